This is an optimization exercise on Yosys and OpenROAD, whose aim is small area, a short achievable clock period and few clock cycles per item, not a production implementation.
Only simulation tests tie the RTL to the original design; equivalence was not proved.
The runs stand in the order in which they began. Some may have run side by side, so a run need not build on the results above it, and the first need not be the original design.
Not every run is shown, and edits may drop behaviour that the tests do not exercise.
Power figures rest on the tool's default switching activity, not on a simulated workload.

==> design/flow/design.v <==
package fkvc_pkg;
  localparam int DEPTH    = 32;
  localparam int KEY_BITS = 64;
  localparam int SLOT_W  = (DEPTH > 1) ? $clog2(DEPTH) : 1;
  localparam int COUNT_W = $clog2(DEPTH + 1);
  localparam int CAP_W   = 7;
  localparam int KEY_W   = 64;
  localparam int VAL_W   = 32;
  localparam logic [CAP_W-1:0] CAP_RESET  = CAP_W'(64);
  localparam logic signed [VAL_W-1:0] MISS_VALUE = -32'sd1;
  typedef enum logic {
    CMD_GET = 1'b0,
    CMD_PUT = 1'b1
  } command_e;
  typedef struct packed {
    logic start;
    logic issue;
    logic finish;
    logic load_out;
  } dp_cmd_t;
  typedef struct packed {
    logic match;
    logic exhausted;
    logic out_free;
  } dp_stat_t;
endpackage
module fkvc_ram #(
  parameter int Width = 8,
  parameter int Depth = 16
) (
  input  logic                                       clk_i,
  input  logic                                       we_i,
  input  logic [((Depth > 1) ? $clog2(Depth) : 1)-1:0] waddr_i,
  input  logic [Width-1:0]                           wdata_i,
  input  logic                                       re_i,
  input  logic [((Depth > 1) ? $clog2(Depth) : 1)-1:0] raddr_i,
  output logic [Width-1:0]                           rdata_o
);
  logic [Width-1:0] mem_q [Depth];
  logic [Width-1:0] rdata_q;
  always_ff @(posedge clk_i) begin
    if (we_i) begin
      mem_q[waddr_i] <= wdata_i;
    end
    if (re_i) begin
      rdata_q <= mem_q[raddr_i];
    end
  end
  assign rdata_o = rdata_q;
endmodule
import fkvc_pkg::*;
module fkvc_ctrl
(
  input  logic     clk_i,
  input  logic     rst_ni,
  input  logic     in_valid_i,
  output logic     in_ready_o,
  input  fkvc_pkg::dp_stat_t stat_i,
  output fkvc_pkg::dp_cmd_t  cmd_o
);
  typedef enum logic [1:0] {
    ST_IDLE,
    ST_SEARCH,
    ST_FINISH
  } state_e;
  state_e state_q, state_d;
  always_comb begin
    state_d = state_q;
    cmd_o   = '0;
    unique case (state_q)
      ST_IDLE: begin
        if (in_valid_i) begin
          cmd_o.start = 1'b1;
          state_d     = ST_SEARCH;
        end
      end
      ST_SEARCH: begin
        if (stat_i.match || stat_i.exhausted) begin
          cmd_o.finish = 1'b1;
          state_d      = ST_FINISH;
        end else begin
          cmd_o.issue = 1'b1;
        end
      end
      ST_FINISH: begin
        if (stat_i.out_free) begin
          cmd_o.load_out = 1'b1;
          state_d        = ST_IDLE;
        end
      end
      default: state_d = ST_IDLE;
    endcase
  end
  always_ff @(posedge clk_i or negedge rst_ni) begin
    if (!rst_ni) begin
      state_q <= ST_IDLE;
    end else begin
      state_q <= state_d;
    end
  end
  assign in_ready_o = (state_q == ST_IDLE);
endmodule
import fkvc_pkg::*;
module fkvc_dpath
(
  input  logic                    clk_i,
  input  logic                    rst_ni,
  input  fkvc_pkg::dp_cmd_t                 cmd_i,
  output fkvc_pkg::dp_stat_t                stat_o,
  input  logic                    command_i,
  input  logic [KEY_W-1:0]        key_i,
  input  logic signed [VAL_W-1:0] value_i,
  input  logic                    cfg_we_i,
  input  logic [CAP_W-1:0]        cfg_wdata_i,
  output logic                    out_valid_o,
  input  logic                    out_ready_i,
  output logic                    found_o,
  output logic signed [VAL_W-1:0] read_value_o
);
  localparam int SUM_W = COUNT_W + 1;
  function automatic logic [SLOT_W-1:0] slot_add(input logic [SLOT_W-1:0]  base,
                                                 input logic [COUNT_W-1:0] off);
    logic [SUM_W-1:0] sum;
    sum = SUM_W'(base) + SUM_W'(off);
    if (sum >= SUM_W'(DEPTH)) begin
      sum = sum - SUM_W'(DEPTH);
    end
    slot_add = sum[SLOT_W-1:0];
  endfunction
  logic                    cmd_q;
  logic [KEY_BITS-1:0]     key_q;
  logic signed [VAL_W-1:0] value_q;
  logic [CAP_W-1:0]        cap_q;
  logic [SLOT_W-1:0]       oldest_q, oldest_d;
  logic [COUNT_W-1:0]      count_q, count_d;
  logic [COUNT_W-1:0]      rank_q, rank_d;
  logic                    cmp_vld_q;
  logic [SLOT_W-1:0]       cmp_slot_q;
  logic                    res_found_q;
  logic signed [VAL_W-1:0] res_value_q;
  logic                    out_valid_q, out_valid_d;
  logic                    out_found_q;
  logic signed [VAL_W-1:0] out_value_q;
  logic [COUNT_W-1:0]  eff_cap;
  logic                evict;
  logic                match;
  logic [SLOT_W-1:0]   rd_addr;
  logic [SLOT_W-1:0]   append_slot;
  logic [KEY_BITS-1:0] key_rd;
  logic [VAL_W-1:0]    val_rd;
  logic                key_we;
  logic                val_we;
  logic [SLOT_W-1:0]   val_waddr;
  always_comb begin
    if (cap_q == '0) begin
      eff_cap = COUNT_W'(1);
    end else if (int'(cap_q) > DEPTH) begin
      eff_cap = COUNT_W'(DEPTH);
    end else begin
      eff_cap = COUNT_W'(cap_q);
    end
  end
  assign evict       = (count_q >= eff_cap);
  assign rd_addr     = slot_add(oldest_q, rank_q);
  assign append_slot = slot_add(oldest_q, count_q);
  assign match       = cmp_vld_q && (key_rd == key_q);
  assign stat_o.match     = match;
  assign stat_o.exhausted = (rank_q == count_q);
  assign stat_o.out_free  = !out_valid_q || out_ready_i;
  assign key_we    = cmd_i.finish && (cmd_q == CMD_PUT) && !match;
  assign val_we    = cmd_i.finish && (cmd_q == CMD_PUT);
  assign val_waddr = match ? cmp_slot_q : append_slot;
  fkvc_ram #(
    .Width (KEY_BITS),
    .Depth (DEPTH)
  ) u_key_ram (
    .clk_i   (clk_i),
    .we_i    (key_we),
    .waddr_i (append_slot),
    .wdata_i (key_q),
    .re_i    (cmd_i.issue),
    .raddr_i (rd_addr),
    .rdata_o (key_rd)
  );
  fkvc_ram #(
    .Width (VAL_W),
    .Depth (DEPTH)
  ) u_val_ram (
    .clk_i   (clk_i),
    .we_i    (val_we),
    .waddr_i (val_waddr),
    .wdata_i (value_q),
    .re_i    (cmd_i.issue),
    .raddr_i (rd_addr),
    .rdata_o (val_rd)
  );
  always_comb begin
    oldest_d = oldest_q;
    count_d  = count_q;
    if (key_we) begin
      if (evict) begin
        oldest_d = slot_add(oldest_q, COUNT_W'(1));
      end else begin
        count_d = count_q + COUNT_W'(1);
      end
    end
  end
  always_comb begin
    rank_d = rank_q;
    if (cmd_i.start) begin
      rank_d = '0;
    end else if (cmd_i.issue) begin
      rank_d = rank_q + COUNT_W'(1);
    end
  end
  always_comb begin
    out_valid_d = out_valid_q;
    if (cmd_i.load_out) begin
      out_valid_d = 1'b1;
    end else if (out_ready_i) begin
      out_valid_d = 1'b0;
    end
  end
  always_ff @(posedge clk_i or negedge rst_ni) begin
    if (!rst_ni) begin
      cap_q       <= CAP_RESET;
      oldest_q    <= '0;
      count_q     <= '0;
      rank_q      <= '0;
      cmp_vld_q   <= 1'b0;
      out_valid_q <= 1'b0;
    end else begin
      if (cfg_we_i) begin
        cap_q <= cfg_wdata_i;
      end
      oldest_q    <= oldest_d;
      count_q     <= count_d;
      rank_q      <= rank_d;
      cmp_vld_q   <= cmd_i.issue;
      out_valid_q <= out_valid_d;
    end
  end
  always_ff @(posedge clk_i) begin
    if (cmd_i.start) begin
      cmd_q   <= command_i;
      key_q   <= key_i[KEY_BITS-1:0];
      value_q <= value_i;
    end
    if (cmd_i.issue) begin
      cmp_slot_q <= rd_addr;
    end
    if (cmd_i.finish) begin
      res_found_q <= match;
      if (cmd_q == CMD_GET) begin
        res_value_q <= match ? $signed(val_rd) : MISS_VALUE;
      end else begin
        res_value_q <= '0;
      end
    end
    if (cmd_i.load_out) begin
      out_found_q <= res_found_q;
      out_value_q <= res_value_q;
    end
  end
  assign out_valid_o  = out_valid_q;
  assign found_o      = out_found_q;
  assign read_value_o = out_value_q;
endmodule
import fkvc_pkg::*;
module fifo_replacement_kv_cache
(
  input  logic                    clk_i,
  input  logic                    rst_ni,
  input  logic                    in_valid_i,
  output logic                    in_ready_o,
  input  logic                    command_i,
  input  logic [KEY_W-1:0]        key_i,
  input  logic signed [VAL_W-1:0] value_i,
  output logic                    out_valid_o,
  input  logic                    out_ready_i,
  output logic                    found_o,
  output logic signed [VAL_W-1:0] read_value_o,
  input  logic                    cfg_we_i,
  input  logic [CAP_W-1:0]        cfg_wdata_i
);
  fkvc_pkg::dp_cmd_t  cmd;
  fkvc_pkg::dp_stat_t stat;
  fkvc_ctrl u_ctrl (
    .clk_i      (clk_i),
    .rst_ni     (rst_ni),
    .in_valid_i (in_valid_i),
    .in_ready_o (in_ready_o),
    .stat_i     (stat),
    .cmd_o      (cmd)
  );
  fkvc_dpath u_dpath (
    .clk_i        (clk_i),
    .rst_ni       (rst_ni),
    .cmd_i        (cmd),
    .stat_o       (stat),
    .command_i    (command_i),
    .key_i        (key_i),
    .value_i      (value_i),
    .cfg_we_i     (cfg_we_i),
    .cfg_wdata_i  (cfg_wdata_i),
    .out_valid_o  (out_valid_o),
    .out_ready_i  (out_ready_i),
    .found_o      (found_o),
    .read_value_o (read_value_o)
  );
endmodule
==> design/flow/run.sh <==
#!/bin/bash
# synth_recipe.tcl (not shown) runs the flow's synth.tcl, then flattens the netlist and writes it again
# the make line also repeats each setting of config.mk as NAME=value (left out here)
make -C /OpenROAD-flow-scripts/flow DESIGN_CONFIG=/design/flow/config.mk WORK_HOME=/design/flow/orfs CLKGATE_MAP_FILE= SYNTH_SCRIPT=/design/flow/synth_recipe.tcl finish
==> design/flow/config.mk <==
export PLATFORM = sky130hd
export DESIGN_NAME = fifo_replacement_kv_cache
export DESIGN_NICKNAME = fifo_replacement_kv_cache
export VERILOG_FILES = /design/flow/design.v
export SDC_FILE = /design/flow/constraint.sdc
export NUM_CORES = 4
export LEC_CHECK = 0
export CAP_MARGIN = 20
export CORE_MARGIN = 2
export CORE_UTILIZATION = 35
export PLACE_DENSITY = 0.45
export SLEW_MARGIN = 20
export SYNTH_MEMORY_MAX_BITS = 16384
==> design/flow/constraint.sdc <==
create_clock -name core_clock -period 8.0 [get_ports {clk_i}]
set_input_delay 1.6000 -clock core_clock [delete_from_list [all_inputs] [get_ports {clk_i}]]
set_output_delay 1.6000 -clock core_clock [all_outputs]
set_load 0.01 [all_outputs]
==> results of run 1 <==
worst max-delay path, stage by stage, from the launching register on:
cell and delay [ns]:
edfxtp_1 1.02, xor2_1 0.79, nor4_1 0.12, nand4b_1 0.17, or3_1 0.14, nor4_2 0.10
buf_4 0.20, or4_1 0.69, nor2_4 0.85, buf_4 0.90
sequential cells by signal, summed over array words and instances (netlist names), 2 cells and up:
name / cells
u_dpath.cap_q: 7
u_dpath.key_q: 64
u_dpath.rank_q: 6
u_dpath.count_q: 6
u_dpath.res_value_q: 32
u_dpath.u_key_ram.rdata_q: 64
u_dpath.u_val_ram.mem_q: 1024
u_dpath.cmp_slot_q: 5
u_dpath.out_value_q: 32
u_dpath.oldest_q: 5
u_dpath.u_val_ram.rdata_q: 32
u_ctrl.state_q: 2
u_dpath.u_key_ram.mem_q: 2048
u_dpath.value_q: 32
cell type report:
type	count	share of cell area, %
Antenna cell	2	0.00336
Clock buffer	454	6.57
Clock inverter	220	1.51
Inverter	42	0.121
Multi-Input combinational cell	1677	17.5
Sequential cell	3364	67.8
Tap cell	4794	4.03
Timing Repair Buffer	365	2.50
final timing paths:
kind | end | cells after the start | startpoint | slack, ns
setup / recovery | u_dpath.u_key_ram.mem_q[10][22]$_DFFE_PP_ | 9 | u_dpath.key_q[58]$_DFFE_PP_ | 2.53
hold / removal | u_dpath.out_value_q[20]$_DFFE_PP_ | 0 | u_dpath.res_value_q[20]$_SDFFCE_PP0P_ | 0.42
setup reg to reg | u_dpath.u_key_ram.mem_q[10][22]$_DFFE_PP_ | 9 | u_dpath.key_q[58]$_DFFE_PP_ | 2.53
hold reg to reg | u_dpath.out_value_q[20]$_DFFE_PP_ | 0 | u_dpath.res_value_q[20]$_SDFFCE_PP0P_ | 0.42
max in group asynchronous | u_dpath.count_q[1]$_DFFE_PN0P_ | 1 | rst_ni | 6.44
min in group asynchronous | u_dpath.out_valid_q$_DFFE_PN0P_ | 1 | rst_ni | 0.86
cells by family after synthesis:
kind of cell,count (synthesis),synth area share [%]
DFF,3364,79.1
muxes,986,17.2
and+or+nand+nor,550,1.93
buffers and inverters,289,0.872
xor gates and xnor gates,73,0.501
AOI/OAI and AO/OA,49,0.210
adders and majority gates,19,0.198
cell usage in the layout (no fill, tap or decap), drive strengths merged, types with 5 or more instances in the layout:
cell type	count
nor3b	5
nor2	72
nand2	321
nor3	18
nand2b	32
edfxtp	3336
xor2	26
clkinvlp	15
xnor2	47
nor4	23
clkdlybuf4s50	142
ha	17
nor2b	11
inv	55
buf	223
mux2i	13
clkinv	155
mux2	13
mux4	960
nand4	30
clkbuf	454
nand3	18
or3	11
a21oi	38
a21o	5
bufinv	37
dfrtp	27
through the flow:
stage	instances	worst slack [ns]	utilization, %	cell area [um2]	hold WS, ns
3_3_place_gp	10200	2.35	37.6	136000	0.409
2_1_floorplan	5330	1.15	-	128000	0.400
4_1_cts	10900	2.38	41.0	149000	0.421
5_1_grt	10900	2.22	41.1	149000	0.434
3_5_place_dp	10200	2.38	37.7	137000	0.405
6_report	10900	2.53	41.1	149000	0.417
metal layers:
layer | vias up | part of all wire, %
met5 | - | 0
met4 | 0 | 2.0
met3 | 445 | 4.2
met2 | 1418 | 50
met1 | 32000 | 43
li1 | 23700 | -
==> qor.csv, run 1 <==
stage;metric;value;unit
run_status;status;complete, no violations;
place;PortBufs;143;
routing;vias per inst;5.27;
synthesis;Post-synth ARST share;0.832;%
critical_path;CP Capture Type;register;
sta;actual slew at the worst max-slew pin;1.10;ns
final_layout;register area;0.101;mm2
die;die height;608;um
synthesis;most frequent cell after synthesis;edfxtp_1;
clock_tree;CTS resizes;0;
clock_tree;Skew-Pair Late Insertion Delay;0.94;ns
die;# rows;221;
place;DP HPWL;187000;um
clock_tree;Num CTS Buffers;373;
sta;Max transition margin;26.4;%
sta;period utilization;68.3;%
synthesis;cells after synthesis;5330;
die;Die Wd;608;um
sta;Period minus WS final;5.47;ns
die;core area;0.363;mm2
routing;ANT nets after route;0;
sta;final hold vios;0;
global_routing;initial antenna violation count;16;
clock_tree;clk slew on worst S/H paths;0.06;ns
clock_tree;TritonCTS clock tree;done;
final_layout;FILL cells;31400;
critical_path;Critical Path Fanout Max;44;
final_layout;share of cells above drive strength 1;29.5;%
critical_path;Crit Path Class;register to register;
clock_tree;H-tree lvl count;5;
sta;RSZ-0062 raised after global routing;false;
synthesis;sequential area share after synthesis;79.1;%
routing;DR vias;57500;
routing;first-pass iteration count of the detailed router;5;
global_routing;busiest layer in global routing;met2;
global_routing;gr ovfl total;0;
synthesis;top cell type's share of synthesized area;78.6;%
min_path;worst hold path class;register to register;
synthesis;Post-synth EDFFs;3336;
final_layout;NumNets Final;5951;
sta;fmax;0.183;GHz
clock_tree;post-CTS setup repair buffer count;0;
die;I/O pin count;144;
synthesis;Yosys top cell by area;edfxtp_1;
global_routing;met1 GRT Util;25.4;%
clock_tree;deepest clock path buffer count;4;
routing;DRC violations left;0;
sta;setup violators final;0;
synthesis;Synth Cell Area;0.128;mm2
run;maxcap violations;0;
critical_path;CP required;8.54;ns
sta;final count of pins violating max slew;0;
final_layout;Area Growth Syn to Fin;16.7;%
clock_tree;clk sink count;3364;
synthesis;synth unique cells;43;
global_routing;first-pass GRT wire length;483000;um
clock_tree;CTS Root Cell;clkbuf_16;
synthesis;top post-synthesis cells by area;edfxtp_1 (79%), mux4_2 (17%), nand2_1 (0.94%), dfrtp_1 (0.53%), clkbuf_1 (0.47%);
synthesis;Mean Syn Cell Area;23.9;um2
global_routing;vias in the first global route;60500;
place;global placer's final weighted congestion;0.787;
synthesis;ys flop type;edfxtp_1;
synthesis;Synth Register Bits;3364;
global_routing;pin count of the biggest net entering global routing;120;
routing;routed wire length;343000;um
sta;Final Skew;0.0698;ns
global_routing;Total GRT Usage;18.4;%
global_routing;met3 usage;2.24;%
critical_path;kind of start point of the critical path;register;
sta;Fin Setup TNS;0;ns
die;initial core utilization;35.2;%
routing;WL/cell;31.4;um
synthesis;Synth warnings;4;
final_layout;footprint of the multi-input gates;0.0261;mm2
synthesis;Synthesized Nets;5458;
routing;Iter 0 DRT Violations;5691;
clock_tree;CTS hold repair buffers;0;
synthesis;synth cell count leaders;edfxtp_1 (3336), mux4_2 (960), nand2_1 (321);
die;full die area;0.369;mm2
critical_path;Crit path arrival time;6.01;ns
global_routing;GR Util met2;31.4;%
Testbench counts, summed over its fixed seeds: cycles 219,289, items 8,000.
Power of run 1 is not shown: the default activity estimate is doubtful for this run.
==> run 2, diff against run 1 <==
==> design/flow/design.v (replaced) <==
package fkvc_pkg;
  localparam int DEPTH    = 32;
  localparam int KEY_BITS = 64;
  localparam int SLOT_W  = (DEPTH > 1) ? $clog2(DEPTH) : 1;
  localparam int COUNT_W = $clog2(DEPTH + 1);
  localparam int CAP_W   = 7;
  localparam int KEY_W   = 64;
  localparam int VAL_W   = 32;
  localparam logic [CAP_W-1:0] CAP_RESET  = CAP_W'(64);
  localparam logic signed [VAL_W-1:0] MISS_VALUE = -32'sd1;
  typedef enum logic {
    CMD_GET = 1'b0,
    CMD_PUT = 1'b1
  } command_e;
  typedef struct packed {
    logic start;
    logic issue;
    logic finish;
    logic load_out;
  } dp_cmd_t;
  typedef struct packed {
    logic match;
    logic exhausted;
    logic out_free;
  } dp_stat_t;
endpackage
import fkvc_pkg::*;
module fifo_replacement_kv_cache
(
  input  logic                    clk_i,
  input  logic                    rst_ni,
  input  logic                    in_valid_i,
  output logic                    in_ready_o,
  input  logic                    command_i,
  input  logic [KEY_W-1:0]        key_i,
  input  logic signed [VAL_W-1:0] value_i,
  output logic                    out_valid_o,
  input  logic                    out_ready_i,
  output logic                    found_o,
  output logic signed [VAL_W-1:0] read_value_o,
  input  logic                    cfg_we_i,
  input  logic [CAP_W-1:0]        cfg_wdata_i
);
  logic               s1_vld_q;
  logic               s1_cmd_q;
  logic [KEY_W-1:0]   s1_key_q;
  logic [VAL_W-1:0]   s1_val_q;
  logic               in_ready_q;
  always_ff @(posedge clk_i or negedge rst_ni) begin
    if (!rst_ni) begin
      s1_vld_q <= 1'b0;
    end else begin
      s1_vld_q <= in_valid_i && in_ready_q;
    end
  end
  always_ff @(posedge clk_i) begin
    s1_cmd_q <= command_i;
    s1_key_q <= key_i;
    s1_val_q <= value_i;
  end
  logic [KEY_W-1:0]   tkey_q [DEPTH];
  logic [VAL_W-1:0]   tval_q [DEPTH];
  logic [DEPTH-1:0]   valid_q;
  logic [SLOT_W-1:0]  oldest_q;
  logic [SLOT_W-1:0]  ins_q;       
  logic [COUNT_W-1:0] count_q;
  logic [COUNT_W-1:0] cap_q;       
  logic [DEPTH-1:0]   match;
  logic               hit;
  logic [VAL_W-1:0]   rd_val;
  logic               put, insert, evict, full;
  logic [DEPTH-1:0]   we_key, we_val;
  always_comb begin
    rd_val = '0;
    for (int i = 0; i < DEPTH; i++) begin
      match[i] = valid_q[i] && (tkey_q[i] == s1_key_q);
      rd_val   = rd_val | ({VAL_W{match[i]}} & tval_q[i]);
    end
  end
  assign hit    = |match;
  assign put    = s1_vld_q && s1_cmd_q;
  assign full   = count_q[COUNT_W-1];            
  assign insert = put && !hit;
  assign evict  = insert && (count_q >= cap_q);
  always_comb begin
    for (int i = 0; i < DEPTH; i++) begin
      we_key[i] = put && !(full && hit) && (ins_q == SLOT_W'(i));
      we_val[i] = we_key[i] || (put && match[i]);
    end
  end
  for (genvar i = 0; i < DEPTH; i++) begin : g_entry
    always_ff @(posedge clk_i) begin
      if (we_key[i]) tkey_q[i] <= s1_key_q;
      if (we_val[i]) tval_q[i] <= s1_val_q;
    end
    always_ff @(posedge clk_i or negedge rst_ni) begin
      if (!rst_ni) begin
        valid_q[i] <= 1'b0;
      end else if (insert && ins_q == SLOT_W'(i)) begin
        valid_q[i] <= 1'b1;
      end else if (evict && oldest_q == SLOT_W'(i)) begin
        valid_q[i] <= 1'b0;
      end
    end
  end
  always_ff @(posedge clk_i or negedge rst_ni) begin
    if (!rst_ni) begin
      oldest_q <= '0;
      ins_q    <= '0;
      count_q  <= '0;
      cap_q    <= COUNT_W'(DEPTH);
    end else begin
      if (cfg_we_i) begin
        if (cfg_wdata_i == '0)                cap_q <= COUNT_W'(1);
        else if (int'(cfg_wdata_i) > DEPTH)   cap_q <= COUNT_W'(DEPTH);
        else                                  cap_q <= COUNT_W'(cfg_wdata_i);
      end
      if (insert) begin
        ins_q <= ins_q + SLOT_W'(1);
        if (evict) oldest_q <= oldest_q + SLOT_W'(1);
        else       count_q  <= count_q + COUNT_W'(1);
      end
    end
  end
  logic             r_found;
  logic [VAL_W-1:0] r_value;
  assign r_found = hit;
  assign r_value = s1_cmd_q ? '0 : (rd_val | {VAL_W{!hit}});
  logic [2:0]       qv_q;               
  logic             qf_q [3];
  logic [VAL_W-1:0] qd_q [3];
  logic             deq;
  logic [2:0]       qv_s;               
  logic [2:0]       qv_d;
  assign deq  = qv_q[0] && out_ready_i;
  assign qv_s = deq ? {1'b0, qv_q[2:1]} : qv_q;
  assign qv_d = s1_vld_q ? {qv_s[1:0], 1'b1} : qv_s;
  always_ff @(posedge clk_i or negedge rst_ni) begin
    if (!rst_ni) begin
      qv_q       <= '0;
      in_ready_q <= 1'b1;
    end else begin
      qv_q       <= qv_d;
      in_ready_q <= !(qv_d[2] || (qv_d[1] && in_valid_i && in_ready_q));
    end
  end
  for (genvar j = 0; j < 3; j++) begin : g_q
    always_ff @(posedge clk_i) begin
      if (s1_vld_q && !qv_s[j] && (j == 0 || qv_s[j-1])) begin
        qf_q[j] <= r_found;
        qd_q[j] <= r_value;
      end else if (deq) begin
        if (j < 2) begin
          qf_q[j] <= qf_q[(j < 2) ? j + 1 : j];
          qd_q[j] <= qd_q[(j < 2) ? j + 1 : j];
        end
      end
    end
  end
  assign in_ready_o   = in_ready_q;
  assign out_valid_o  = qv_q[0];
  assign found_o      = qf_q[0];
  assign read_value_o = qd_q[0];
endmodule
==> qor.csv, run 2 <==
stage;metric;value;unit;change
run_status;status;complete, no violations;;
critical_path;critical path cell sequence;buf_4 -> buf_4 -> xnor2_1 -> nand3_1 -> nor3_1 -> nand4_1 -> a2bb2o_1 -> nor4_1 -> and4_4 -> buf_4 -> o21ai_0 -> inv_2 -> buf_4;;
critical_path;Critical Path Fanout Max;64;;+45%
global_routing;vias in the first global route;83800;;+38%
final_layout;Area Growth Syn to Fin;15.9;%;
synthesis;synth unique cells;74;;+72%
clock_tree;clk sink count;3327;;-1.1%
synthesis;Synth Cell Area;0.139;mm2;+8.8%
global_routing;initial antenna violation count;58;;+42
die;core area;0.395;mm2;+9.1%
pwr;sequential share of power;50.7;%;
sta;RSZ-0062 raised after global routing;false;;
synthesis;most frequent cell after synthesis;edfxtp_1;;
final_layout;NumNets Final;9760;;+64%
min_path;worst hold path class;register to register;;
critical_path;worst r2r path cells;13;;+4
pwr;Net Sw Frac;24.4;%;
die;die height;634;um;+4.3%
final_layout;Largest Register;tkey_q;;
pwr;Power, Total;40.2;mW;
sta;fmax;0.149;GHz;-18%
clock_tree;TritonCTS clock tree;done;;
place;pre-CTS worst setup slack;1.50;ns;-0.874 ns
synthesis;top post-synthesis cells by area;edfxtp_1 (69%), xnor2_1 (6.7%), xor2_1 (3.6%), nand4_1 (3.1%), dfxtp_1 (1.4%);;
sta;setup violators final;0;;unchanged
critical_path;CP Capture Type;register;;
final_layout;post-route cell area;0.161;mm2;+8.0%
synthesis;Synth Register Bits;3327;;-1.1%
routing;Iter 0 DRT Violations;11300;;+99%
place;Post-Place Cells;14500;;+42%
die;full die area;0.401;mm2;+8.7%
sta;actual slew at the worst max-slew pin;1.20;ns;+0.0987 ns
pwr;clock network power share;42.2;%;
clock_tree;Num CTS Buffers;375;;+0.54%
final_layout;fin cells;15200;;+39%
pwr;internal power;30.4;mW;
sta;final hold vios;0;;unchanged
clock_tree;CTS resizes;0;;unchanged
global_routing;pin count of the biggest net entering global routing;65;;-46%
routing;DR vias;86900;;+51%
sta;final count of pins violating max slew;0;;unchanged
place;global placer's final weighted congestion;0.912;;+16%
die;Die Wd;634;um;+4.3%
pwr;sw power;9.79;mW;
synthesis;Yosys top cell by area;edfxtp_1;;
sta;Period minus WS final;6.71;ns;+1.24 ns
final_layout;top flop regs;tkey_q x2048, tval_q x1024, qd_q x96;;
routing;ANT nets after route;0;;unchanged
routing;vias per inst;5.72;;+8.6%
pwr;combinational share of power;7.1;%;
die;I/O pin count;144;;unchanged
synthesis;Mean Syn Cell Area;14.9;um2;-38%
final_layout;commonest cells after routing, fill and taps aside;edfxtp_1 (3171), xnor2_1 (1054), nand4_1 (694);;
critical_path;CP required;8.57;ns;+0.03 ns
critical_path;Crit path arrival time;7.28;ns;+1.27 ns
final_layout;final core occ;40.7;%;-0.40 points
critical_path;kind of start point of the critical path;register;;
place;dpl cell area;0.149;mm2;+9.0%
sta;final hold slack;0.506;ns;+0.0889 ns
pwr;worst vdd ir;0.173;mV;
place;PortBufs;143;;unchanged
place;DP HPWL;344000;um;+84%
synthesis;ys flop type;edfxtp_1;;
final_layout;max FFs per register;2048;;unchanged
synthesis;Synth warnings;6;;+2
clock_tree;clk slew on worst S/H paths;0.06;ns;about the same
sta;Max transition margin;19.9;%;-6.6 points
final_layout;commonest non-fill, non-tap cell in the layout;edfxtp_1;;
routing;DRC violations left;0;;unchanged
synthesis;Post-synth EDFFs;3171;;-4.9%
critical_path;critical-path cell with the highest stage delay;nor3_1;;
routing;routed wire length;549000;um;+60%
sta;period utilization;83.9;%;+16 points
global_routing;gr ovfl total;0;;unchanged
critical_path;Crit Path Class;register to register;;
critical_path;CP peak stage delay;0.92;ns;-0.10 ns
clock_tree;CTS Root Cell;clkbuf_16;;
routing;WL/cell;36.1;um;+15%
critical_path;most used cell, CP;buf_4;;
clock_tree;H-tree lvl count;5;;unchanged
synthesis;Post-synth ARST share;1.77;%;+0.94 points
clock_tree;Skew-Pair Late Insertion Delay;0.99;ns;+0.05 ns
routing;first-pass iteration count of the detailed router;9;;+4
min_path;hold path depth;0;;unchanged
clock_tree;CTS hold repair buffers;0;;unchanged
clock_tree;post-CTS setup repair buffer count;0;;unchanged
sta;Fin Setup TNS;0;ns;unchanged
die;# rows;231;;+4.5%
sta;Final WS setup;1.29;ns;-1.24 ns
sta;Final Skew;0.0758;ns;+0.00604 ns
synthesis;synth cell count leaders;edfxtp_1 (3171), xnor2_1 (1054), nand4_1 (694);;
synthesis;Synthesized Nets;9435;;+73%
die;initial core utilization;35.1;%;-0.088 points
synthesis;top cell type's share of synthesized area;68.6;%;-9.9 points
pwr;Cell Pwr Density;250;mW/mm2;
synthesis;cells after synthesis;9307;;+75%
final_layout;share of cells above drive strength 1;12.2;%;-17 points
run;maxcap violations;0;;unchanged
clock_tree;deepest clock path buffer count;4;;unchanged
synthesis;sequential area share after synthesis;71.1;%;-8.0 points
global_routing;first-pass GRT wire length;739000;um;+53%
pwr;leak pwr;49.4;nW;
global_routing;Total GRT Usage;26.7;%;+8.3 points
run 2: changes by cell type after synthesis, sizes merged, moves of 137 or more:
cell    previous run  this run
nor3              18       367
nand4             30       694
inv               42       179
mux4             960         0
nand2b            32       188
clkbuf           160       351
xnor2             47      1054
edfxtp          3336      3171
buf               87       266
nor4              23       333
nand3             18       369
xor2              26       575
run 2: layout make-up:
cell class	count	area (um2)
Sequential cell	3327	98900
Inverter	180	676
Tap cell	5242	6560
Antenna cell	8	20.0
Fill cell	36300	235000
Multi-Input combinational cell	5183	37400
Timing Repair Buffer	565	5450
Clock buffer	488	10100
Clock inverter	192	1660
run 2: logic make-up (layout without fill, tap and decap cells):
logic type / after synthesis / in the layout / synth area share [%]
mux: 3 / 3 / 0.0234
fa+ha+maj: 19 / 19 / 0.171
simple gates: 2841 / 2841 / 12.0
compound gates: 691 / 691 / 3.85
flops: 3327 / 3327 / 71.1
other cells: 0 / 8 / 0
xor+xnor: 1629 / 1629 / 10.3
buf+inv: 797 / 1425 / 2.61
run 2: final timing paths:
kind	from	end	slack (ns)
min in group asynchronous	rst_ni	qv_q[0]$_DFF_PN0_	0.55
max	s1_key_q[6]$_DFF_P_	tkey_q[25][8]$_DFFE_PP_	1.29
min	s1_key_q[54]$_DFF_P_	tkey_q[9][54]$_DFFE_PP_	0.51
max in group asynchronous	rst_ni	cap_q[5]$_DFFE_PN1P_	6.76
min reg2reg	s1_key_q[54]$_DFF_P_	tkey_q[9][54]$_DFFE_PP_	0.51
max reg2reg	s1_key_q[6]$_DFF_P_	tkey_q[25][8]$_DFFE_PP_	1.29
run 2: metal layers:
| metal | wire length, um | global-route usage, % | up-vias | part of all wire [%] |
|---|---|---|---|---|
| li1 | - | - | 36400 | - |
| met1 | 231000 | 36.6 | 45600 | 42 |
| met2 | 255000 | 42.9 | 4079 | 46 |
| met3 | 37600 | 3.57 | 859 | 6.8 |
| met4 | 25000 | 10.8 | 6 | 4.6 |
| met5 | 148 | 0 | - | 0.027 |
run 2: critical path: cells and delay by family, from the launching register on:
family                 cells  cell delay [ns]
AND/OR/NAND/NOR            5             2.10
buffers and inverters      5             1.68
AO/OA/AOI/OAI              2             1.30
flip-flops                 1             0.79
XOR/XNOR                   1             0.17
run 2: power by group through the flow:
stage | Sequential [mW] | Clock [mW] | Combinational, mW
after floorplan | 20.5 | 0 | 1.43
after global placement | 20.7 | 0 | 2.84
after detailed placement | 20.7 | 0 | 2.86
after CTS | 20.4 | 17.2 | 2.87
after global routing | 20.4 | 17.8 | 3.03
final | 20.4 | 16.9 | 2.86
Testbench counts for the RTL of run 2, summed over its fixed seeds: cycles 8,016, items 8,000.
==> run 3, diff against run 2 <==
--- a/design/flow/design.v
+++ b/design/flow/design.v
@@ -41,11 +41,31 @@
   input  logic                    cfg_we_i,
   input  logic [CAP_W-1:0]        cfg_wdata_i
 );
+  localparam int QN = 2;               
+  localparam int QW = 1;
+  logic [KEY_W-1:0]   tkey_q [DEPTH];
+  logic [VAL_W-1:0]   tval_q [DEPTH];
+  logic [DEPTH-1:0]   valid_q;
+  logic [SLOT_W-1:0]  oldest_q;
+  logic [SLOT_W-1:0]  ins_q;           
+  logic [COUNT_W-1:0] count_q;
+  logic [COUNT_W-1:0] cap_q;           
+  logic               in_ready_q;
   logic               s1_vld_q;
   logic               s1_cmd_q;
   logic [KEY_W-1:0]   s1_key_q;
   logic [VAL_W-1:0]   s1_val_q;
-  logic               in_ready_q;
+  logic [DEPTH-1:0]   s1_m_q;          
+  logic [DEPTH-1:0]   pmatch;
+  logic               eqprev;
+  logic [DEPTH-1:0]   valid_d;
+  logic [DEPTH-1:0]   we_key, we_val;
+  assign eqprev = (key_i == s1_key_q);
+  always_comb begin
+    for (int i = 0; i < DEPTH; i++) begin
+      pmatch[i] = valid_d[i] && (we_key[i] ? eqprev : (tkey_q[i] == key_i));
+    end
+  end
   always_ff @(posedge clk_i or negedge rst_ni) begin
     if (!rst_ni) begin
       s1_vld_q <= 1'b0;
@@ -57,35 +77,32 @@
     s1_cmd_q <= command_i;
     s1_key_q <= key_i;
     s1_val_q <= value_i;
+    s1_m_q   <= pmatch;
   end
-  logic [KEY_W-1:0]   tkey_q [DEPTH];
-  logic [VAL_W-1:0]   tval_q [DEPTH];
-  logic [DEPTH-1:0]   valid_q;
-  logic [SLOT_W-1:0]  oldest_q;
-  logic [SLOT_W-1:0]  ins_q;       
-  logic [COUNT_W-1:0] count_q;
-  logic [COUNT_W-1:0] cap_q;       
   logic [DEPTH-1:0]   match;
   logic               hit;
+  logic [DEPTH-1:0]   ins_dec, old_dec;
   logic [VAL_W-1:0]   rd_val;
   logic               put, insert, evict, full;
-  logic [DEPTH-1:0]   we_key, we_val;
   always_comb begin
     rd_val = '0;
     for (int i = 0; i < DEPTH; i++) begin
-      match[i] = valid_q[i] && (tkey_q[i] == s1_key_q);
+      match[i] = s1_m_q[i];
       rd_val   = rd_val | ({VAL_W{match[i]}} & tval_q[i]);
     end
   end
-  assign hit    = |match;
+  assign hit    = |s1_m_q;
   assign put    = s1_vld_q && s1_cmd_q;
   assign full   = count_q[COUNT_W-1];            
   assign insert = put && !hit;
   assign evict  = insert && (count_q >= cap_q);
   always_comb begin
     for (int i = 0; i < DEPTH; i++) begin
-      we_key[i] = put && !(full && hit) && (ins_q == SLOT_W'(i));
-      we_val[i] = we_key[i] || (put && match[i]);
+      ins_dec[i] = (ins_q == SLOT_W'(i));
+      old_dec[i] = (oldest_q == SLOT_W'(i));
+      we_key[i]  = put && !(full && hit) && ins_dec[i];
+      we_val[i]  = we_key[i] || (put && match[i]);
+      valid_d[i] = (insert && ins_dec[i]) || (valid_q[i] && !(evict && old_dec[i]));
     end
   end
   for (genvar i = 0; i < DEPTH; i++) begin : g_entry
@@ -96,10 +113,8 @@
     always_ff @(posedge clk_i or negedge rst_ni) begin
       if (!rst_ni) begin
         valid_q[i] <= 1'b0;
-      end else if (insert && ins_q == SLOT_W'(i)) begin
-        valid_q[i] <= 1'b1;
-      end else if (evict && oldest_q == SLOT_W'(i)) begin
-        valid_q[i] <= 1'b0;
+      end else begin
+        valid_q[i] <= valid_d[i];
       end
     end
   end
@@ -126,39 +141,57 @@
   logic [VAL_W-1:0] r_value;
   assign r_found = hit;
   assign r_value = s1_cmd_q ? '0 : (rd_val | {VAL_W{!hit}});
-  logic [2:0]       qv_q;               
-  logic             qf_q [3];
-  logic [VAL_W-1:0] qd_q [3];
-  logic             deq;
-  logic [2:0]       qv_s;               
-  logic [2:0]       qv_d;
-  assign deq  = qv_q[0] && out_ready_i;
-  assign qv_s = deq ? {1'b0, qv_q[2:1]} : qv_q;
-  assign qv_d = s1_vld_q ? {qv_s[1:0], 1'b1} : qv_s;
-  always_ff @(posedge clk_i or negedge rst_ni) begin
-    if (!rst_ni) begin
-      qv_q       <= '0;
-      in_ready_q <= 1'b1;
-    end else begin
-      qv_q       <= qv_d;
-      in_ready_q <= !(qv_d[2] || (qv_d[1] && in_valid_i && in_ready_q));
-    end
-  end
-  for (genvar j = 0; j < 3; j++) begin : g_q
+  logic             ov_q;              
+  logic             of_q;              
+  logic [VAL_W-1:0] od_q;
+  logic             bf_q [QN];         
+  logic [VAL_W-1:0] bd_q [QN];
+  logic [QW-1:0]    rd_q, wr_q;
+  logic [QW:0]      bn_q;              
+  logic             enq, deq, b_empty, to_head, b_pop, b_push;
+  logic [QW+1:0]    total_d;
+  assign enq     = s1_vld_q;
+  assign deq     = ov_q && out_ready_i;
+  assign b_empty = (bn_q == '0);
+  assign to_head = enq && (!ov_q || (deq && b_empty));
+  assign b_pop   = deq && !b_empty;
+  assign b_push  = enq && !to_head;
+  assign total_d = (QW+2)'(bn_q) + (QW+2)'(ov_q) + (QW+2)'(enq) - (QW+2)'(deq);
+  for (genvar j = 0; j < QN; j++) begin : g_buf
     always_ff @(posedge clk_i) begin
-      if (s1_vld_q && !qv_s[j] && (j == 0 || qv_s[j-1])) begin
-        qf_q[j] <= r_found;
-        qd_q[j] <= r_value;
-      end else if (deq) begin
-        if (j < 2) begin
-          qf_q[j] <= qf_q[(j < 2) ? j + 1 : j];
-          qd_q[j] <= qd_q[(j < 2) ? j + 1 : j];
-        end
+      if (enq && wr_q == QW'(j)) begin
+        bf_q[j] <= r_found;
+        bd_q[j] <= r_value;
       end
     end
   end
+  always_ff @(posedge clk_i) begin
+    if (to_head) begin
+      of_q <= r_found;
+      od_q <= r_value;
+    end else if (b_pop) begin
+      of_q <= bf_q[rd_q];
+      od_q <= bd_q[rd_q];
+    end
+  end
+  always_ff @(posedge clk_i or negedge rst_ni) begin
+    if (!rst_ni) begin
+      ov_q       <= 1'b0;
+      rd_q       <= '0;
+      wr_q       <= '0;
+      bn_q       <= '0;
+      in_ready_q <= 1'b1;
+    end else begin
+      ov_q <= (total_d != '0);
+      if (b_pop)  rd_q <= rd_q + QW'(1);
+      if (b_push) wr_q <= wr_q + QW'(1);
+      bn_q <= bn_q + (QW+1)'(b_push) - (QW+1)'(b_pop);
+      in_ready_q <= ((QW+2)'(total_d) + (QW+2)'(in_valid_i && in_ready_q))
+                    <= (QW+2)'(QN);
+    end
+  end
   assign in_ready_o   = in_ready_q;
-  assign out_valid_o  = qv_q[0];
-  assign found_o      = qf_q[0];
-  assign read_value_o = qd_q[0];
+  assign out_valid_o  = ov_q;
+  assign found_o      = of_q;
+  assign read_value_o = od_q;
 endmodule
--- a/design/flow/config.mk
+++ b/design/flow/config.mk
@@ -7,7 +7,10 @@
 export LEC_CHECK = 0
 export CAP_MARGIN = 20
 export CORE_MARGIN = 2
-export CORE_UTILIZATION = 35
-export PLACE_DENSITY = 0.45
+export CORE_UTILIZATION = 45
+export CTS_CLUSTER_DIAMETER = 100
+export CTS_CLUSTER_SIZE = 24
+export PLACE_DENSITY = 0.55
+export SETUP_SLACK_MARGIN = 4.5
 export SLEW_MARGIN = 20
 export SYNTH_MEMORY_MAX_BITS = 16384
==> qor.csv, run 3 <==
stage;metric;value;unit;change
sta;RSZ-0062 raised after global routing;true;;
sta;Fin Setup TNS;0;ns;unchanged
pwr;worst vdd ir;0.212;mV;+23%
pwr;sw power;8.31;mW;-15%
pwr;internal power;24.5;mW;-19%
sta;setup violators final;0;;unchanged
sta;final hold vios;0;;unchanged
global_routing;first-pass GRT wire length;702000;um;-5.0%
sta;fmax;0.274;GHz;+84%
final_layout;top flop regs;tkey_q x2048, tval_q x1024;;
sta;Max transition margin;10.3;%;-9.6 points
synthesis;Post-synth ARST share;1.81;%;+0.042 points
routing;Iter 0 DRT Violations;15200;;+35%
global_routing;gr ovfl total;0;;unchanged
pwr;leak pwr;48.4;nW;-2.0%
critical_path;Critical Path Fanout Max;18;;-72%
critical_path;critical path's top delay family;simple AND/OR/NAND/NOR gates;;
pwr;Cell Pwr Density;222;mW/mm2;-11%
sta;period utilization;45.7;%;-38 points
die;full die area;0.299;mm2;-26%
clock_tree;CTS Root Cell;clkbuf_16;;
pwr;Net Sw Frac;25.3;%;+0.94 points
final_layout;max FFs per register;2048;;unchanged
synthesis;Synth Cell Area;0.133;mm2;-4.4%
critical_path;Crit path arrival time;4.49;ns;-2.79 ns
routing;first-pass iteration count of the detailed router;6;;-3
die;initial core utilization;45.2;%;+10 points
critical_path;most used cell, CP;buf_6;;
critical_path;Crit path buffers/inverters;2;;-3
synthesis;cells after synthesis;7926;;-15%
pwr;combinational share of power;9.2;%;+2.1 points
final_layout;final core occ;50.4;%;+9.7 points
synthesis;synth cell count leaders;edfxtp_1 (3171), xor2_1 (2106), nor4_1 (561);;
die;core area;0.294;mm2;-26%
synthesis;most frequent cell after synthesis;edfxtp_1;;
clock_tree;TritonCTS clock tree;done;;
clock_tree;clk slew on worst S/H paths;0.10;ns;+0.04 ns
synthesis;ys flop type;edfxtp_1;;
global_routing;vias in the first global route;73900;;-12%
synthesis;synth unique cells;55;;-26%
global_routing;initial antenna violation count;66;;+14%
synthesis;sequential area share after synthesis;74.9;%;+3.8 points
critical_path;critical path cell sequence;buf_6 -> buf_6 -> xor2_1 -> nor4_1 -> nand4_1 -> nor4_4 -> o21ai_0 -> a21boi_1;;
final_layout;Area Growth Syn to Fin;11.5;%;
run_status;status;complete, no violations;;
run;maxcap violations;0;;unchanged
final_layout;commonest cells after routing, fill and taps aside;edfxtp_1 (3171), xor2_1 (2106), a22oi_1 (531);;
die;die height;547;um;-14%
clock_tree;H-tree lvl count;4;;-1
die;I/O pin count;144;;unchanged
synthesis;top post-synthesis cells by area;edfxtp_1 (72%), xor2_1 (14%), a22oi_1 (3.0%), nor4_1 (2.6%), dfxtp_1 (1.9%);;
sta;final count of pins violating max slew;0;;unchanged
routing;DR vias;79900;;-8.1%
final_layout;commonest non-fill, non-tap cell in the layout;edfxtp_1;;
die;Die Wd;547;um;-14%
place;global placer's final weighted congestion;0.882;;-3.3%
routing;DRC violations left;0;;unchanged
die;# rows;199;;-14%
pwr;sequential share of power;60.8;%;+10 points
final_layout;NumNets Final;8325;;-15%
clock_tree;Skew-Pair Late Insertion Delay;0.93;ns;-0.06 ns
global_routing;Total GRT Usage;35.3;%;+8.5 points
synthesis;Yosys top cell by area;edfxtp_1;;
critical_path;kind of start point of the critical path;input pin;;
routing;WL/cell;44.0;um;+22%
sta;actual slew at the worst max-slew pin;1.34;ns;+0.137 ns
sta;Final Skew;0.0585;ns;-0.0173 ns
critical_path;CP Capture Type;register;;
clock_tree;clk sink count;3361;;+1.0%
routing;vias per inst;6.52;;+14%
critical_path;critical-path cell with the highest stage delay;nor4_1;;
synthesis;Synth warnings;5;;-1
final_layout;share of cells above drive strength 1;11.2;%;-1.0 points
pwr;clock network power share;30.0;%;-12 points
synthesis;Synth Register Bits;3361;;+1.0%
critical_path;CP required;8.83;ns;+0.26 ns
clock_tree;Num CTS Buffers;165;;-56%
final_layout;FILL cells;24200;;-33%
place;DP HPWL;287000;um;-17%
clock_tree;deepest clock path buffer count;4;;unchanged
pwr;Power, Total;32.8;mW;-18%
routing;ANT nets after route;0;;unchanged
min_path;worst hold path class;register to register;;
critical_path;Crit Path Class;input pin to register;;
synthesis;Synthesized Nets;8060;;-15%
final_layout;Largest Register;tkey_q;;
place;PortBufs;143;;unchanged
synthesis;Post-synth EDFFs;3171;;unchanged
routing;routed wire length;539000;um;-1.7%
synthesis;Mean Syn Cell Area;16.7;um2;+12%
global_routing;pin count of the biggest net entering global routing;68;;+4.6%
clock_tree;CTS hold repair buffers;0;;unchanged
sta;Period minus WS final;3.65;ns;-3.05 ns
synthesis;top cell type's share of synthesized area;71.8;%;+3.2 points
critical_path;CP peak stage delay;0.77;ns;-0.15 ns
## run 3: cell types whose count changed after synthesis, moves of 123 or more
cell | before | now
xor2_1 | 575 | 2106
nor4_1 | 291 | 561
nand4_1 | 694 | 241
xnor2_1 | 1054 | 19
a22oi_1 | 16 | 531
nand2b_1 | 188 | 6
nand3_1 | 369 | 34
nand2_1 | 359 | 139
inv_1 | 157 | 34
nor3_1 | 367 | 34
## run 3: final cells by class
cell class	instances	area (um2)	share of cell area [%]
Clock buffer	265	4590	3.10
Clock inverter	14	196	0.133
Tap cell	3919	4900	3.32
Inverter	35	131	0.0889
Sequential cell	3361	99500	67.3
Antenna cell	26	65.1	0.0440
Timing Repair Buffer	515	5680	3.85
Multi-Input combinational cell	4113	32800	22.2
## run 3: tightest hold or removal path, cell delays in order, from the launching register on
cell     delay [ns]
dfrtp_1        0.34
o21ai_1        0.07
nand2_1        0.07
## run 3: metal layers
metal  up-vias  part of all wire [%]  global-route usage (%)
met1     42000                    36                    47.4
met2      6233                    46                    55.9
met5         -                 0.022                       0
met3      1170                    12                    5.68
li1      30400                     -                       -
met4        16                   6.1                    17.5
## run 3: logic make-up (layout without fill, tap and decap cells)
| kind of cell | after synthesis | after routing | share of synthesized area (%) |
|---|---|---|---|
| compound gates | 725 | 740 | 3.93 |
| fa+ha+maj | 25 | 25 | 0.247 |
| simple gates | 1179 | 1183 | 5.09 |
| flops | 3361 | 3361 | 74.9 |
| other cells | 1 | 27 | 0.00283 |
| xor+xnor | 2125 | 2125 | 14.0 |
| buf+inv | 471 | 829 | 1.49 |
| mux | 39 | 39 | 0.297 |
## run 3: per-stage QoR
step	cells	area, um2	worst slack [ns]	hold WS (ns)
after floorplan	7926	133000	4.41	0.450
final	12200	148000	4.35	0.505
after global placement	11800	140000	2.32	0.472
after CTS	12200	147000	4.37	0.500
after detailed placement	11900	140000	2.65	0.476
after global routing	12200	148000	4.43	0.523
## run 3: what timing repair did
item	CTS	global route
setup buffers	35	36
endpoints found under the setup margin	2934	1281
pin swaps	20	24
gates cloned	20	1
gates resized for setup	279	135
## run 3: power groups by stage
stage	clock, mW	combinational (mW)	sequential [mW]
after global routing	10.4	3.07	20.0
after CTS	9.86	2.92	20.0
final	9.84	3.02	20.0
after detailed placement	0	2.83	20.4
after floorplan	0	1.30	20.3
after global placement	0	2.81	20.4
## run 3: final timing paths
kind	start	endpoint	slack, ns	cells past startpoint
max	key_i[23]	s1_m_q[4]$_DFF_P_	4.35	8
min	valid_q[22]$_DFF_PN0_	valid_q[22]$_DFF_PN0_	0.50	2
max reg2reg	s1_m_q[12]$_DFF_P_	tval_q[7][4]$_DFFE_PP_	4.45	9
min reg2reg	valid_q[22]$_DFF_PN0_	valid_q[22]$_DFF_PN0_	0.50	2
max in group asynchronous	rst_ni	ins_q[4]$_DFFE_PN0P_	6.32	2
min in group asynchronous	rst_ni	count_q[5]$_DFFE_PN0P_	0.57	1
Testbench counts for the RTL of run 3, summed over its fixed seeds: cycles 8,016, items 8,000.
==> run 4, diff against run 3 <==
--- a/design/flow/design.v
+++ b/design/flow/design.v
@@ -42,6 +42,8 @@
   input  logic [CAP_W-1:0]        cfg_wdata_i
 );
   localparam int QN = 2;               
+  localparam int HG = 8;               
+  localparam int NG = DEPTH / HG;
   localparam int QW = 1;
   logic [KEY_W-1:0]   tkey_q [DEPTH];
   logic [VAL_W-1:0]   tval_q [DEPTH];
@@ -56,6 +58,7 @@
   logic [KEY_W-1:0]   s1_key_q;
   logic [VAL_W-1:0]   s1_val_q;
   logic [DEPTH-1:0]   s1_m_q;          
+  logic [NG-1:0]      s1_hg_q;         
   logic [DEPTH-1:0]   pmatch;
   logic               eqprev;
   logic [DEPTH-1:0]   valid_d;
@@ -78,6 +81,9 @@
     s1_key_q <= key_i;
     s1_val_q <= value_i;
     s1_m_q   <= pmatch;
+    for (int g = 0; g < NG; g++) begin
+      s1_hg_q[g] <= |pmatch[g*HG +: HG];
+    end
   end
   logic [DEPTH-1:0]   match;
   logic               hit;
@@ -91,7 +97,7 @@
       rd_val   = rd_val | ({VAL_W{match[i]}} & tval_q[i]);
     end
   end
-  assign hit    = |s1_m_q;
+  assign hit    = |s1_hg_q;
   assign put    = s1_vld_q && s1_cmd_q;
   assign full   = count_q[COUNT_W-1];            
   assign insert = put && !hit;
--- a/design/flow/config.mk
+++ b/design/flow/config.mk
@@ -11,6 +11,6 @@
 export CTS_CLUSTER_DIAMETER = 100
 export CTS_CLUSTER_SIZE = 24
 export PLACE_DENSITY = 0.55
-export SETUP_SLACK_MARGIN = 4.5
+export SETUP_SLACK_MARGIN = 5.0
 export SLEW_MARGIN = 20
 export SYNTH_MEMORY_MAX_BITS = 16384
==> qor.csv, run 4 <==
stage;metric;value;unit;change
sta;setup violators final;0;;unchanged
final_layout;commonest non-fill, non-tap cell in the layout;edfxtp_1;;
global_routing;initial antenna violation count;69;;+4.5%
clock_tree;clk sink count;3365;;+0.12%
sta;actual slew at the worst max-slew pin;1.22;ns;-0.123 ns
sta;Final Skew;0.0569;ns;-0.00161 ns
critical_path;Crit path arrival time;4.34;ns;-0.15 ns
die;I/O pin count;144;;unchanged
run;maxcap violations;0;;unchanged
critical_path;most used cell, CP;nand4_1;;
synthesis;most frequent cell after synthesis;edfxtp_1;;
place;DP HPWL;290000;um;+1.3%
sta;Max transition margin;18.9;%;+8.6 points
clock_tree;CTS Root Cell;clkbuf_16;;
pwr;Net Sw Frac;25.0;%;-0.34 points
die;core area;0.293;mm2;-0.17%
final_layout;max FFs per register;2048;;unchanged
critical_path;critical path cell sequence;buf_16 -> buf_12 -> xnor2_4 -> nand4_1 -> nor4_4 -> nand4_1 -> mux2i_2 -> a22oi_1 -> nand4_1;;
clock_tree;CTS hold repair buffers;0;;unchanged
pwr;worst vdd ir;0.307;mV;+45%
clock_tree;clk slew on worst S/H paths;0.10;ns;about the same
sta;period utilization;43.8;%;-1.9 points
pwr;leak pwr;47.4;nW;-2.1%
global_routing;gr ovfl total;0;;unchanged
synthesis;sequential area share after synthesis;75.2;%;+0.29 points
min_path;hold path depth;2;;unchanged
synthesis;Yosys top cell by area;edfxtp_1;;
pwr;clock network power share;29.5;%;-0.5 points
die;# rows;199;;unchanged
critical_path;CP required;8.84;ns;about the same
final_layout;commonest cells after routing, fill and taps aside;edfxtp_1 (3171), xnor2_1 (1980), nand4_1 (628);;
place;PortBufs;143;;unchanged
pwr;internal power;24.9;mW;+1.5%
synthesis;top post-synthesis cells by area;edfxtp_1 (72%), xnor2_1 (14%), nand4_1 (3.0%), dfxtp_1 (2.0%), a22oi_1 (1.7%);;
critical_path;critical-path cell with the highest stage delay;nand4_1;;
synthesis;Synth warnings;5;;unchanged
global_routing;pin count of the biggest net entering global routing;68;;unchanged
clock_tree;H-tree lvl count;4;;unchanged
critical_path;worst r2r path cells;8;;-1
place;global placer's final weighted congestion;0.867;;-1.7%
pwr;sequential share of power;60.1;%;-0.7 points
critical_path;Crit Path Class;input pin to register;;
critical_path;kind of start point of the critical path;input pin;;
synthesis;synth cell count leaders;edfxtp_1 (3171), xnor2_1 (2110), nand4_1 (628);;
synthesis;Synthesized Nets;7877;;-2.3%
sta;fmax;0.286;GHz;+4.3%
critical_path;Critical Path Fanout Max;6;;-12
min_path;worst hold path class;register to register;;
pwr;combinational share of power;10.4;%;+1.2 points
run_status;status;complete, no violations;;
final_layout;Area Growth Syn to Fin;16.8;%;
clock_tree;TritonCTS clock tree;done;;
synthesis;Synth Cell Area;0.132;mm2;-0.30%
global_routing;vias in the first global route;74600;;+0.96%
synthesis;synth unique cells;52;;-5.5%
routing;vias per inst;6.58;;+0.90%
global_routing;first-pass GRT wire length;724000;um;+3.2%
final_layout;top flop regs;tkey_q x2048, tval_q x1024;;
routing;routed wire length;562000;um;+4.2%
die;die height;546;um;-0.15%
critical_path;CP peak stage delay;0.64;ns;-0.13 ns
sta;RSZ-0062 raised after global routing;true;;
sta;final count of pins violating max slew;0;;unchanged
synthesis;Post-synth ARST share;1.81;%;-0.0022 points
synthesis;Post-synth EDFFs;3171;;unchanged
sta;final hold vios;0;;unchanged
die;Die Wd;546;um;-0.15%
final_layout;share of cells above drive strength 1;16.8;%;+5.6 points
die;initial core utilization;45.1;%;-0.060 points
pwr;Cell Pwr Density;215;mW/mm2;-3.3%
routing;ANT nets after route;0;;unchanged
routing;DR vias;81900;;+2.6%
sta;Period minus WS final;3.50;ns;-0.152 ns
synthesis;top cell type's share of synthesized area;72.0;%;+0.22 points
die;full die area;0.298;mm2;-0.30%
synthesis;Synth Register Bits;3365;;+0.12%
final_layout;Largest Register;tkey_q;;
clock_tree;Skew-Pair Late Insertion Delay;0.91;ns;-0.02 ns
clock_tree;Num CTS Buffers;164;;-0.61%
synthesis;cells after synthesis;7743;;-2.3%
routing;Iter 0 DRT Violations;16300;;+7.0%
routing;DRC violations left;0;;unchanged
global_routing;Total GRT Usage;36.7;%;+1.4 points
synthesis;Mean Syn Cell Area;17.1;um2;+2.1%
clock_tree;deepest clock path buffer count;4;;unchanged
routing;WL/cell;45.1;um;+2.5%
pwr;sw power;8.29;mW;-0.29%
final_layout;NumNets Final;8489;;+2.0%
critical_path;CP Capture Type;register;;
pwr;Power, Total;33.2;mW;+1.1%
synthesis;ys flop type;edfxtp_1;;
routing;first-pass iteration count of the detailed router;6;;unchanged
sta;Fin Setup TNS;0;ns;unchanged
==> run 4: final timing paths <==
kind	slack, ns	startpoint	end
max in group asynchronous	6.45	rst_ni	valid_q[31]$_DFF_PN0_
hold / removal	0.51	cap_q[5]$_DFFE_PN1P_	cap_q[5]$_DFFE_PN1P_
setup / recovery	4.50	key_i[28]	s1_hg_q[0]$_DFF_P_
min in group asynchronous	0.91	rst_ni	rd_q$_DFFE_PN0P_
hold reg to reg	0.51	cap_q[5]$_DFFE_PN1P_	cap_q[5]$_DFFE_PN1P_
setup reg to reg	4.83	s1_vld_q$_DFF_PN0_	s1_hg_q[2]$_DFF_P_
==> run 4: kinds of logic (layout without fill, tap and decap cells) <==
kind of cell / Yosys count / in the layout / share of synthesized area (%)
DFF: 3365 / 3365 / 75.2
xor gates and xnor gates: 2120 / 2120 / 14.0
other: 1 / 63 / 0.00284
muxes: 64 / 64 / 0.485
buffers and inverters: 434 / 1145 / 1.42
and+or+nand+nor: 1021 / 1022 / 4.58
AOI/OAI and AO/OA: 713 / 727 / 4.04
adders and majority gates: 25 / 25 / 0.248
==> run 4: final cells by class <==
cell class | count | area (um2)
fillers | 23600 | 139000
flip-flops and latches | 3365 | 99600
well taps | 3919 | 4900
repair buffers | 821 | 10800
diodes | 62 | 155
repair inverters | 3 | 22.5
clock inverters | 12 | 139
inverters | 41 | 188
multi-input cells | 3959 | 34000
clock buffers | 268 | 4640
==> run 4: through the flow <==
step / area, um2 / std cells / util [%] / worst slack (ns) / hold slack (ns)
finish: 154000 / 12500 / 52.7 / 4.50 / 0.509
global route: 154000 / 12400 / 52.6 / 4.58 / 0.523
CTS: 152000 / 12300 / 51.8 / 4.74 / 0.513
detailed placement: 139000 / 11700 / 47.5 / 2.55 / 0.496
global placement: 139000 / 11700 / 47.5 / 2.07 / 0.492
floorplan: 133000 / 7743 / - / 4.80 / 0.461
==> run 4: what timing repair did <==
item / 4_1_cts / 5_1_grt
endpoints found under the hold margin: 0 / 0
setup buffers: 281 / 107
pin swaps: 148 / 171
gates resized for setup: 979 / 229
setup endpoints to repair: 2975 / 911
gates cloned: 30 / 8
==> run 4: critical path: cells and delay by family <==
family          cells  cell delay [ns]
mux                 1             0.45
simple gates        4             1.60
xor+xnor            1             0.20
compound gates      1             0.15
buf+inv             2             0.31
==> run 4: layer usage <==
| metal | vias to the layer above | wire length [um] | global-route usage (%) |
|---|---|---|---|
| met3 | 1425 | 74500 | 7.81 |
| met2 | 7036 | 253000 | 56.9 |
| li1 | 30800 | - | - |
| met5 | - | 172 | 0 |
| met1 | 42700 | 199000 | 49.0 |
| met4 | 24 | 35500 | 18.4 |
==> run 4: power groups by stage <==
stage | Clock [mW] | Combinational [mW] | Sequential [mW]
2_1_floorplan | 0 | 1.38 | 20.3
3_3_place_gp | 0 | 2.83 | 20.3
3_5_place_dp | 0 | 2.84 | 20.3
4_1_cts | 9.79 | 3.23 | 19.9
5_1_grt | 10.3 | 3.48 | 20.0
6_report | 9.78 | 3.45 | 20.0
Testbench counts for the RTL of run 4, summed over its fixed seeds: cycles 8,016, items 8,000.
==> run 5, diff against run 4 <==
--- a/design/flow/design.v
+++ b/design/flow/design.v
@@ -41,10 +41,10 @@
   input  logic                    cfg_we_i,
   input  logic [CAP_W-1:0]        cfg_wdata_i
 );
-  localparam int QN = 2;               
+  localparam int QN = 3;               
   localparam int HG = 8;               
   localparam int NG = DEPTH / HG;
-  localparam int QW = 1;
+  localparam int QW = 2;
   logic [KEY_W-1:0]   tkey_q [DEPTH];
   logic [VAL_W-1:0]   tval_q [DEPTH];
   logic [DEPTH-1:0]   valid_q;
@@ -53,6 +53,10 @@
   logic [COUNT_W-1:0] count_q;
   logic [COUNT_W-1:0] cap_q;           
   logic               in_ready_q;
+  logic               s0_vld_q;
+  logic               s0_cmd_q;
+  logic [KEY_W-1:0]   s0_key_q;
+  logic [VAL_W-1:0]   s0_val_q;
   logic               s1_vld_q;
   logic               s1_cmd_q;
   logic [KEY_W-1:0]   s1_key_q;
@@ -63,23 +67,28 @@
   logic               eqprev;
   logic [DEPTH-1:0]   valid_d;
   logic [DEPTH-1:0]   we_key, we_val;
-  assign eqprev = (key_i == s1_key_q);
+  assign eqprev = (s0_key_q == s1_key_q);
   always_comb begin
     for (int i = 0; i < DEPTH; i++) begin
-      pmatch[i] = valid_d[i] && (we_key[i] ? eqprev : (tkey_q[i] == key_i));
+      pmatch[i] = valid_d[i] && (we_key[i] ? eqprev : (tkey_q[i] == s0_key_q));
     end
   end
   always_ff @(posedge clk_i or negedge rst_ni) begin
     if (!rst_ni) begin
+      s0_vld_q <= 1'b0;
       s1_vld_q <= 1'b0;
     end else begin
-      s1_vld_q <= in_valid_i && in_ready_q;
+      s0_vld_q <= in_valid_i && in_ready_q;
+      s1_vld_q <= s0_vld_q;
     end
   end
   always_ff @(posedge clk_i) begin
-    s1_cmd_q <= command_i;
-    s1_key_q <= key_i;
-    s1_val_q <= value_i;
+    s0_cmd_q <= command_i;
+    s0_key_q <= key_i;
+    s0_val_q <= value_i;
+    s1_cmd_q <= s0_cmd_q;
+    s1_key_q <= s0_key_q;
+    s1_val_q <= s0_val_q;
     s1_m_q   <= pmatch;
     for (int g = 0; g < NG; g++) begin
       s1_hg_q[g] <= |pmatch[g*HG +: HG];
@@ -189,11 +198,11 @@
       in_ready_q <= 1'b1;
     end else begin
       ov_q <= (total_d != '0);
-      if (b_pop)  rd_q <= rd_q + QW'(1);
-      if (b_push) wr_q <= wr_q + QW'(1);
+      if (b_pop)  rd_q <= (rd_q == QW'(QN - 1)) ? '0 : rd_q + QW'(1);
+      if (b_push) wr_q <= (wr_q == QW'(QN - 1)) ? '0 : wr_q + QW'(1);
       bn_q <= bn_q + (QW+1)'(b_push) - (QW+1)'(b_pop);
-      in_ready_q <= ((QW+2)'(total_d) + (QW+2)'(in_valid_i && in_ready_q))
-                    <= (QW+2)'(QN);
+      in_ready_q <= ((QW+2)'(total_d) + (QW+2)'(s0_vld_q)
+                     + (QW+2)'(in_valid_i && in_ready_q)) <= (QW+2)'(QN);
     end
   end
   assign in_ready_o   = in_ready_q;
==> qor.csv, run 5 <==
stage;metric;value;unit;change
sta;actual slew at the worst max-slew pin;1.36;ns;+0.143 ns
synthesis;sequential area share after synthesis;75.4;%;+0.19 points
sta;setup violators final;0;;unchanged
synthesis;synth unique cells;73;;+40%
critical_path;CP required;8.85;ns;about the same
final_layout;commonest non-fill, non-tap cell in the layout;edfxtp_1;;
critical_path;worst r2r path cells;9;;+1
global_routing;Total GRT Usage;35.9;%;-0.82 points
final_layout;share of cells above drive strength 1;13.6;%;-3.2 points
die;I/O pin count;144;;unchanged
critical_path;Critical Path Fanout Max;10;;+4
clock_tree;deepest clock path buffer count;4;;unchanged
clock_tree;clk sink count;3499;;+4.0%
routing;first-pass iteration count of the detailed router;9;;+3
place;global placer's final weighted congestion;0.895;;+3.2%
synthesis;Synth Cell Area;0.136;mm2;+2.8%
place;DP HPWL;279000;um;-4.0%
sta;Period minus WS final;3.18;ns;-0.326 ns
synthesis;post-synthesis mux area share;0.0672;%;-0.42 points
place;Post-Place Cells;12000;;+2.7%
clock_tree;Num CTS Buffers;169;;+3.0%
routing;routed wire length;567000;um;+0.94%
synthesis;cells after synthesis;8034;;+3.8%
die;Die Wd;554;um;+1.4%
final_layout;NumNets Final;8677;;+2.2%
synthesis;Synth Register Bits;3499;;+4.0%
pwr;worst vdd ir;0.223;mV;-27%
final_layout;fin cells;12600;;+1.5%
sta;fmax;0.315;GHz;+10%
pwr;leak pwr;48.6;nW;+2.6%
global_routing;vias in the first global route;76300;;+2.3%
global_routing;initial antenna violation count;72;;+4.3%
routing;ANT nets after route;0;;unchanged
final_layout;max FFs per register;2048;;unchanged
sta;period utilization;39.7;%;-4.1 points
synthesis;synth cell count leaders;edfxtp_1 (3204), xor2_1 (1060), xnor2_1 (1046);;
final_layout;commonest cells after routing, fill and taps aside;edfxtp_1 (3204), xor2_1 (1060), xnor2_1 (1042);;
global_routing;gr ovfl total;0;;unchanged
synthesis;Post-synth ARST share;1.86;%;+0.045 points
synthesis;most frequent cell after synthesis;edfxtp_1;;
synthesis;Synth warnings;5;;unchanged
synthesis;post-synthesis simple-gate area fraction;4.71;%;+0.14 points
critical_path;kind of start point of the critical path;register;;
sta;Fin Setup TNS;0;ns;unchanged
pwr;Power, Total;34.2;mW;+3.0%
die;# rows;201;;+1.0%
critical_path;Crit path arrival time;4.03;ns;-0.31 ns
routing;Iter 0 DRT Violations;16500;;+1.2%
synthesis;largest family of logic cells by synthesized area;XOR/XNOR gates;;
sta;Final WS setup;4.82;ns;+0.326 ns
min_path;worst hold path class;register to register;;
sta;final hold slack;0.333;ns;-0.176 ns
clock_tree;CTS Root Cell;clkbuf_16;;
die;full die area;0.306;mm2;+2.8%
routing;DR vias;83800;;+2.4%
synthesis;top post-synthesis cells by area;edfxtp_1 (71%), xor2_1 (6.8%), xnor2_1 (6.7%), dfxtp_1 (3.4%), nand4_1 (1.9%);;
synthesis;top cell type's share of synthesized area;70.8;%;-1.2 points
final_layout;Largest Register;tkey_q;;
routing;WL/cell;44.9;um;-0.59%
final_layout;Area Growth Syn to Fin;13.4;%;
sta;final count of pins violating max slew;0;;unchanged
routing;DRC violations left;0;;unchanged
synthesis;ys flop type;edfxtp_1;;
final_layout;FILL cells;24800;;+4.8%
clock_tree;H-tree lvl count;4;;unchanged
min_path;hold path depth;0;;-2
place;pre-CTS worst setup slack;3.45;ns;+0.903 ns
synthesis;Post-synth EDFFs;3204;;+1.0%
die;initial core utilization;45.3;%;+0.14 points
synthesis;Yosys top cell by area;edfxtp_1;;
sta;Max transition margin;9.43;%;-9.5 points
critical_path;CP Capture Type;register;;
synthesis;Mean Syn Cell Area;16.9;um2;-0.93%
synthesis;Synthesized Nets;8175;;+3.8%
routing;vias per inst;6.63;;+0.82%
sta;RSZ-0062 raised after global routing;true;;
run;maxcap violations;0;;unchanged
synthesis;XOR/XNOR Fraction of Synth Area;13.6;%;-0.47 points
sta;final hold vios;0;;unchanged
critical_path;Crit Path Class;register to register;;
clock_tree;Skew-Pair Late Insertion Delay;0.93;ns;+0.02 ns
sta;Final Skew;0.0607;ns;+0.00382 ns
die;core area;0.300;mm2;+2.5%
synthesis;complex-gate fraction of the synthesized area;4.44;%;+0.40 points
run_status;status;complete, no violations;;
clock_tree;clk slew on worst S/H paths;0.10;ns;about the same
global_routing;first-pass GRT wire length;729000;um;+0.66%
final_layout;top flop regs;tkey_q x2048, tval_q x1024, bd_q x96;;
pwr;Cell Pwr Density;222;mW/mm2;+3.2%
synthesis;adder-cell share of the synthesized area;0.311;%;+0.063 points
die;die height;554;um;+1.4%
clock_tree;TritonCTS clock tree;done;;
global_routing;pin count of the biggest net entering global routing;69;;+1.5%
place;PortBufs;143;;unchanged
## run 5: changes by cell type in the layout (fill, tap and decap cells not counted), moves of 61 or more
cell,change
dfxtp_4,+61
clkdlybuf4s50_1,+64
nor4_1,+252
nand2_1,+91
nand4_1,-217
buf_16,-84
buf_4,-75
xnor2_1,-938
xor2_1,+1050
xnor2_2,-99
## run 5: layout make-up
class | instances | area [um2] | area share (%)
sequential | 3499 | 103000 | 66.7
multi-input combinational | 4078 | 32800 | 21.3
timing repair buffer | 718 | 8330 | 5.41
tap | 3958 | 4950 | 3.21
clock buffer | 279 | 4640 | 3.01
inverter | 70 | 294 | 0.191
clock inverter | 11 | 148 | 0.0958
antenna | 28 | 70.1 | 0.0455
## run 5: timing repair
action,4_1_cts,5_1_grt
pin swaps,30,37
gates resized for setup,469,127
setup endpoints to repair,3181,745
setup buffers,203,67
gates cloned,40,14
hold buffers,0,0
## run 5: worst max-delay path, cell delays in order, from the launching register on
cell and delay, ns:
dfxtp_4 0.57, buf_4 0.43, xnor2_1 0.17, nand4_1 0.16, nor4_4 0.34, nand4_1 0.66, nor3_2 0.37, a21oi_1 0.08
o2111ai_1 0.21, or4b_1 0.14
## run 5: through the flow
| step | utilization (%) | instance area, um2 |
|---|---|---|
| 4_1_cts | 50.8 | 152000 |
| 3_5_place_dp | 47.8 | 143000 |
| 6_report | 51.3 | 154000 |
| 2_1_floorplan | - | 136000 |
| 5_1_grt | 51.3 | 154000 |
| 3_3_place_gp | 47.8 | 143000 |
## run 5: final timing paths
check / startpoint / to / slack, ns
max: s0_key_q[52]$_DFF_P_ / s1_hg_q[1]$_DFF_P_ / 4.82
min: s0_val_q[22]$_DFF_P_ / s1_val_q[22]$_DFF_P_ / 0.33
max reg2reg: s0_key_q[52]$_DFF_P_ / s1_hg_q[1]$_DFF_P_ / 4.82
min reg2reg: s0_val_q[22]$_DFF_P_ / s1_val_q[22]$_DFF_P_ / 0.33
max in group asynchronous: rst_ni / oldest_q[4]$_DFFE_PN0P_ / 6.37
min in group asynchronous: rst_ni / bn_q[1]$_DFF_PN0_ / 0.55
## run 5: where the power goes
part           internal (mW)  leakage (nW)  total [mW]  switching [mW]
clock                   4.05          2.28        10.0            5.96
sequential              20.4          31.7        20.7           0.351
combinational           1.01          14.7        3.46            2.45
total                   25.4          48.6        34.2            8.76
## run 5: cell families after synthesis
group | Yosys count
compound gates | 798
xor+xnor | 2106
fa+ha+maj | 32
buf+inv | 476
flops | 3499
mux | 9
other cells | 1
simple gates | 1113
## run 5: layer usage
layer	vias to the layer above	track usage [%]	share of wire [%]
met1	43900	49.0	36
met2	7098	54.4	44
met5	-	0	0.019
li1	31500	-	-
met4	18	19.2	6.7
met3	1345	6.95	13
Testbench counts for the RTL of run 5, summed over its fixed seeds: cycles 8,024, items 8,000.
==> run 6, diff against run 5 <==
--- a/design/flow/config.mk
+++ b/design/flow/config.mk
@@ -7,10 +7,10 @@
 export LEC_CHECK = 0
 export CAP_MARGIN = 20
 export CORE_MARGIN = 2
-export CORE_UTILIZATION = 45
-export CTS_CLUSTER_DIAMETER = 100
+export CORE_UTILIZATION = 55
+export CTS_CLUSTER_DIAMETER = 80
 export CTS_CLUSTER_SIZE = 24
-export PLACE_DENSITY = 0.55
+export PLACE_DENSITY = 0.65
 export SETUP_SLACK_MARGIN = 5.0
 export SLEW_MARGIN = 20
 export SYNTH_MEMORY_MAX_BITS = 16384
==> qor.csv, run 6 <==
stage;metric;value;unit;change
run_status;status;complete, no violations;;
sta;final hold vios;0;;unchanged
critical_path;Crit path arrival time;4.05;ns;+0.02 ns
min_path;worst hold path class;register to register;;
final_layout;FILL cells;17600;;-29%
die;core area;0.246;mm2;-18%
routing;vias per inst;7.06;;+6.4%
routing;routed wire length;538000;um;-5.1%
synthesis;Yosys top cell by area;edfxtp_1;;
sta;period utilization;40.0;%;+0.31 points
global_routing;pin count of the biggest net entering global routing;69;;unchanged
routing;Max Used Layer;met5;;
routing;WL/cell;45.1;um;+0.55%
critical_path;Crit Path Class;register to register;;
routing;ANT nets after route;0;;unchanged
clock_tree;clk sink count;3499;;unchanged
die;die height;501;um;-9.5%
sta;fmax;0.312;GHz;-0.78%
pwr;worst vdd ir;0.226;mV;+1.4%
final_layout;Area Growth Syn to Fin;12.7;%;
clock_tree;clk slew on worst S/H paths;0.10;ns;about the same
sta;Fin Setup TNS;0;ns;unchanged
global_routing;Total GRT Usage;42.2;%;+6.3 points
synthesis;ys flop type;edfxtp_1;;
sta;Final Skew;0.0612;ns;+0.000445 ns
synthesis;top cell type's share of synthesized area;70.8;%;unchanged
final_layout;Largest Register;tkey_q;;
final_layout;commonest cells after routing, fill and taps aside;edfxtp_1 (3204), xor2_1 (1060), xnor2_1 (1044);;
synthesis;synth unique cells;73;;unchanged
final_layout;final core occ;62.4;%;+11 points
critical_path;Critical Path Fanout Max;18;;+8
pwr;Cell Pwr Density;225;mW/mm2;+1.4%
sta;actual slew at the worst max-slew pin;1.20;ns;-0.159 ns
synthesis;top post-synthesis cells by area;edfxtp_1 (71%), xor2_1 (6.8%), xnor2_1 (6.7%), dfxtp_1 (3.4%), nand4_1 (1.9%);;
clock_tree;CTS Root Cell;clkbuf_16;;
sta;Period minus WS final;3.20;ns;+0.0249 ns
critical_path;critical-path cell with the highest stage delay;xnor2_1;;
die;initial core utilization;55.3;%;+10 points
min_path;hold path depth;0;;unchanged
critical_path;worst r2r path cells;9;;unchanged
synthesis;cells after synthesis;8034;;unchanged
sta;RSZ-0062 raised after global routing;true;;
synthesis;Synth Cell Area;0.136;mm2;unchanged
final_layout;NumNets Final;8656;;-0.24%
synthesis;Mean Syn Cell Area;16.9;um2;unchanged
place;PortBufs;143;;unchanged
pwr;leak pwr;48.6;nW;about the same
synthesis;Post-synth EDFFs;3204;;unchanged
global_routing;vias in the first global route;76700;;+0.58%
critical_path;most used cell, CP;nand4_1;;
die;Die Wd;501;um;-9.5%
place;DP HPWL;260000;um;-6.7%
clock_tree;deepest clock path buffer count;3;;-1
sta;final count of pins violating max slew;0;;unchanged
synthesis;Synth Register Bits;3499;;unchanged
critical_path;CP required;8.85;ns;about the same
synthesis;synth cell count leaders;edfxtp_1 (3204), xor2_1 (1060), xnor2_1 (1046);;
critical_path;CP peak stage delay;0.65;ns;about the same
synthesis;Post-synth ARST share;1.86;%;unchanged
synthesis;Synthesized Nets;8175;;unchanged
routing;met3 wire len;86700;um;+17%
routing;first-pass iteration count of the detailed router;8;;-1
global_routing;initial antenna violation count;61;;-15%
critical_path;kind of start point of the critical path;register;;
synthesis;Synth warnings;5;;unchanged
clock_tree;H-tree lvl count;4;;unchanged
die;full die area;0.251;mm2;-18%
critical_path;CP Capture Type;register;;
clock_tree;Skew-Pair Late Insertion Delay;0.91;ns;-0.02 ns
clock_tree;Num CTS Buffers;172;;+1.8%
synthesis;most frequent cell after synthesis;edfxtp_1;;
global_routing;gr ovfl total;0;;unchanged
routing;DRC violations left;0;;unchanged
synthesis;sequential area share after synthesis;75.4;%;unchanged
routing;Iter 0 DRT Violations;17900;;+8.8%
sta;Max transition margin;20.0;%;+11 points
die;# rows;182;;-9.5%
sta;setup violators final;0;;unchanged
run;maxcap violations;0;;unchanged
final_layout;commonest non-fill, non-tap cell in the layout;edfxtp_1;;
clock_tree;TritonCTS clock tree;done;;
routing;Met1 Routed Length;177000;um;-14%
place;global placer's final weighted congestion;0.902;;+0.82%
routing;DR vias;84200;;+0.41%
die;I/O pin count;144;;unchanged
final_layout;max FFs per register;2048;;unchanged
critical_path;critical path cell sequence;buf_8 -> xnor2_1 -> nand4_1 -> nor4_1 -> nand4_1 -> nor3_4 -> a21oi_1 -> o2111ai_1 -> or4b_1;;
routing;Routed met2 length;227000;um;-9.1%
final_layout;share of cells above drive strength 1;13.4;%;-0.18 points
global_routing;first-pass GRT wire length;699000;um;-4.2%
final_layout;top flop regs;tkey_q x2048, tval_q x1024, bd_q x96;;
run 6: cell count changes in the layout (fill, tap and decap cells not counted), sizes merged, moves of 3 or more:
cell / previous run / this run
bufinv: 0 / 3
diode: 28 / 53
bufbuf: 19 / 22
clkinv: 7 / 26
inv: 66 / 74
buf: 579 / 555
clkbuf: 292 / 280
run 6: per-layer routing:
metal	vias up	global-route usage, %
li1	31500	-
met1	42600	54.8
met2	8250	60.6
met3	1870	13.2
met4	20	29.2
met5	-	0
run 6: critical path, delay by kind of cell (launching register included):
family	cells	cell delay, ns
buffers and inverters	1	0.22
and+or+nand+nor	5	1.53
AOI/OAI and AO/OA	2	0.34
DFF	1	0.40
xor gates and xnor gates	1	0.65
run 6: power by group:
part,switching [mW],internal [mW],leakage (nW)
Clock,5.99,4.31,2.55
Combinational,2.43,1.02,14.4
Sequential,0.339,20.4,31.6
Total,8.76,25.7,48.6
run 6: worst paths after layout:
check / from / slack (ns) / endpoint
setup / recovery: s0_key_q[39]$_DFF_P_ / 4.80 / s1_hg_q[1]$_DFF_P_
hold / removal: s0_val_q[10]$_DFF_P_ / 0.33 / s1_val_q[10]$_DFF_P_
setup reg to reg: s0_key_q[39]$_DFF_P_ / 4.80 / s1_hg_q[1]$_DFF_P_
hold reg to reg: s0_val_q[10]$_DFF_P_ / 0.33 / s1_val_q[10]$_DFF_P_
max in group asynchronous: rst_ni / 6.38 / valid_q[23]$_DFF_PN0_
min in group asynchronous: rst_ni / 0.55 / ov_q$_DFF_PN0_
run 6: repair_timing:
item,4_1_cts,5_1_grt
gates cloned,42,7
setup buffers,202,66
resized for setup,422,108
setup endpoints to repair,3185,741
hold buffers,0,0
pin swaps,28,28
run 6: cell families after synthesis:
group,after synthesis,synth area share [%]
adder cells (fa/ha/maj),32,0.311
XOR/XNOR,2106,13.6
flip-flops,3499,75.4
buffers and inverters,476,1.51
AO/OA/AOI/OAI,798,4.44
other,1,0.00276
AND/OR/NAND/NOR,1113,4.71
multiplexers,9,0.0672
run 6: layout make-up:
type / count / area, um2 / area share [%]
Multi-Input combinational cell: 4079 / 32700 / 21.4
Inverter: 70 / 292 / 0.190
Tap cell: 3220 / 4030 / 2.63
Clock buffer: 271 / 4720 / 3.08
Sequential cell: 3499 / 103000 / 67.1
Timing Repair Buffer: 693 / 7880 / 5.14
Antenna cell: 53 / 133 / 0.0866
Clock inverter: 40 / 618 / 0.403
run 6: through the flow:
stage          hold slack, ns  setup slack, ns  instances  power (mW)  instance area, um2
2_1_floorplan           0.310             4.53       8034        22.5              136000
3_3_place_gp            0.311             3.25      11200        24.1              142000
5_1_grt                 0.338             4.83      11900        35.1              153000
3_5_place_dp            0.312             3.26      11200        24.1              142000
6_report                0.331             4.80      11900        34.4              153000
4_1_cts                 0.333             4.86      11800        34.2              152000
==> run 7, diff against run 6 <==
--- a/design/flow/config.mk
+++ b/design/flow/config.mk
@@ -7,10 +7,11 @@
 export LEC_CHECK = 0
 export CAP_MARGIN = 20
 export CORE_MARGIN = 2
-export CORE_UTILIZATION = 55
-export CTS_CLUSTER_DIAMETER = 80
+export CORE_UTILIZATION = 45
+export CTS_CLUSTER_DIAMETER = 100
 export CTS_CLUSTER_SIZE = 24
-export PLACE_DENSITY = 0.65
+export PLACE_DENSITY = 0.55
 export SETUP_SLACK_MARGIN = 5.0
 export SLEW_MARGIN = 20
 export SYNTH_MEMORY_MAX_BITS = 16384
+export TNS_END_PERCENT = 0
==> qor.csv, run 7 <==
stage;metric;value;unit;change
min_path;Hold EP;s1_val_q[0]$_DFF_P_;;
run_status;status;complete, no violations;;
pwr;leak pwr;48.3;nW;-0.71%
global_routing;gr ovfl total;0;;unchanged
routing;ANT nets after route;0;;unchanged
critical_path;Critical Path Fanout Max;9;;-9
routing;first-pass iteration count of the detailed router;6;;-2
clock_tree;deepest clock path buffer count;4;;+1
sta;Max transition margin;15.0;%;-5.1 points
routing;DR vias;82900;;-1.5%
die;# rows;201;;+10%
critical_path;most used cell, CP;nand4_1;;
global_routing;vias in the first global route;75000;;-2.2%
critical_path;r2r startpoint;s0_key_q[17]$_DFF_P_;;
final_layout;FILL cells;24600;;+40%
place;PortBufs;143;;unchanged
clock_tree;clk sink count;3499;;unchanged
synthesis;Yosys top cell by area;edfxtp_1;;
global_routing;first-pass GRT wire length;718000;um;+2.8%
final_layout;register area;0.103;mm2;about the same
synthesis;Synth Register Bits;3499;;unchanged
critical_path;CP peak stage delay;0.63;ns;-0.02 ns
critical_path;Crit path arrival time;4.25;ns;+0.20 ns
global_routing;initial antenna violation count;74;;+21%
pwr;worst vdd ir;0.166;mV;-26%
sta;Final WS setup;4.61;ns;-0.193 ns
synthesis;sequential area share after synthesis;75.4;%;unchanged
synthesis;Post-synth EDFFs;3204;;unchanged
final_layout;footprint of the multi-input gates;0.0324;mm2;-0.99%
final_layout;top flop regs;tkey_q x2048, tval_q x1024, bd_q x96;;
synthesis;cells after synthesis;8034;;unchanged
sta;final count of pins violating max slew;0;;unchanged
synthesis;Synthesized Nets;8175;;unchanged
clock_tree;clk slew on worst S/H paths;0.10;ns;about the same
final_layout;NumNets Final;8636;;-0.23%
critical_path;critical path cell sequence;buf_12 -> buf_4 -> xnor2_1 -> nand4_1 -> nor4_1 -> nand4_1 -> o21ai_1 -> and2_1 -> or4_1;;
global_routing;pin count of the biggest net entering global routing;69;;unchanged
run;maxcap violations;0;;unchanged
synthesis;Mean Syn Cell Area;16.9;um2;unchanged
die;initial core utilization;45.3;%;-10 points
synthesis;synth unique cells;73;;unchanged
clock_tree;CTS Root Cell;clkbuf_16;;
final_layout;final core occ;51.0;%;-11 points
min_path;Worst Hold Launch;s0_val_q[0]$_DFF_P_;;
routing;vias per inst;6.56;;-7.1%
routing;WL/cell;44.2;um;-1.9%
final_layout;share of cells above drive strength 1;12.8;%;-0.60 points
synthesis;top post-synthesis cells by area;edfxtp_1 (71%), xor2_1 (6.8%), xnor2_1 (6.7%), dfxtp_1 (3.4%), nand4_1 (1.9%);;
critical_path;CP startpoint;s0_key_q[17]$_DFF_P_;;
die;core area;0.300;mm2;+22%
clock_tree;CTS hold repair buffers;0;;unchanged
clock_tree;Num CTS Buffers;170;;-1.2%
critical_path;critical-path cell with the highest stage delay;nand4_1;;
clock_tree;Skew-Pair Late Insertion Delay;0.95;ns;+0.04 ns
place;DP HPWL;274000;um;+5.4%
sta;Final Skew;0.101;ns;+0.0400 ns
synthesis;synth cell count leaders;edfxtp_1 (3204), xor2_1 (1060), xnor2_1 (1046);;
die;die height;554;um;+10%
place;global placer's final weighted congestion;0.895;;-0.73%
critical_path;critical path's top delay family;simple AND/OR/NAND/NOR gates;;
critical_path;register-to-register setup slack;4.61;ns;-0.19 ns
critical_path;kind of start point of the critical path;register;;
global_routing;Total GRT Usage;35.4;%;-6.8 points
synthesis;Synth warnings;5;;unchanged
synthesis;Synth Cell Area;0.136;mm2;unchanged
min_path;worst hold path class;register to register;;
clock_tree;H-tree lvl count;4;;unchanged
routing;Iter 0 DRT Violations;16600;;-7.3%
sta;fmax;0.295;GHz;-5.7%
sta;Fin Setup TNS;0;ns;unchanged
sta;actual slew at the worst max-slew pin;1.28;ns;+0.0758 ns
pwr;Cell Pwr Density;224;mW/mm2;-0.52%
synthesis;Post-synth ARST share;1.86;%;unchanged
die;full die area;0.306;mm2;+22%
critical_path;worst r2r path cells;9;;unchanged
min_path;hold path depth;0;;unchanged
final_layout;commonest non-fill, non-tap cell in the layout;edfxtp_1;;
sta;final hold vios;0;;unchanged
synthesis;ys flop type;edfxtp_1;;
place;pre-CTS worst setup slack;3.41;ns;+0.149 ns
sta;setup violators final;0;;unchanged
sta;Period minus WS final;3.39;ns;+0.193 ns
critical_path;Crit path buffers/inverters;2;;+1
critical_path;CP Capture Type;register;;
clock_tree;TritonCTS clock tree;done;;
final_layout;Area Growth Syn to Fin;12.7;%;about the same
die;I/O pin count;144;;unchanged
synthesis;most frequent cell after synthesis;edfxtp_1;;
sta;period utilization;42.4;%;+2.4 points
critical_path;Crit Path Class;register to register;;
synthesis;top cell type's share of synthesized area;70.8;%;unchanged
sta;RSZ-0062 raised after global routing;true;;
final_layout;Largest Register;tkey_q;;
routing;routed wire length;560000;um;+4.0%
critical_path;Reg-to-Reg End;s1_hg_q[0]$_DFF_P_;;
routing;DRC violations left;0;;unchanged
final_layout;max FFs per register;2048;;unchanged
final_layout;commonest cells after routing, fill and taps aside;edfxtp_1 (3204), xor2_1 (1059), xnor2_1 (1042);;
critical_path;CP required;8.86;ns;about the same
die;Die Wd;554;um;+10%
==> run 7: cell counts after synthesis <==
Identical to the previous run, type by type.
==> run 7: per-layer routing <==
metal / track usage (%) / part of all wire (%) / vias to the layer above
li1: - / - / 31400
met1: 48.3 / 36 / 43200
met2: 54.0 / 44 / 7095
met3: 6.83 / 13 / 1205
met4: 18.3 / 6.3 / 14
met5: 0 / 0.016 / -
==> run 7: layout make-up <==
class	count	area share [%]
clock inverters	17	0.203
clock buffers	286	3.10
flip-flops and latches	3499	67.1
repair buffers	688	4.89
well taps	3958	3.23
diodes	63	0.103
inverters	70	0.175
multi-input cells	4066	21.2
==> run 7: worst max path at each step <==
stage / slack [ns] / cells after the start / to
after floorplan: 4.53 / 9 / s1_hg_q[0]$_DFF_P_
after global placement: 3.46 / 10 / s1_hg_q[0]$_DFF_P_
after detailed placement: 3.41 / 10 / s1_hg_q[0]$_DFF_P_
after CTS: 4.73 / 10 / s1_hg_q[2]$_DFF_P_
after global routing: 4.83 / 9 / s1_hg_q[0]$_DFF_P_
final: 4.61 / 9 / s1_hg_q[0]$_DFF_P_
==> run 7: repair_timing <==
action                     in CTS  in global routing
hold endpoints to repair        0                  0
gates cloned                   22                 18
setup endpoints to repair    3188               1884
setup buffers                 144                 85
resized for setup             242                201
pin swaps                      20                 37
==> run 7: logic make-up (layout without fill, tap and decap cells) <==
group	count (synthesis)	after routing	synth area share [%]
AO/OA/AOI/OAI	798	804	4.44
XOR/XNOR	2106	2106	13.6
adder cells (fa/ha/maj)	32	32	0.311
buffers and inverters	476	1061	1.51
flip-flops	3499	3499	75.4
multiplexers	9	9	0.0672
other	1	64	0.00276
AND/OR/NAND/NOR	1113	1114	4.71
==> run 7: power by group <==
part	switching (mW)	internal, mW	total (mW)
registers	0.360	20.4	20.7
clock network	6.00	4.19	10.2
logic	2.39	0.955	3.34
==> run 7: per-stage QoR <==
stage	cell area (um2)	hold WS [ns]	total power, mW	instances
5_1_grt	153000	0.339	34.9	12600
3_3_place_gp	143000	0.314	24.2	12000
4_1_cts	151000	0.336	34.1	12500
3_5_place_dp	143000	0.312	24.2	12000
2_1_floorplan	136000	0.310	22.5	8034
6_report	153000	0.331	34.2	12600
==> run 8, diff against run 7 <==
--- a/design/flow/design.v
+++ b/design/flow/design.v
@@ -42,7 +42,7 @@
   input  logic [CAP_W-1:0]        cfg_wdata_i
 );
   localparam int QN = 3;               
-  localparam int HG = 8;               
+  localparam int HG = 4;               
   localparam int NG = DEPTH / HG;
   localparam int QW = 2;
   logic [KEY_W-1:0]   tkey_q [DEPTH];
--- a/design/flow/config.mk
+++ b/design/flow/config.mk
@@ -14,4 +14,3 @@
 export SETUP_SLACK_MARGIN = 5.0
 export SLEW_MARGIN = 20
 export SYNTH_MEMORY_MAX_BITS = 16384
-export TNS_END_PERCENT = 0
==> qor.csv, run 8 <==
stage;metric;value;unit;change
pwr;leak pwr;50.4;nW;+4.4%
routing;first-pass iteration count of the detailed router;6;;unchanged
synthesis;most frequent cell after synthesis;edfxtp_1;;
clock_tree;clk slew on worst S/H paths;0.10;ns;about the same
critical_path;Crit Path Class;register to output pin;;
sta;period utilization;39.1;%;-3.3 points
min_path;worst hold path class;register to register;;
critical_path;critical path cell sequence;buf_6;;
global_routing;vias in the first global route;75800;;+1.1%
place;Post-Place Cells;12000;;-0.15%
routing;DRC violations left;0;;unchanged
final_layout;top flop regs;tkey_q x2048, tval_q x1024, bd_q x96;;
synthesis;cells after synthesis;8036;;+0.025%
synthesis;Mean Syn Cell Area;16.9;um2;about the same
routing;Iter 0 DRT Violations;15400;;-7.6%
synthesis;synth unique cells;55;;-25%
routing;ANT nets after route;0;;unchanged
global_routing;initial antenna violation count;58;;-22%
die;# rows;201;;unchanged
clock_tree;TritonCTS clock tree;done;;
final_layout;NumNets Final;8668;;+0.37%
synthesis;ys flop type;edfxtp_1;;
critical_path;critical-path cell with the highest stage delay;dfstp_2;;
synthesis;sequential area share after synthesis;75.4;%;about the same
critical_path;CP peak stage delay;0.56;ns;-0.07 ns
sta;actual slew at the worst max-slew pin;1.24;ns;-0.0355 ns
synthesis;top cell type's share of synthesized area;70.8;%;about the same
critical_path;kind of start point of the critical path;register;;
synthesis;Synthesized Nets;8177;;+0.024%
synthesis;Yosys top cell by area;edfxtp_1;;
synthesis;Post-synth ARST share;1.86;%;-0.0021 points
clock_tree;clk sink count;3503;;+0.11%
die;Die Wd;554;um;about the same
sta;final hold slack;0.330;ns;-0.000320 ns
pwr;Cell Pwr Density;222;mW/mm2;-0.68%
synthesis;Synth Cell Area;0.136;mm2;about the same
critical_path;critical path's top delay family;flip-flops;;
clock_tree;Skew-Pair Late Insertion Delay;0.92;ns;-0.03 ns
final_layout;post-route cell area;0.154;mm2;+0.82%
run;maxcap violations;0;;unchanged
critical_path;Critical Path Fanout Max;2;;-7
pwr;Power, Total;34.3;mW;+0.14%
clock_tree;CTS Root Cell;clkbuf_16;;
sta;Final WS setup;4.87;ns;+0.266 ns
sta;fmax;0.320;GHz;+8.5%
routing;routed wire length;557000;um;-0.48%
sta;Max transition margin;17.3;%;+2.4 points
final_layout;Largest Register;tkey_q;;
place;PortBufs;143;;unchanged
global_routing;Total GRT Usage;35.4;%;about the same
clock_tree;Num CTS Buffers;170;;unchanged
sta;setup violators final;0;;unchanged
clock_tree;deepest clock path buffer count;4;;unchanged
synthesis;top post-synthesis cells by area;edfxtp_1 (71%), xor2_1 (12%), dfxtp_1 (3.4%), nor4_1 (2.4%), a22oi_1 (1.7%);;
place;DP HPWL;284000;um;+3.6%
final_layout;final core occ;51.4;%;+0.42 points
place;dpl cell area;0.144;mm2;+0.12%
die;core area;0.300;mm2;unchanged
sta;Final Skew;0.0706;ns;-0.0306 ns
die;full die area;0.306;mm2;about the same
routing;vias per inst;6.55;;about the same
sta;final hold vios;0;;unchanged
critical_path;CP Capture Type;output pin;;
final_layout;max FFs per register;2048;;unchanged
sta;final count of pins violating max slew;0;;unchanged
run_status;status;complete, no violations;;
routing;DR vias;82900;;-0.052%
sta;Fin Setup TNS;0;ns;unchanged
synthesis;Synth warnings;5;;unchanged
synthesis;synth cell count leaders;edfxtp_1 (3204), xor2_1 (1916), nor4_1 (517);;
pwr;worst vdd ir;0.195;mV;+17%
global_routing;pin count of the biggest net entering global routing;68;;-1.4%
final_layout;Area Growth Syn to Fin;13.6;%;
sta;RSZ-0062 raised after global routing;true;;
sta;Period minus WS final;3.13;ns;-0.266 ns
global_routing;first-pass GRT wire length;721000;um;+0.40%
critical_path;CP required;6.40;ns;-2.46 ns
place;pre-CTS worst setup slack;3.53;ns;+0.114 ns
synthesis;Post-synth EDFFs;3204;;unchanged
critical_path;Crit path arrival time;1.53;ns;-2.72 ns
final_layout;fin cells;12600;;-0.0079%
final_layout;commonest cells after routing, fill and taps aside;edfxtp_1 (3204), xor2_1 (1916), nor4_1 (418);;
routing;WL/cell;44.0;um;-0.47%
place;global placer's final weighted congestion;0.869;;-2.9%
final_layout;commonest non-fill, non-tap cell in the layout;edfxtp_1;;
die;I/O pin count;144;;unchanged
global_routing;gr ovfl total;0;;unchanged
synthesis;Synth Register Bits;3503;;+0.11%
die;die height;554;um;about the same
final_layout;share of cells above drive strength 1;14.2;%;+1.4 points
critical_path;Crit path buffers/inverters;1;;-1
clock_tree;H-tree lvl count;4;;unchanged
die;initial core utilization;45.3;%;about the same
[run 8: cells by family after synthesis]
family / Yosys count / synth area share, %
simple gates: 1118 / 4.75
fa+ha+maj: 32 / 0.311
xor+xnor: 2107 / 13.6
buf+inv: 462 / 1.46
flops: 3503 / 75.4
compound gates: 812 / 4.45
mux: 1 / 0.00828
other cells: 1 / 0.00276
[run 8: area by class of cell]
type,count,area [um2]
well taps,3958,4950
diodes,38,95.1
fillers,24500,146000
clock buffers,277,4680
repair buffers,725,8180
clock inverters,18,178
inverters,46,183
flip-flops and latches,3503,103000
multi-input cells,4081,33200
[run 8: routing by layer]
metal	global-route usage, %	share of wire, %
met2	55.2	45
met3	6.30	12
met1	47.8	37
met4	17.9	6.1
met5	0	0.015
[run 8: worst paths after layout]
path / start / to / slack (ns) / depth (start not counted)
max: in_ready_q$_DFF_PN1_ / in_ready_o / 4.87 / 1
min: s0_val_q[3]$_DFF_P_ / s1_val_q[3]$_DFF_P_ / 0.33 / 0
max reg2reg: s0_key_q[32]$_DFF_P_ / s1_hg_q[6]$_DFF_P_ / 4.92 / 8
min reg2reg: s0_val_q[3]$_DFF_P_ / s1_val_q[3]$_DFF_P_ / 0.33 / 0
max in group asynchronous: rst_ni / ov_q$_DFF_PN0_ / 6.54 / 1
min in group asynchronous: rst_ni / cap_q[1]$_DFFE_PN0P_ / 0.81 / 1
[run 8: timing repair]
item | 4_1_cts | 5_1_grt
cloned | 17 | 5
setup buffers | 236 | 61
hold buffers | 0 | 0
setup endpoints to repair | 3195 | 655
pin swaps | 25 | 39
resized for setup | 472 | 166
[run 8: power breakdown]
part / leakage (nW) / switching (mW) / total [mW] / internal, mW
Clock: 2.32 / 5.92 / 10.0 / 4.09
Sequential: 31.7 / 0.334 / 20.7 / 20.4
Combinational: 16.4 / 2.54 / 3.54 / 1.01
Testbench counts for the RTL of run 8, summed over its fixed seeds: cycles 8,024, items 8,000.
==> run 9, diff against run 8 <==
--- a/design/flow/config.mk
+++ b/design/flow/config.mk
@@ -7,10 +7,10 @@
 export LEC_CHECK = 0
 export CAP_MARGIN = 20
 export CORE_MARGIN = 2
-export CORE_UTILIZATION = 45
+export CORE_UTILIZATION = 50
 export CTS_CLUSTER_DIAMETER = 100
 export CTS_CLUSTER_SIZE = 24
-export PLACE_DENSITY = 0.55
+export PLACE_DENSITY = 0.6
 export SETUP_SLACK_MARGIN = 5.0
 export SLEW_MARGIN = 20
 export SYNTH_MEMORY_MAX_BITS = 16384
==> qor.csv, run 9 <==
stage;metric;value;unit;change
sta;final hold vios;0;;unchanged
pwr;internal power;25.6;mW;+0.48%
die;full die area;0.276;mm2;-9.9%
synthesis;cells after synthesis;8036;;unchanged
critical_path;Crit path arrival time;4.01;ns;+2.48 ns
sta;RSZ-0062 raised after global routing;true;;
pwr;leak pwr;49.9;nW;-0.92%
critical_path;kind of start point of the critical path;register;;
final_layout;Area Growth Syn to Fin;12.4;%;
clock_tree;TritonCTS clock tree;done;;
place;global placer's final weighted congestion;0.872;;+0.28%
final_layout;FILL cells;20800;;-15%
global_routing;pin count of the biggest net entering global routing;69;;+1.5%
final_layout;post-route cell area;0.153;mm2;-1.1%
final_layout;share of cells above drive strength 1;13.1;%;-1.1 points
global_routing;gr ovfl total;0;;unchanged
final_layout;max FFs per register;2048;;unchanged
final_layout;NumNets Final;8605;;-0.73%
clock_tree;Num CTS Buffers;173;;+1.8%
final_layout;top flop regs;tkey_q x2048, tval_q x1024, bd_q x96;;
routing;DR vias;83200;;+0.41%
sta;actual slew at the worst max-slew pin;1.21;ns;-0.0314 ns
final_layout;commonest cells after routing, fill and taps aside;edfxtp_1 (3204), xor2_1 (1915), nor4_1 (432);;
pwr;worst vdd ir;0.218;mV;+12%
synthesis;ys flop type;edfxtp_1;;
critical_path;Critical Path Fanout Max;12;;+10
critical_path;CP Capture Type;register;;
sta;Max transition margin;19.4;%;+2.1 points
sta;Final Skew;0.0690;ns;-0.00156 ns
min_path;worst hold path class;register to register;;
synthesis;top cell type's share of synthesized area;70.8;%;unchanged
final_layout;Largest Register;tkey_q;;
routing;Iter 0 DRT Violations;16500;;+7.3%
routing;DRC violations left;0;;unchanged
die;initial core utilization;50.2;%;+5.0 points
synthesis;Post-synth EDFFs;3204;;unchanged
routing;vias per inst;6.84;;+4.3%
critical_path;critical path cell sequence;buf_4 -> xor2_1 -> nor4_2 -> nand4_1 -> nor4_4 -> o21ai_1 -> a22oi_1 -> or4_1;;
clock_tree;CTS hold repair buffers;0;;unchanged
sta;period utilization;39.5;%;+0.41 points
routing;first-pass iteration count of the detailed router;8;;+2
clock_tree;H-tree lvl count;4;;unchanged
synthesis;Synth Cell Area;0.136;mm2;unchanged
synthesis;Synth warnings;5;;unchanged
sta;final hold slack;0.331;ns;+0.000412 ns
sta;fmax;0.316;GHz;-1.0%
synthesis;synth unique cells;55;;unchanged
routing;WL/cell;44.2;um;+0.29%
synthesis;most frequent cell after synthesis;edfxtp_1;;
clock_tree;clk sink count;3503;;unchanged
clock_tree;Skew-Pair Late Insertion Delay;0.93;ns;about the same
pwr;sequential share of power;60.5;%;about the same
synthesis;Mean Syn Cell Area;16.9;um2;unchanged
global_routing;Total GRT Usage;38.0;%;+2.6 points
pwr;clock network power share;29.4;%;+0.2 points
final_layout;commonest non-fill, non-tap cell in the layout;edfxtp_1;;
die;core area;0.271;mm2;-9.9%
global_routing;initial antenna violation count;68;;+17%
place;DP HPWL;267000;um;-6.1%
routing;ANT nets after route;0;;unchanged
critical_path;CP required;8.85;ns;+2.45 ns
place;Post-Place Cells;11600;;-3.4%
die;Die Wd;525;um;-5.1%
critical_path;CP peak stage delay;0.76;ns;+0.20 ns
pwr;Cell Pwr Density;225;mW/mm2;+1.1%
die;# rows;191;;-5.0%
sta;setup violators final;0;;unchanged
final_layout;fin cells;12200;;-3.8%
synthesis;Yosys top cell by area;edfxtp_1;;
routing;routed wire length;537000;um;-3.5%
global_routing;first-pass GRT wire length;698000;um;-3.2%
place;dpl cell area;0.143;mm2;-0.47%
clock_tree;CTS Root Cell;clkbuf_16;;
die;die height;525;um;-5.1%
pwr;combinational share of power;10.1;%;-0.2 points
synthesis;synth cell count leaders;edfxtp_1 (3204), xor2_1 (1916), nor4_1 (517);;
run_status;status;complete, no violations;;
synthesis;Synth Register Bits;3503;;unchanged
synthesis;Post-synth ARST share;1.86;%;unchanged
synthesis;top post-synthesis cells by area;edfxtp_1 (71%), xor2_1 (12%), dfxtp_1 (3.4%), nor4_1 (2.4%), a22oi_1 (1.7%);;
sta;final count of pins violating max slew;0;;unchanged
synthesis;sequential area share after synthesis;75.4;%;unchanged
pwr;Net Sw Frac;25.3;%;-0.35 points
critical_path;critical-path cell with the highest stage delay;nor4_4;;
critical_path;Crit Path Class;register to register;;
pwr;sw power;8.67;mW;-1.4%
synthesis;Synthesized Nets;8177;;unchanged
place;PortBufs;143;;unchanged
sta;Fin Setup TNS;0;ns;unchanged
pwr;Power, Total;34.3;mW;about the same
clock_tree;deepest clock path buffer count;4;;unchanged
sta;Period minus WS final;3.16;ns;+0.0331 ns
run;maxcap violations;0;;unchanged
die;I/O pin count;144;;unchanged
global_routing;vias in the first global route;75600;;-0.20%
clock_tree;clk slew on worst S/H paths;0.10;ns;about the same
run 9: cell type report:
cell class                      count  area, um2  share of cell area [%]
Timing Repair Buffer              659       7210                    4.72
Sequential cell                  3503     103000                    67.4
Inverter                           46        183                   0.120
Clock inverter                      8        111                  0.0729
Tap cell                         3570       4470                    2.92
Clock buffer                      276       4810                    3.15
Multi-Input combinational cell   4081      33000                    21.6
Antenna cell                       27       67.6                  0.0442
run 9: worst paths after layout:
kind | start | endpoint | slack (ns) | cells after the start
worst max-delay path | s0_key_q[22]$_DFF_P_ | s1_hg_q[0]$_DFF_P_ | 4.84 | 8
worst min-delay path | s0_val_q[3]$_DFF_P_ | s1_val_q[3]$_DFF_P_ | 0.33 | 0
worst max register to register | s0_key_q[22]$_DFF_P_ | s1_hg_q[0]$_DFF_P_ | 4.84 | 8
worst min register to register | s0_val_q[3]$_DFF_P_ | s1_val_q[3]$_DFF_P_ | 0.33 | 0
max in group asynchronous | rst_ni | oldest_q[3]$_DFFE_PN0P_ | 6.52 | 1
min in group asynchronous | rst_ni | cap_q[2]$_DFFE_PN0P_ | 0.81 | 1
run 9: per-layer routing:
metal  vias up  wire [um]  GRT usage [%]
li1      31300          -              -
met1     43100     186000           50.1
met2      7279     243000           58.6
met3      1471      72600           9.13
met4        26      35700           20.1
met5         -        159              0
run 9: cells by family (layout without fill, tap and decap cells):
kind of cell | after synthesis | after routing | share of synthesized area (%)
adder cells (fa/ha/maj) | 32 | 32 | 0.311
flip-flops | 3503 | 3503 | 75.4
buffers and inverters | 462 | 989 | 1.46
multiplexers | 1 | 1 | 0.00828
AND/OR/NAND/NOR | 1118 | 1120 | 4.75
XOR/XNOR | 2107 | 2107 | 13.6
other | 1 | 28 | 0.00276
AO/OA/AOI/OAI | 812 | 820 | 4.45
run 9: power by group through the flow:
stage / logic (mW) / registers, mW / clock network (mW)
6_report: 3.46 / 20.8 / 10.1
2_1_floorplan: 1.46 / 21.1 / 0
3_3_place_gp: 2.85 / 21.3 / 0
5_1_grt: 3.55 / 20.8 / 10.6
4_1_cts: 3.25 / 20.8 / 10.1
3_5_place_dp: 2.87 / 21.4 / 0
run 9: worst max-delay path, delay by kind of cell (launching register included):
| kind | cells | cell delay [ns] |
|---|---|---|
| AO/OA/AOI/OAI | 2 | 0.38 |
| XOR/XNOR | 1 | 0.14 |
| buffers and inverters | 1 | 0.37 |
| flip-flops | 1 | 0.42 |
| AND/OR/NAND/NOR | 4 | 1.78 |
run 9: timing repair:
| action | CTS | global route |
|---|---|---|
| pin swaps | 21 | 34 |
| cloned | 15 | 4 |
| setup buffers | 195 | 59 |
| gates resized for setup | 440 | 154 |
| endpoints found under the setup margin | 3225 | 667 |
run 9: metrics by stage:
step                      util (%)  worst slack [ns]
after detailed placement      52.9              3.65
after CTS                     55.9              4.81
after global placement        52.9              3.70
after global routing          56.4              4.82
after floorplan                  -              4.33
final                         56.5              4.84
==> run 10, diff against run 9 <==
--- a/design/flow/config.mk
+++ b/design/flow/config.mk
@@ -7,10 +7,10 @@
 export LEC_CHECK = 0
 export CAP_MARGIN = 20
 export CORE_MARGIN = 2
-export CORE_UTILIZATION = 50
+export CORE_UTILIZATION = 45
 export CTS_CLUSTER_DIAMETER = 100
 export CTS_CLUSTER_SIZE = 24
-export PLACE_DENSITY = 0.6
-export SETUP_SLACK_MARGIN = 5.0
+export PLACE_DENSITY = 0.55
+export SETUP_SLACK_MARGIN = 4.9
 export SLEW_MARGIN = 20
 export SYNTH_MEMORY_MAX_BITS = 16384
==> qor.csv, run 10 <==
stage;metric;value;unit;change
run_status;status;complete, no violations;;
sta;actual slew at the worst max-slew pin;1.22;ns;+0.00703 ns
critical_path;worst r2r path cells;8;;unchanged
critical_path;kind of start point of the critical path;register;;
final_layout;share of cells above drive strength 1;13.2;%;+0.19 points
global_routing;first-pass GRT wire length;723000;um;+3.5%
clock_tree;deepest clock path buffer count;4;;unchanged
clock_tree;Num CTS Buffers;169;;-2.3%
die;initial core utilization;45.3;%;-5.0 points
place;dpl cell area;0.144;mm2;+0.44%
die;die height;554;um;+5.4%
sta;Final WS setup;4.80;ns;-0.0419 ns
routing;vias per inst;6.54;;-4.4%
synthesis;Yosys top cell by area;edfxtp_1;;
critical_path;r2r startpoint;ins_q[0]$_DFFE_PN0P_;;
sta;RSZ-0062 raised after global routing;true;;
sta;Fin Setup TNS;0;ns;unchanged
critical_path;Critical Path Fanout Max;68;;+56
critical_path;CP endpoint;s1_hg_q[3]$_DFF_P_;;
clock_tree;TritonCTS clock tree;done;;
place;DP HPWL;281000;um;+5.3%
synthesis;Post-synth EDFFs;3204;;unchanged
routing;routed wire length;559000;um;+4.1%
global_routing;Total GRT Usage;35.6;%;-2.4 points
routing;DR vias;82200;;-1.2%
sta;Period minus WS final;3.20;ns;+0.0419 ns
critical_path;CP required;8.76;ns;-0.09 ns
global_routing;vias in the first global route;74900;;-0.92%
synthesis;top post-synthesis cells by area;edfxtp_1 (71%), xor2_1 (12%), dfxtp_1 (3.4%), nor4_1 (2.4%), a22oi_1 (1.7%);;
sta;final hold vios;0;;unchanged
final_layout;NumNets Final;8604;;-0.012%
final_layout;top flop regs;tkey_q x2048, tval_q x1024, bd_q x96;;
final_layout;post-route cell area;0.153;mm2;+0.33%
clock_tree;CTS Root Cell;clkbuf_16;;
routing;WL/cell;44.5;um;+0.70%
die;core area;0.300;mm2;+11%
synthesis;Synthesized Nets;8177;;unchanged
die;I/O pin count;144;;unchanged
place;global placer's final weighted congestion;0.868;;-0.41%
clock_tree;clk slew on worst S/H paths;0.10;ns;about the same
critical_path;Reg-to-Reg End;s1_hg_q[3]$_DFF_P_;;
critical_path;register-to-register setup slack;4.80;ns;-0.04 ns
die;full die area;0.306;mm2;+11%
final_layout;Largest Register;tkey_q;;
routing;first-pass iteration count of the detailed router;6;;-2
synthesis;ys flop type;edfxtp_1;;
final_layout;footprint of the multi-input gates;0.0332;mm2;+0.58%
pwr;worst vdd ir;0.223;mV;+2.5%
sta;period utilization;40.0;%;+0.52 points
die;Die Wd;554;um;+5.4%
synthesis;synth unique cells;55;;unchanged
global_routing;initial antenna violation count;58;;-15%
final_layout;commonest non-fill, non-tap cell in the layout;edfxtp_1;;
pwr;leak pwr;49.9;nW;about the same
clock_tree;Skew-Pair Late Insertion Delay;0.93;ns;about the same
routing;Iter 0 DRT Violations;16200;;-1.8%
sta;Max transition margin;19.0;%;-0.47 points
critical_path;CP startpoint;ins_q[0]$_DFFE_PN0P_;;
final_layout;commonest cells after routing, fill and taps aside;edfxtp_1 (3204), xor2_1 (1916), nor4_1 (421);;
synthesis;Mean Syn Cell Area;16.9;um2;unchanged
synthesis;Post-synth ARST share;1.86;%;unchanged
synthesis;most frequent cell after synthesis;edfxtp_1;;
final_layout;fin cells;12600;;+3.4%
routing;DRC violations left;0;;unchanged
sta;setup violators final;0;;unchanged
synthesis;Synth warnings;5;;unchanged
global_routing;pin count of the biggest net entering global routing;69;;unchanged
place;PortBufs;143;;unchanged
place;pre-CTS worst setup slack;3.66;ns;+0.0141 ns
pwr;Power, Total;34.3;mW;about the same
final_layout;register area;0.103;mm2;about the same
synthesis;synth cell count leaders;edfxtp_1 (3204), xor2_1 (1916), nor4_1 (517);;
sta;final count of pins violating max slew;0;;unchanged
clock_tree;CTS hold repair buffers;0;;unchanged
synthesis;sequential area share after synthesis;75.4;%;unchanged
synthesis;top cell type's share of synthesized area;70.8;%;unchanged
global_routing;gr ovfl total;0;;unchanged
sta;Final Skew;0.0603;ns;-0.00871 ns
place;Post-Place Cells;12000;;+3.4%
final_layout;max FFs per register;2048;;unchanged
min_path;worst hold path class;register to register;;
clock_tree;clk sink count;3503;;unchanged
synthesis;cells after synthesis;8036;;unchanged
final_layout;FILL cells;24600;;+18%
die;# rows;201;;+5.2%
pwr;Cell Pwr Density;224;mW/mm2;-0.43%
critical_path;CP Capture Type;register;;
final_layout;Area Growth Syn to Fin;12.8;%;
routing;ANT nets after route;0;;unchanged
synthesis;Synth Register Bits;3503;;unchanged
run;maxcap violations;0;;unchanged
synthesis;Synth Cell Area;0.136;mm2;unchanged
critical_path;Crit path arrival time;3.97;ns;-0.04 ns
sta;fmax;0.312;GHz;-1.3%
critical_path;Crit Path Class;register to register;;
clock_tree;H-tree lvl count;4;;unchanged
==> run 10: changes by cell type in the layout (fill, tap and decap cells not counted), moves of 9 or more <==
| cell | change |
|---|---|
| buf_2 | +16 |
| buf_4 | -21 |
| buf_6 | +16 |
| clkbuf_1 | +16 |
| dfxtp_2 | -12 |
| dfxtp_4 | +9 |
| nor4_1 | -11 |
==> run 10: final cells by class <==
| cell class | count | share of cell area, % |
|---|---|---|
| clock buffer | 286 | 3.08 |
| antenna | 28 | 0.0457 |
| timing repair buffer | 656 | 4.59 |
| sequential | 3503 | 67.2 |
| timing repair inverter | 1 | 0.00327 |
| multi-input combinational | 4086 | 21.7 |
| clock inverter | 14 | 0.109 |
| tap | 3958 | 3.23 |
| inverter | 46 | 0.118 |
==> run 10: per-stage QoR <==
step	util (%)	hold WS [ns]
after CTS	50.6	0.324
after global placement	47.8	0.314
after floorplan	-	0.310
final	51.0	0.326
after global routing	51.0	0.333
after detailed placement	47.8	0.312
==> run 10: routing by layer <==
layer / part of all wire, % / global-route usage, % / vias up
met1: 36 / 47.5 / 43100
li1: - / - / 31400
met4: 6.3 / 17.7 / 14
met3: 13 / 7.60 / 1293
met5: 0.019 / 0 / -
met2: 45 / 55.2 / 6467
==> run 10: critical path, cell delays in order, from the launching register on <==
cell and delay [ns]:
dfrtp_1 0.43, inv_1 0.13, ha_1 0.42, nand3_1 0.50, nor2_4 0.26, buf_12 0.35, or4_1 0.30, a22oi_1 0.15
or4_1 0.43
==> run 10: worst min-delay path by stage <==
stage | slack [ns] | from | to | cells after the start
final | 0.33 | s0_val_q[12]$_DFF_P_ | s1_val_q[12]$_DFF_P_ | 0
after global routing | 0.33 | s0_val_q[17]$_DFF_P_ | s1_val_q[17]$_DFF_P_ | 0
after CTS | 0.32 | s0_val_q[17]$_DFF_P_ | s1_val_q[17]$_DFF_P_ | 0
after detailed placement | 0.31 | s0_val_q[12]$_DFF_P_ | s1_val_q[12]$_DFF_P_ | 0
after global placement | 0.31 | s0_val_q[27]$_DFF_P_ | s1_val_q[27]$_DFF_P_ | 0
after floorplan | 0.31 | s0_cmd_q$_DFF_P_ | s1_cmd_q$_DFF_P_ | 0
==> run 10: repair_timing <==
item	4_1_cts	5_1_grt
setup endpoints to repair	3151	687
cloned	17	6
setup buffers	200	43
pin swaps	26	37
gates resized for setup	417	122
hold endpoints to repair	0	0
==> run 10: power by group <==
| group | switching (mW) | total, mW | internal, mW |
|---|---|---|---|
| combinational | 2.53 | 3.48 | 0.952 |
| sequential | 0.319 | 20.7 | 20.4 |
| clock | 5.95 | 10.1 | 4.11 |
| total | 8.80 | 34.3 | 25.5 |
==> run 10: logic make-up (layout without fill, tap and decap cells) <==
logic type      after synthesis  count (layout)  synth area share, %
xor+xnor                   2107            2107                 13.6
buf+inv                     462            1003                 1.46
flops                      3503            3503                 75.4
mux                           1               1              0.00828
simple gates               1118            1119                 4.75
compound gates              812             826                 4.45
other cells                   1              29              0.00276
fa+ha+maj                    32              32                0.311
==> run 11, diff against run 10 <==
==> design/flow/config.mk (replaced) <==
export PLATFORM = sky130hd
export DESIGN_NAME = fifo_replacement_kv_cache
export DESIGN_NICKNAME = fifo_replacement_kv_cache
export VERILOG_FILES = /design/flow/design.v
export SDC_FILE = /design/flow/constraint.sdc
export NUM_CORES = 4
export LEC_CHECK = 0
export CAP_MARGIN = 10
export CORE_MARGIN = 2
export CORE_UTILIZATION = 50
export CTS_CLUSTER_DIAMETER = 100
export CTS_CLUSTER_SIZE = 24
export PLACE_DENSITY = 0.6
export SETUP_SLACK_MARGIN = 5.0
export SLEW_MARGIN = 10
export SYNTH_MEMORY_MAX_BITS = 16384
==> qor.csv, run 11 <==
stage;metric;value;unit;change
synthesis;Synth Register Bits;3503;;unchanged
place;Post-Place Cells;11600;;-3.3%
synthesis;top cell type's share of synthesized area;70.8;%;unchanged
critical_path;CP peak stage delay;0.48;ns;-0.02 ns
sta;actual slew at the worst max-slew pin;1.24;ns;+0.0277 ns
clock_tree;Skew-Pair Late Insertion Delay;0.90;ns;-0.03 ns
clock_tree;H-tree lvl count;4;;unchanged
pwr;Power, Total;34.1;mW;-0.49%
routing;ANT nets after route;0;;unchanged
sta;final hold vios;0;;unchanged
global_routing;gr ovfl total;0;;unchanged
place;PortBufs;143;;unchanged
final_layout;Area Growth Syn to Fin;12.3;%;
final_layout;register area;0.103;mm2;about the same
sta;period utilization;39.2;%;-0.86 points
min_path;worst hold path class;register to register;;
sta;fmax;0.319;GHz;+2.2%
sta;final count of pins violating max slew;0;;unchanged
synthesis;Post-synth EDFFs;3204;;unchanged
routing;DR vias;83200;;+1.2%
critical_path;CP required;6.40;ns;-2.36 ns
final_layout;max FFs per register;2048;;unchanged
clock_tree;Num CTS Buffers;165;;-2.4%
synthesis;Synth warnings;5;;unchanged
synthesis;top post-synthesis cells by area;edfxtp_1 (71%), xor2_1 (12%), dfxtp_1 (3.4%), nor4_1 (2.4%), a22oi_1 (1.7%);;
critical_path;Crit path buffers/inverters;1;;-1
final_layout;post-route cell area;0.153;mm2;-0.44%
clock_tree;deepest clock path buffer count;3;;-1
sta;RSZ-0062 raised after global routing;true;;
final_layout;fin cells;12200;;-3.2%
critical_path;critical path cell sequence;buf_2;;
routing;routed wire length;537000;um;-3.9%
synthesis;synth cell count leaders;edfxtp_1 (3204), xor2_1 (1916), nor4_1 (517);;
final_layout;footprint of the multi-input gates;0.0330;mm2;-0.69%
routing;first-pass iteration count of the detailed router;6;;unchanged
pwr;Cell Pwr Density;223;mW/mm2;about the same
place;DP HPWL;267000;um;-5.0%
synthesis;synth unique cells;55;;unchanged
routing;Iter 0 DRT Violations;16000;;-1.1%
synthesis;sequential area share after synthesis;75.4;%;unchanged
global_routing;Total GRT Usage;38.1;%;+2.5 points
critical_path;Critical Path Fanout Max;1;;-99%
place;global placer's final weighted congestion;0.872;;+0.41%
sta;Max transition margin;17.1;%;-1.8 points
synthesis;ys flop type;edfxtp_1;;
place;dpl cell area;0.143;mm2;-0.45%
clock_tree;clk sink count;3503;;unchanged
sta;Fin Setup TNS;0;ns;unchanged
synthesis;Mean Syn Cell Area;16.9;um2;unchanged
final_layout;commonest non-fill, non-tap cell in the layout;edfxtp_1;;
min_path;Hold EP;s1_val_q[24]$_DFF_P_;;
pwr;leak pwr;49.8;nW;-0.17%
critical_path;Reg-to-Reg End;s1_hg_q[7]$_DFF_P_;;
critical_path;r2r startpoint;s0_key_q[3]$_DFF_P_;;
final_layout;top flop regs;tkey_q x2048, tval_q x1024, bd_q x96;;
routing;WL/cell;44.1;um;-0.79%
clock_tree;clk slew on worst S/H paths;0.10;ns;about the same
die;I/O pin count;144;;unchanged
routing;DRC violations left;0;;unchanged
global_routing;first-pass GRT wire length;699000;um;-3.3%
critical_path;worst r2r path cells;8;;unchanged
critical_path;critical-path cell with the highest stage delay;edfxtp_1;;
die;full die area;0.276;mm2;-9.9%
critical_path;kind of start point of the critical path;register;;
place;pre-CTS worst setup slack;3.66;ns;-0.00661 ns
die;core area;0.271;mm2;-9.9%
run;maxcap violations;0;;unchanged
global_routing;vias in the first global route;76000;;+1.4%
critical_path;Crit Path Class;register to output pin;;
final_layout;NumNets Final;8581;;-0.27%
critical_path;CP Capture Type;output pin;;
synthesis;most frequent cell after synthesis;edfxtp_1;;
final_layout;final core occ;56.4;%;+5.4 points
final_layout;Largest Register;tkey_q;;
pwr;worst vdd ir;0.194;mV;-13%
synthesis;Synthesized Nets;8177;;unchanged
synthesis;Synth Cell Area;0.136;mm2;unchanged
sta;Period minus WS final;3.13;ns;-0.0685 ns
run_status;status;complete, no violations;;
synthesis;Post-synth ARST share;1.86;%;unchanged
min_path;Worst Hold Launch;s0_val_q[24]$_DFF_P_;;
sta;setup violators final;0;;unchanged
die;initial core utilization;50.2;%;+5.0 points
critical_path;Crit path arrival time;1.53;ns;-2.44 ns
clock_tree;CTS Root Cell;clkbuf_16;;
final_layout;share of cells above drive strength 1;12.7;%;-0.51 points
min_path;hold path depth;0;;unchanged
sta;Final WS setup;4.87;ns;+0.0685 ns
critical_path;critical path's top delay family;flip-flops;;
routing;vias per inst;6.83;;+4.5%
synthesis;Yosys top cell by area;edfxtp_1;;
die;# rows;191;;-5.0%
critical_path;register-to-register setup slack;4.89;ns;+0.09 ns
sta;final hold slack;0.333;ns;+0.00673 ns
final_layout;commonest cells after routing, fill and taps aside;edfxtp_1 (3204), xor2_1 (1915), nor4_1 (439);;
die;die height;525;um;-5.1%
final_layout;FILL cells;20800;;-15%
global_routing;initial antenna violation count;68;;+17%
global_routing;pin count of the biggest net entering global routing;69;;unchanged
synthesis;cells after synthesis;8036;;unchanged
clock_tree;TritonCTS clock tree;done;;
die;Die Wd;525;um;-5.1%
sta;Final Skew;0.0555;ns;-0.00481 ns
## run 11: cell families (layout without fill, tap and decap cells)
family | Yosys count | in the layout | share of synthesized area [%]
adders and majority gates | 32 | 32 | 0.311
AOI/OAI and AO/OA | 812 | 820 | 4.45
muxes | 1 | 1 | 0.00828
DFF | 3503 | 3503 | 75.4
and+or+nand+nor | 1118 | 1120 | 4.75
xor gates and xnor gates | 2107 | 2107 | 13.6
other | 1 | 43 | 0.00276
buffers and inverters | 462 | 984 | 1.46
## run 11: layout make-up
type / count / share of cell area, %
Clock inverter: 21 / 0.186
Timing Repair Buffer: 643 / 4.66
Multi-Input combinational cell: 4081 / 21.6
Tap cell: 3570 / 2.93
Sequential cell: 3503 / 67.4
Clock buffer: 274 / 2.99
Inverter: 46 / 0.118
Antenna cell: 42 / 0.0689
## run 11: what timing repair did
action,in CTS,in global routing
hold buffers,0,0
setup endpoints to repair,3225,705
gates cloned,17,3
pin swaps,19,27
resized for setup,431,139
setup buffers,192,46
## run 11: how the worst max path moves through the flow
| stage | start | to | cells after the start |
|---|---|---|---|
| 2_1_floorplan | s1_hg_q[2]$_DFF_P_ | tval_q[0][0]$_DFFE_PP_ | 6 |
| 4_1_cts | od_q[14]$_DFFE_PP_ | read_value_o[14] | 1 |
| 5_1_grt | od_q[3]$_DFFE_PP_ | read_value_o[3] | 1 |
| 3_3_place_gp | s1_cmd_q$_DFF_P_ | s1_hg_q[0]$_DFF_P_ | 10 |
| 3_5_place_dp | s1_cmd_q$_DFF_P_ | s1_hg_q[0]$_DFF_P_ | 10 |
| 6_report | od_q[19]$_DFFE_PP_ | read_value_o[19] | 1 |
## run 11: metal layers
metal / share of wire, % / track usage, % / up-vias
met3: 13 / 8.56 / 1499
met4: 7.1 / 21.6 / 16
met2: 45 / 58.5 / 7345
li1: - / - / 31300
met5: 0.019 / 0 / -
met1: 35 / 50.3 / 43000
## run 11: power by group
part / total [mW] / switching (mW) / internal [mW] / leakage, nW
logic: 3.44 / 2.46 / 0.984 / 15.8
registers: 20.8 / 0.348 / 20.4 / 31.7
clock network: 9.90 / 5.89 / 4.00 / 2.30
## run 11: worst register-to-register path: stages (launching register included)
cell     delay [ns]
dfxtp_4        0.40
buf_12         0.18
xor2_1         0.17
nor4_1         0.77
nand4_1        0.30
nor4_4         0.64
o21ai_0        0.18
a22oi_1        0.26
or4_1          0.15

## static timing again, ports no longer ideal
In the flow no input, the clock included, has a driving cell. The finished layouts below were timed again as built, in two steps.
Step 1 (the two cells are an assumption about what drives the block):
set clk [get_ports {clk_i}]
set_driving_cell -lib_cell sky130_fd_sc_hd__clkbuf_16 $clk
set_driving_cell -lib_cell sky130_fd_sc_hd__buf_2 [delete_from_list [all_inputs] $clk]
Step 2 moves the port delays by t, midway between the first and last clock arrival at a register: inputs arrive t later, outputs are due t later. That takes back most of the time a late clock gives input paths.
Slacks: ideal / step 1 / step 2; pairs: ideal / step 1.
run | shift t [ns] | slack for setup (ns) | hold WS [ns]
run 1 | 1.015 | 2.532 / 2.532 / 2.532 | 0.417 / 0.417 / 0.417
run 2 | 1.058 | 1.291 / 1.291 / 1.291 | 0.506 / 0.475 / 0.506
run 3 | 1.006 | 4.346 / 4.414 / 3.408 | 0.505 / 0.493 / 0.505
run 4 | 0.979 | 4.498 / 4.313 / 3.333 | 0.509 / 0.509 / 0.509
run 5 | 1.011 | 4.823 / 4.770 / 4.177 | 0.333 / 0.333 / 0.333
run 6 | 0.976 | 4.798 / 4.798 / 4.459 | 0.331 / 0.331 / 0.331
run 7 | 1.004 | 4.606 / 4.606 / 4.087 | 0.331 / 0.331 / 0.331
run 8 | 0.990 | 4.872 / 4.770 / 4.137 | 0.330 / 0.330 / 0.330
run 9 | 1.006 | 4.839 / 4.754 / 4.477 | 0.331 / 0.331 / 0.331
run 10 | 1.004 | 4.797 / 4.754 / 4.141 | 0.326 / 0.326 / 0.326
run 11 | 0.976 | 4.865 / 4.759 / 4.495 | 0.333 / 0.333 / 0.333
After both steps every run listed still meets setup and hold. For run 4, which loses most, drivers alone change the setup slack by -0.185 ns; drivers and shift together by -1.165 ns.
